Source: an optimization exercise on an open RTL-to-GDS flow (aim: small area). Production flows keep margins and buffers that such runs may drop.
The RTL was checked by simulation tests, not by an equivalence proof against the original design.
Order is by start time. A run may have started before the one above it ended, and the first run may already hold edits.
Some runs may be left out. An edit can pass the tests and still lose a function that they never use. The clock port is modelled as an ideal driver; clocking choices that lean on that would not hold on a real chip.

**run.sh**
```bash
#!/bin/bash
# synth_recipe.tcl (not shown) runs the flow's synth.tcl, then flattens the netlist and writes it again
# the make line also repeats each setting of config.mk as NAME=value (left out here)
make -C /OpenROAD-flow-scripts/flow DESIGN_CONFIG=/design/flow/config.mk WORK_HOME=/design/flow/orfs CLKGATE_MAP_FILE= SYNTH_SCRIPT=/design/flow/synth_recipe.tcl finish
```
**config.mk**
```make
export PLATFORM = sky130hd
export DESIGN_NAME = conv_window_buffer
export DESIGN_NICKNAME = conv_window_buffer
export VERILOG_FILES = /design/flow/design.v
export SDC_FILE = /design/flow/constraint.sdc
export NUM_CORES = 4
export LEC_CHECK = 0
export CAP_MARGIN = 20
export CORE_MARGIN = 2
export CORE_UTILIZATION = 40
export SLEW_MARGIN = 20
```
**constraint.sdc**
```tcl
create_clock -name core_clock -period 6.0 [get_ports {clk}]
set_input_delay 1.2000 -clock core_clock [delete_from_list [all_inputs] [get_ports {clk}]]
set_output_delay 1.2000 -clock core_clock [all_outputs]
set_load 0.01 [all_outputs]
```
**design.v**
```verilog
module conv_window_buffer #(
    parameter int BITWIDTH     = 8,
    parameter int DATACHANNEL  = 3,
    parameter int FILTERHEIGHT = 5,
    parameter int FILTERWIDTH  = 5,
    parameter int DATAWIDTH    = 28,
    parameter int DATAHEIGHT   = 28
) (
    input  logic clk,
    input  logic rst,
    input  logic in_valid,
    output logic in_ready,
    input  logic [BITWIDTH*DATACHANNEL-1:0] pixel,
    output logic out_valid,
    input  logic out_ready,
    output logic [BITWIDTH*DATACHANNEL*FILTERHEIGHT*FILTERWIDTH-1:0] window,
    output logic out_last
);
    localparam int PW = BITWIDTH * DATACHANNEL;
    localparam int NS = (FILTERHEIGHT - 1) * DATAWIDTH + FILTERWIDTH;
    localparam int CW = (DATAWIDTH > 1) ? $clog2(DATAWIDTH) : 1;
    localparam int RW = (DATAHEIGHT > 1) ? $clog2(DATAHEIGHT) : 1;
    logic [PW-1:0] sr [NS];
    logic [CW-1:0] col;
    logic [RW-1:0] row;
    logic          col_end;
    logic          row_end;
    logic          complete;
    logic          accept;
    logic          ready;
    logic          valid_q;
    assign ready    = !rst && (!valid_q || out_ready);
    assign accept   = in_valid && ready;
    assign col_end  = (col == CW'(DATAWIDTH - 1));
    assign row_end  = (row == RW'(DATAHEIGHT - 1));
    assign complete = (row >= RW'(FILTERHEIGHT - 1)) &&
                      (col >= CW'(FILTERWIDTH - 1));
    assign in_ready  = ready;
    assign out_valid = valid_q;
    assign out_last  = (row == '0) && (col == '0);
    always_comb begin
        for (int r = 0; r < FILTERHEIGHT; r++) begin
            for (int c = 0; c < FILTERWIDTH; c++) begin
                window[(r*FILTERWIDTH + c)*PW +: PW] =
                    sr[(FILTERHEIGHT-1-r)*DATAWIDTH + (FILTERWIDTH-1-c)];
            end
        end
    end
    always_ff @(posedge clk) begin
        if (accept) begin
            sr[0] <= pixel;
            for (int k = 1; k < NS; k++) begin
                sr[k] <= sr[k-1];
            end
        end
    end
    always_ff @(posedge clk) begin
        if (rst) begin
            col <= '0;
            row <= '0;
        end else if (accept) begin
            if (col_end) begin
                col <= '0;
                row <= row_end ? '0 : row + 1'b1;
            end else begin
                col <= col + 1'b1;
            end
        end
    end
    always_ff @(posedge clk) begin
        if (rst) begin
            valid_q <= 1'b0;
        end else if (accept) begin
            valid_q <= complete;
        end else if (out_ready) begin
            valid_q <= 1'b0;
        end
    end
endmodule
```
==> flow_metrics.tcl, run 1 <==
set metrics [dict create \
    instances_no_fill 6891 \
    avgSynthCellArea_um2 29.5 \
    rows 169 \
    slew_headroom_pct 35.0 \
    cts_root_buffer "clkbuf_16" \
    yosysWarnings 2 \
    ys_types 32 \
    skew_ns 0.0612 \
    hold_slack_ns 0.369 \
    required_ns 4.80 \
    drive_above_1_share_pct 11.1 \
    crit_type "in -> out" \
    cap_violations 0 \
    core_area_um2 212000 \
    cp.arrival_ns 2.60 \
    grt_pass1_wl_mm 176 \
    vias 30500 \
    yosys.area_share.simple_pct 0.218 \
    hold_buffers 0 \
    drcViolationCount 0 \
    die_h_um 465 \
    synthMuxAreaShare_pct 0.0295 \
    synthesis.area_um2 85000 \
    ctsResizeCount 0 \
    synth_xor_area_share_pct 0.0309 \
    synth_top_area_share_pct 99.3 \
    final_common_cell "edfxtp_1" \
    io_buffers 630 \
    synthCells 2880 \
    nets 3902 \
    routed_wirelength_mm 115 \
    postRouteAntennaNets 0 \
    fin_ws_ns 2.20 \
    drt_iter0_drc 2775 \
    synthTopCellsByArea "edfxtp_1 (99%), dfxtp_1 (0.26%), ha_1 (0.059%), nor2_1 (0.044%), inv_1 (0.031%)" \
    ios 631 \
    status "no timing/DRC/antenna violations" \
    max_freq_mhz 263 \
    wire_per_inst_um 16.7 \
    synth_edf_count 2808 \
    yosysSeqAreaShare_pct 99.5 \
    post-route-min-period_ns 3.80 \
    synthFlopType "edfxtp_1" \
    clkTransAtPathRegs_ns 0.06 \
    insertion_delay_ns 0.90 \
    hold_class "reg -> reg" \
    synthArstFlopShare_pct 0 \
    cts.sinks 2819 \
    place_inst 6394 \
    die_width_um 465 \
    place_congestion 0.732 \
    r2r-start "valid_q$_SDFFE_PP0P_" \
    yosys.area.top_type "edfxtp_1" \
    h-tree-depth 5 \
    tightest_slew_ns 0.973 \
    grt_antenna_before_repair 1 \
    crit_fanout 4 \
    layout_common_cells "edfxtp_1 (2808), clkdlybuf4s50_1 (630), clkbuf_16 (299), clkinv_1 (64), clkbuf_1 (53)" \
    overflow 0 \
    vias_per_cell 4.42 \
    timing.setup.tns_ns 0 \
    grt_usage_pct 10.3 \
    period_share_pct 63.3 \
    grt_max_degree 135 \
    final_hold_viol_count 0 \
    yosys.area_share.adder_pct 0.0589 \
    drtPass1Iterations 5 \
    grt_pass1_vias 30400 \
    synth.ff_latch_count 2819 \
    startpoint_type "primary input" \
    area_growth_pct 22.9 \
    clockBufferDepth 4 \
    slew_viol_final 0 \
    synth_compound_area_share_pct 0.0884 \
    rsz0062_at_grt "false" \
    die_area_um2 216000 \
    cts_tree "built" \
    synthesis.nets 2912 \
    start_util_pct 40.1 \
    hp-start "sr[66][4]$_DFFE_PP_" \
    crit_start "out_ready" \
    synth_comb_area_leader "simple AND/OR/NAND/NOR gates" \
    cts_made_buffers 295 \
    dp_hpwl_mm 59.7 \
    critical_path.endpoint_type "output port" \
    place_ws_ns 1.67 \
    post_cts_buffers 0 \
    setup_viol 0 \
]
[cell families (layout without fill, tap and decap cells)]
group | after synthesis | after routing
flip-flops | 2819 | 2819
AND/OR/NAND/NOR | 31 | 31
AO/OA/AOI/OAI | 11 | 11
buffers and inverters | 10 | 1197
adder cells (fa/ha/maj) | 4 | 4
XOR/XNOR | 3 | 3
multiplexers | 2 | 2
other | 0 | 3
[flip-flops by register name, summed over array words and instances, names as in the netlist]
| signal | count |
|---|---|
| row | 5 |
| sr | 2808 |
| col | 5 |
| valid_q | 1 |
[cell usage after synthesis, types with 2 or more instances]
library cell	number
edfxtp_1	2808
dfxtp_1	11
nor2_1	10
inv_1	7
a21oi_1	4
ha_1	4
nand3_1	4
nor3_1	4
a41oi_1	2
and2b_2	2
o21ai_0	2
xnor2_1	2
[per-stage QoR]
stage,utilization (%),instance area [um^2]
final,49.3,104000
after global routing,49.3,104000
after CTS,49.3,104000
after detailed placement,45.2,95600
after global placement,45.2,95600
after floorplan,-,85000
[layout make-up]
class,instances,area [um^2]
Timing Repair Buffer,696,7180
Inverter,7,26.3
Tap cell,2821,3530
Sequential cell,2819,84500
Clock buffer,352,7680
Antenna cell,3,7.51
Multi-Input combinational cell,51,370
Fill cell,16600,107000
Clock inverter,142,1100
[per-layer routing]
| metal | vias up | track usage, % | routed length [um] |
|---|---|---|---|
| li1 | 13800 | - | - |
| met1 | 15500 | 14.8 | 54700 |
| met2 | 885 | 14.0 | 48400 |
| met3 | 280 | 3.40 | 8000 |
| met4 | 0 | 4.91 | 3990 |
| met5 | - | 0 | 0 |
[final timing paths]
| path | slack, ns | depth (start not counted) | endpoint |
|---|---|---|---|
| worst max register to register | 3.30 | 4 | sr[28][17]$_DFFE_PP_ |
| worst min register to register | 0.37 | 0 | sr[67][4]$_DFFE_PP_ |
| worst max-delay path | 2.20 | 4 | in_ready |
| worst min-delay path | 0.37 | 0 | sr[67][4]$_DFFE_PP_ |
[worst max-delay path, stage by stage]
cell and delay, ns:
clkdlybuf4s50_1 0.48, and2b_2 0.27, nor2_1 0.10, clkdlybuf4s50_1 0.55
Power of run 1 is not shown: the default activity estimate is doubtful for this run.
==> inputs of run 2 (changes only) <==
==> flow/run.sh (new file) <==
#!/bin/bash
set -euo pipefail
export BUFFER_PORTS_ARGS="-buffer_cell sky130_fd_sc_hd__buf_1"
export CTS_ARGS="-sink_clustering_enable -repair_clock_nets -buf_list {sky130_fd_sc_hd__clkbuf_4 sky130_fd_sc_hd__clkbuf_8} -sink_clustering_size 18 -sink_clustering_max_diameter 50 -dont_use_dummy_load"
bash standard.sh finish > standard_flow.log 2>&1
==> standard.sh (new file) <==
#!/bin/bash
# synth_recipe.tcl (not shown) runs the flow's synth.tcl, then flattens the netlist and writes it again
# the make line also repeats each setting of config.mk as NAME=value (left out here)
make -C /OpenROAD-flow-scripts/flow DESIGN_CONFIG=/design/flow/config.mk WORK_HOME=/design/flow/orfs CLKGATE_MAP_FILE= SYNTH_SCRIPT=/design/flow/synth_recipe.tcl "${@:-finish}"
removed: run.sh
==> run 2 against run 1 <==
Routed wire length is 6.5% lower. Final cell count is 3.8% lower. Still clean on timing, DRC and antenna. Global-route usage is 0.74 points lower.
==> flow_metrics.tcl, run 2 <==
set metrics [dict create \
    r2r-start "valid_q$_SDFFE_PP0P_" \
    top_register "sr" \
    critical-path-slowest-cell "dfxtp_1" \
    yosysSeqAreaShare_pct 99.5 \
    ys_types 32 \
    max_freq_mhz 312 \
    ios 631 \
    crit_fanout 8 \
    tightest_slew_ns 0.648 \
    grt_usage_pct 9.53 \
    cts_root_buffer "clkbuf_8" \
    reg2reg_depth 5 \
    synth_edf_count 2808 \
    io_buffers 630 \
    hp-start "sr[69][10]$_DFFE_PP_" \
    post-route-min-period_ns 3.21 \
    grt_antenna_before_repair 3 \
    yosys.area.top_type "edfxtp_1" \
    crit_type "reg -> out" \
    synthesis.nets 2912 \
    clkTransAtPathRegs_ns 0.10 \
    drcViolationCount 0 \
    vias_per_cell 4.42 \
    status "no timing/DRC/antenna violations" \
    routed_wirelength_mm 108 \
    avgSynthCellArea_um2 29.5 \
    timing.setup.tns_ns 0 \
    nets 3838 \
    ctsResizeCount 0 \
    dp_hpwl_mm 57.9 \
    path_cells "nor3_1 -> and4_1 -> buf_1" \
    overflow 0 \
    final_common_cell "edfxtp_1" \
    post_cts_buffers 0 \
    h-tree-depth 4 \
    netlist_top_cells_count "edfxtp_1 (2808), dfxtp_1 (11), nor2_1 (10)" \
    holdPathStages 0 \
    die_area_um2 216000 \
    skew_ns 0.101 \
    synthFlopType "edfxtp_1" \
    synthTopCellsByArea "edfxtp_1 (99%), dfxtp_1 (0.26%), ha_1 (0.059%), nor2_1 (0.044%), inv_1 (0.031%)" \
    cap_violations 0 \
    rows 169 \
    drt_iter0_drc 2858 \
    clockBufferDepth 3 \
    synth.ff_latch_count 2819 \
    area_growth_pct 11.7 \
    critical_path_buf_inv_count 1 \
    critical_path.endpoint_type "output port" \
    die_width_um 465 \
    core_area_um2 212000 \
    grt_max_degree 121 \
    cts.sinks 2819 \
    synth_top_area_share_pct 99.3 \
    cts_made_buffers 224 \
    place_inst 6401 \
    die_h_um 465 \
    cpPeakStageDelay_ns 0.39 \
    cp.arrival_ns 2.01 \
    final_hold_viol_count 0 \
    r2r_end "sr[8][4]$_DFFE_PP_" \
    largest_reg_flops 2808 \
    start_util_pct 40.1 \
    crit_family "simple AND/OR/NAND/NOR gates" \
    synthArstFlopShare_pct 0 \
    synthesis.area_um2 85000 \
    hold_buffers 0 \
    synthCells 2880 \
    place_congestion 0.783 \
    insertion_delay_ns 0.95 \
    rsz0062_at_grt "false" \
    required_ns 4.80 \
    instances_no_fill 6629 \
    slew_headroom_pct 56.8 \
    slew_viol_final 0 \
    fillers 17500 \
    hold_class "reg -> reg" \
    drive_above_1_share_pct 8.04 \
    vias 29300 \
    yosysWarnings 2 \
    yosysMostFrequentCell "edfxtp_1" \
    postRouteAntennaNets 0 \
    worstHoldEndpoint "sr[70][10]$_DFFE_PP_" \
    setup_viol 0 \
    period_share_pct 53.4 \
    grt_pass1_vias 28700 \
    rrSetupSlack_ns 3.47 \
    cts_tree "built" \
    top_regs "sr x2808, col x5, row x5" \
    drtPass1Iterations 6 \
    wire_per_inst_um 16.2 \
    startpoint_type "flip-flop" \
    grt_pass1_wl_mm 164 \
    layout_common_cells "edfxtp_1 (2808), buf_1 (630), clkbuf_8 (224), buf_4 (40), buf_12 (32)" \
]
[run 2: cell count changes in the layout (fill, tap and decap cells not counted), sizes merged, moves of 7 or more]
cell and delta:
buf +637, clkdlybuf4s50 -630, clkbuf -128, clkinv -110
bufinv -16, clkinvlp -9, inv -7
[run 2: cell type report]
class	count	area [um^2]	share of cell area, %
sequential	2819	84500	89.1
tap	2821	3530	3.72
timing repair buffer	703	3330	3.51
clock buffer	224	3080	3.25
multi-input combinational	51	370	0.390
inverter	7	26.3	0.0277
antenna	4	10.0	0.0105
[run 2: routing by layer]
layer	track usage, %	vias to the layer above	share of wire [%]
li1	-	13400	-
met1	13.9	14900	48
met2	13.5	808	43
met3	2.98	222	6.7
met4	3.47	0	2.6
met5	0	-	0
[run 2: logic make-up (layout without fill, tap and decap cells)]
logic type,after synthesis,in the layout,synth area share [%]
AO/OA/AOI/OAI,11,11,0.0884
XOR/XNOR,3,3,0.0309
adder cells (fa/ha/maj),4,4,0.0589
buffers and inverters,10,934,0.0574
flip-flops,2819,2819,99.5
multiplexers,2,2,0.0295
other,0,4,0
AND/OR/NAND/NOR,31,31,0.218
[run 2: how the worst max path moves through the flow]
stage | from | end | cells after the start
CTS | row[4]$_SDFFE_PP0P_ | out_last | 3
detailed placement | rst | sr[2][4]$_DFFE_PP_ | 6
floorplan | out_ready | sr[0][0]$_DFFE_PP_ | 2
finish | row[3]$_SDFFE_PP0P_ | out_last | 3
global route | row[3]$_SDFFE_PP0P_ | out_last | 3
global placement | rst | sr[107][12]$_DFFE_PP_ | 6
[run 2: metrics by stage]
step	instance area (um^2)	utilization [%]	hold WS [ns]	setup WS, ns
3_5_place_dp	91800	43.4	0.405	2.24
3_3_place_gp	91800	43.4	0.400	1.99
2_1_floorplan	85000	-	0.400	-37.51
5_1_grt	94900	44.8	0.279	2.62
4_1_cts	94900	44.8	0.224	2.63
6_report	94900	44.8	0.315	2.79
Power of run 2 is not shown: the default activity estimate is doubtful for this run.
==> inputs of run 3 (changes only) <==
==> flow/run.sh (replaced) <==
#!/bin/bash
set -euo pipefail
export BUFFER_PORTS_ARGS="-buffer_cell sky130_fd_sc_hd__buf_1"
export CTS_ARGS="-sink_clustering_enable -repair_clock_nets -buf_list {sky130_fd_sc_hd__clkbuf_4 sky130_fd_sc_hd__clkbuf_8} -sink_clustering_size 20 -sink_clustering_max_diameter 55 -dont_use_dummy_load"
bash standard.sh finish > standard_flow.log 2>&1
==> run 3 against run 2 <==
Die area did not move. Setup slack improved by 0.013 ns. Area after synthesis did not move. Synthesized cell count did not move. Critical endpoint unchanged.
==> flow_metrics.tcl, run 3 <==
set metrics [dict create \
    status "no timing/DRC/antenna violations" \
    routed_wirelength_mm 107 \
    reg2reg_depth 5 \
    drtPass1Iterations 5 \
    synth_edf_count 2808 \
    setup_viol 0 \
    final_hold_viol_count 0 \
    synthesis.nets 2912 \
    hold_buffers 0 \
    skew_ns 0.103 \
    critical_path.endpoint_type "output port" \
    core_area_um2 212000 \
    clockBufferDepth 3 \
    rsz0062_at_grt "false" \
    startpoint_type "flip-flop" \
    top_regs "sr x2808, col x5, row x5" \
    area_growth_pct 11.1 \
    slew_viol_final 0 \
    grt_max_degree 121 \
    clkTransAtPathRegs_ns 0.11 \
    required_ns 4.80 \
    wire_per_inst_um 16.2 \
    drt_iter0_drc 2774 \
    r2r-start "valid_q$_SDFFE_PP0P_" \
    tightest_slew_ns 0.654 \
    insertion_delay_ns 0.93 \
    dp_hpwl_mm 57.9 \
    post-route-min-period_ns 3.19 \
    timing.setup.tns_ns 0 \
    layout_common_cells "edfxtp_1 (2808), buf_1 (630), clkbuf_8 (187), buf_4 (40), buf_12 (32)" \
    max_freq_mhz 313 \
    die_width_um 465 \
    ys_types 32 \
    die_area_um2 216000 \
    io_buffers 630 \
    synthFlopType "edfxtp_1" \
    yosysSeqAreaShare_pct 99.5 \
    slew_headroom_pct 56.4 \
    rows 169 \
    final_common_cell "edfxtp_1" \
    grt_antenna_before_repair 3 \
    synthTopCellsByArea "edfxtp_1 (99%), dfxtp_1 (0.26%), ha_1 (0.059%), nor2_1 (0.044%), inv_1 (0.031%)" \
    vias 29200 \
    drcViolationCount 0 \
    postRouteAntennaNets 0 \
    crit_start "row[4]$_SDFFE_PP0P_" \
    cp.arrival_ns 1.99 \
    cts.sinks 2819 \
    ios 631 \
    cap_violations 0 \
    start_util_pct 40.1 \
    ctsResizeCount 0 \
    cts_made_buffers 187 \
    grt_usage_pct 9.49 \
    period_share_pct 53.2 \
    crit_type "reg -> out" \
    yosysWarnings 2 \
    rrSetupSlack_ns 3.45 \
    place_congestion 0.783 \
    synth.ff_latch_count 2819 \
    netlist_top_cells_count "edfxtp_1 (2808), dfxtp_1 (11), nor2_1 (10)" \
    hold_class "reg -> reg" \
    grt_pass1_vias 28500 \
    synthArstFlopShare_pct 0 \
    yosysMostFrequentCell "edfxtp_1" \
    largest_reg_flops 2808 \
    synthesis.area_um2 85000 \
    avgSynthCellArea_um2 29.5 \
    r2r_end "sr[20][19]$_DFFE_PP_" \
    hold_slack_ns 0.318 \
    instances_no_fill 6593 \
    vias_per_cell 4.43 \
    synthCells 2880 \
    post_cts_buffers 0 \
    holdPathStages 0 \
    drive_above_1_share_pct 7.14 \
    place_inst 6401 \
    yosys.area.top_type "edfxtp_1" \
    die_h_um 465 \
    top_register "sr" \
    crit_fanout 5 \
    cts_tree "built" \
    hp-start "sr[37][20]$_DFFE_PP_" \
    synth_top_area_share_pct 99.3 \
    worstHoldEndpoint "sr[38][20]$_DFFE_PP_" \
    nets 3801 \
    overflow 0 \
    grt_pass1_wl_mm 163 \
    cts_root_buffer "clkbuf_8" \
    h-tree-depth 4 \
]
==> run 3: cell count changes in the layout (fill, tap and decap cells not counted), sizes merged <==
| cell | delta |
|---|---|
| clkbuf | -37 |
| diode | +1 |
==> run 3: cells by family (layout without fill, tap and decap cells) <==
logic type	count (synthesis)	count (layout)	synth area share (%)
AO/OA/AOI/OAI	11	11	0.0884
XOR/XNOR	3	3	0.0309
adder cells (fa/ha/maj)	4	4	0.0589
buffers and inverters	10	897	0.0574
flip-flops	2819	2819	99.5
multiplexers	2	2	0.0295
other	0	5	0
AND/OR/NAND/NOR	31	31	0.218
==> run 3: cell type report <==
cell class | count | area, um^2
clock buffer | 187 | 2570
timing repair buffer | 703 | 3330
inverter | 7 | 26.3
tap | 2821 | 3530
fill | 17500 | 117000
sequential | 2819 | 84500
multi-input combinational | 51 | 370
antenna | 5 | 12.5
==> run 3: routing by layer <==
| layer | up-vias | GRT usage, % | wire length, um |
|---|---|---|---|
| li1 | 13300 | - | - |
| met1 | 14900 | 13.9 | 51500 |
| met3 | 198 | 2.87 | 6840 |
| met2 | 785 | 13.5 | 45900 |
| met4 | 0 | 3.29 | 2750 |
| met5 | - | 0 | 0 |
==> run 3: metrics by stage <==
stage          area, um^2  util (%)  setup WS [ns]
2_1_floorplan       85000         -         -37.51
3_3_place_gp        91800      43.4           1.99
3_5_place_dp        91800      43.4           2.24
4_1_cts             94400      44.6           2.63
5_1_grt             94400      44.6           2.59
6_report            94400      44.6           2.81
==> run 3: how the worst max path moves through the flow <==
stage,end,slack [ns],cells after the start
finish,out_last,2.81,3
global route,out_last,2.59,3
CTS,out_last,2.63,3
detailed placement,sr[2][4]$_DFFE_PP_,2.24,6
global placement,sr[107][12]$_DFFE_PP_,1.99,6
floorplan,sr[0][0]$_DFFE_PP_,-37.51,2
==> run 3: worst max-delay path: stages (launching register included) <==
cell	delay, ns
dfxtp_1	0.35
nor3_1	0.33
and4_1	0.27
buf_1	0.16
Power of run 3 is not shown: the default activity estimate is doubtful for this run.
==> inputs of run 4 (changes only) <==
==> flow/run.sh (replaced) <==
#!/bin/bash
set -euo pipefail
export BUFFER_PORTS_ARGS="-buffer_cell sky130_fd_sc_hd__buf_1"
export CTS_ARGS="-sink_clustering_enable -repair_clock_nets -buf_list {sky130_fd_sc_hd__clkbuf_8 sky130_fd_sc_hd__clkbuf_16} -sink_clustering_size 32 -sink_clustering_max_diameter 80 -dont_use_dummy_load"
bash standard.sh finish > standard_flow.log 2>&1
==> run 4 against run 3 <==
Critical path type unchanged. Global-route usage shrank 0.22 points. Sequential cell count is the same. Synthesized cell count is the same. Area after synthesis is the same. Final cell count shrank 1.2%. Die area is the same. Non-clock buffer count is the same. Routed wire length shrank 1.5%. Critical path depth is the same.
==> flow_metrics.tcl, run 4 <==
set metrics [dict create \
    rsz0062_at_grt "false" \
    yosysMostFrequentCell "edfxtp_1" \
    grt_usage_pct 9.27 \
    layout_common_cells "edfxtp_1 (2808), buf_1 (630), clkbuf_16 (109), buf_4 (40), buf_12 (32)" \
    io_buffers 630 \
    slew_headroom_pct 56.5 \
    synthTopCellsByArea "edfxtp_1 (99%), dfxtp_1 (0.26%), ha_1 (0.059%), nor2_1 (0.044%), inv_1 (0.031%)" \
    yosysSeqAreaShare_pct 99.5 \
    routed_wirelength_mm 105 \
    clockBufferDepth 3 \
    synth_edf_count 2808 \
    drt_iter0_drc 2984 \
    period_share_pct 50.3 \
    critical_path.endpoint_type "output port" \
    drcViolationCount 0 \
    cts.sinks 2819 \
    drive_above_1_share_pct 5.18 \
    synthCells 2880 \
    top_regs "sr x2808, col x5, row x5" \
    grt_antenna_before_repair 3 \
    startpoint_type "flip-flop" \
    dpl_cell_area_um2 91800 \
    overflow 0 \
    avgSynthCellArea_um2 29.5 \
    die_width_um 465 \
    timing.setup.tns_ns 0 \
    cap_violations 0 \
    insertion_delay_ns 0.76 \
    tightest_slew_ns 0.652 \
    top_register "sr" \
    area_growth_pct 11.3 \
    post-route-min-period_ns 3.02 \
    design_area_um2 94500 \
    status "no timing/DRC/antenna violations" \
    nets 3723 \
    grt_max_degree 121 \
    crit_fanout 8 \
    cts_tree "built" \
    wire_per_inst_um 16.2 \
    place_congestion 0.783 \
    vias 28800 \
    largest_reg_flops 2808 \
    synthFlopType "edfxtp_1" \
    die_area_um2 216000 \
    dp_hpwl_mm 57.9 \
    drtPass1Iterations 5 \
    max_freq_mhz 331 \
    synthesis.nets 2912 \
    final_hold_viol_count 0 \
    clkTransAtPathRegs_ns 0.09 \
    cp.arrival_ns 1.82 \
    grt_pass1_vias 27600 \
    hold_class "reg -> reg" \
    ys_types 32 \
    synthArstFlopShare_pct 0 \
    postRouteAntennaNets 0 \
    ctsResizeCount 0 \
    required_ns 4.80 \
    slew_viol_final 0 \
    rows 169 \
    synth.ff_latch_count 2819 \
    core_area_um2 212000 \
    cts_made_buffers 109 \
    crit_type "reg -> out" \
    grt_pass1_wl_mm 160 \
    yosys.area.top_type "edfxtp_1" \
    synth_top_area_share_pct 99.3 \
    h-tree-depth 3 \
    vias_per_cell 4.42 \
    setup_viol 0 \
    synthesis.area_um2 85000 \
    start_util_pct 40.1 \
    cts_root_buffer "clkbuf_16" \
    ios 631 \
    hold_buffers 0 \
    post_cts_buffers 0 \
    die_h_um 465 \
    netlist_top_cells_count "edfxtp_1 (2808), dfxtp_1 (11), nor2_1 (10)" \
    final_common_cell "edfxtp_1" \
    skew_ns 0.0500 \
    yosysWarnings 2 \
]
==> run 4: cell counts after synthesis <==
No cell type changed its count.
==> run 4: stage by stage <==
step	util [%]	hold WS [ns]	worst slack, ns	cells
after floorplan	-	0.400	-37.51	2880
after global placement	43.4	0.400	1.99	6400
after detailed placement	43.4	0.405	2.24	6401
after CTS	44.7	0.352	2.87	6510
after global routing	44.7	0.363	2.83	6513
final	44.7	0.355	2.98	6513
==> run 4: kinds of logic (layout without fill, tap and decap cells) <==
| logic type | after synthesis | count (layout) | share of synthesized area [%] |
|---|---|---|---|
| other | 0 | 3 | 0 |
| adders and majority gates | 4 | 4 | 0.0589 |
| muxes | 2 | 2 | 0.0295 |
| buffers and inverters | 10 | 819 | 0.0574 |
| AOI/OAI and AO/OA | 11 | 11 | 0.0884 |
| and+or+nand+nor | 31 | 31 | 0.218 |
| DFF | 2819 | 2819 | 99.5 |
| xor gates and xnor gates | 3 | 3 | 0.0309 |
==> run 4: final cells by class <==
cell class | count | area (um^2)
Antenna cell | 3 | 7.51
Tap cell | 2821 | 3530
Fill cell | 17500 | 117000
Inverter | 7 | 26.3
Timing Repair Buffer | 703 | 3330
Sequential cell | 2819 | 84500
Clock buffer | 109 | 2730
Multi-Input combinational cell | 51 | 370
==> run 4: final timing paths <==
path                        start              endpoint  slack [ns]  depth (start not counted)
min           sr[61][1]$_DFFE_PP_   sr[62][1]$_DFFE_PP_        0.36                          0
max           row[3]$_SDFFE_PP0P_              out_last        2.98                          3
max reg2reg  valid_q$_SDFFE_PP0P_  sr[16][22]$_DFFE_PP_        3.46                          5
min reg2reg   sr[61][1]$_DFFE_PP_   sr[62][1]$_DFFE_PP_        0.36                          0
==> run 4: layer usage <==
metal	GRT usage (%)	vias up	routed length [um]
met4	2.67	0	2410
met2	13.4	689	45500
met1	13.8	14800	51200
li1	-	13200	-
met3	2.53	134	6250
met5	0	-	0
==> run 4: critical path, cell delays in order, from the launching register on <==
cell     delay (ns)
dfxtp_1        0.39
nor3_1         0.29
and4_1         0.26
buf_1          0.16
Power of run 4 is not shown: the default activity estimate is doubtful for this run.
==> inputs of run 5 (changes only) <==
==> flow/run.sh (replaced) <==
#!/bin/bash
set -euo pipefail
export BUFFER_PORTS_ARGS="-buffer_cell sky130_fd_sc_hd__buf_1"
export CTS_ARGS="-sink_clustering_enable -repair_clock_nets -buf_list {sky130_fd_sc_hd__clkbuf_4 sky130_fd_sc_hd__clkbuf_8} -sink_clustering_size 20 -sink_clustering_max_diameter 55 -dont_use_dummy_load"
bash standard.sh finish > standard_flow.log 2>&1
--- a/config.mk
+++ b/config.mk
@@ -9,3 +9,4 @@
 export CORE_MARGIN = 2
-export CORE_UTILIZATION = 40
+export CORE_UTILIZATION = 60
+export PLACE_DENSITY = 0.8
 export SLEW_MARGIN = 20
==> run 5 against run 4 <==
Global-route usage rose by 4.6 points. Final cell count fell by 14%. Synthesized cell count did not move. Critical path depth did not move. First-iteration DRC count fell by 16%. Area after synthesis did not move. Non-clock buffer count fell by 16. Maximum frequency fell by 12%. Core utilization rose by 21 points. Register-to-register slack got worse by 0.27 ns.
==> flow_metrics.tcl, run 5 <==
set metrics [dict create \
    reg2reg_depth 4 \
    cts_tree "built" \
    postRouteAntennaNets 0 \
    clockBufferDepth 3 \
    clkTransAtPathRegs_ns 0.11 \
    grt_usage_pct 13.9 \
    synthCells 2880 \
    die_width_um 380 \
    hp-start "sr[21][1]$_DFFE_PP_" \
    required_ns 4.80 \
    dp_hpwl_mm 57.1 \
    start_util_pct 60.2 \
    cts.sinks 2819 \
    startpoint_type "flip-flop" \
    top_regs "sr x2808, col x5, row x5" \
    place_ws_ns 2.10 \
    die_h_um 380 \
    final_util_pct 65.8 \
    hold_buffers 0 \
    die_area_um2 145000 \
    overflow 0 \
    io_buffers 630 \
    period_share_pct 57.2 \
    slew_viol_final 0 \
    critical_path.endpoint_type "output port" \
    timing.setup.tns_ns 0 \
    grt_pass1_vias 27900 \
    cts_made_buffers 177 \
    post-route-min-period_ns 3.43 \
    synthFlopType "edfxtp_1" \
    avgSynthCellArea_um2 29.5 \
    final_hold_viol_count 0 \
    core_area_um2 141000 \
    final_common_cell "edfxtp_1" \
    drive_above_1_share_pct 6.50 \
    slew_headroom_pct 37.8 \
    ys_types 32 \
    synth_edf_count 2808 \
    h-tree-depth 4 \
    synth_top_area_share_pct 99.3 \
    yosysWarnings 2 \
    largest_reg_flops 2808 \
    routed_wirelength_mm 104 \
    insertion_delay_ns 0.88 \
    layout_common_cells "edfxtp_1 (2808), buf_1 (630), clkbuf_8 (177), buf_4 (35), buf_12 (22)" \
    yosys.area.top_type "edfxtp_1" \
    ctsResizeCount 0 \
    drt_iter0_drc 2520 \
    fillers 8418 \
    cp.arrival_ns 2.23 \
    synthesis.nets 2912 \
    drcViolationCount 0 \
    yosysMostFrequentCell "edfxtp_1" \
    crit_fanout 5 \
    crit_start "col[2]$_SDFFE_PP0P_" \
    top_register "sr" \
    max_freq_mhz 291 \
    vias_per_cell 5.14 \
    post_cts_buffers 0 \
    rsz0062_at_grt "false" \
    ios 631 \
    grt_antenna_before_repair 4 \
    skew_ns 0.129 \
    nets 3775 \
    hold_class "reg -> reg" \
    holdPathStages 0 \
    r2r-start "valid_q$_SDFFE_PP0P_" \
    fin_ws_ns 2.57 \
    place_congestion 0.766 \
    area_growth_pct 9.25 \
    synthTopCellsByArea "edfxtp_1 (99%), dfxtp_1 (0.26%), ha_1 (0.059%), nor2_1 (0.044%), inv_1 (0.031%)" \
    synth.ff_latch_count 2819 \
    drtPass1Iterations 5 \
    grt_max_degree 147 \
    yosysSeqAreaShare_pct 99.5 \
    status "no timing/DRC/antenna violations" \
    setup_viol 0 \
    rows 138 \
    netlist_top_cells_count "edfxtp_1 (2808), dfxtp_1 (11), nor2_1 (10)" \
    synthesis.area_um2 85000 \
    cts_root_buffer "clkbuf_8" \
    synthArstFlopShare_pct 0 \
    tightest_slew_ns 0.930 \
    crit_type "reg -> out" \
    cap_violations 0 \
    wire_per_inst_um 18.5 \
    vias 29000 \
    grt_pass1_wl_mm 156 \
]
## run 5: cell counts after synthesis
No cell type changed its count.
## run 5: cell type report
cell class / instances / area, um^2 / share of cell area (%)
flip-flops and latches: 2819 / 84500 / 91.1
repair buffers: 687 / 3070 / 3.31
clock buffers: 177 / 2440 / 2.62
well taps: 1890 / 2360 / 2.55
multi-input cells: 51 / 370 / 0.399
inverters: 7 / 26.3 / 0.0283
diodes: 1 / 2.50 / 0.00270
## run 5: layer usage
layer	track usage [%]	part of all wire [%]	vias to the layer above
met5	0	0	-
met4	4.39	2.2	0
met3	3.42	5.4	169
met2	21.4	47	770
met1	20.1	46	14800
li1	-	-	13200
## run 5: path summary, 6_finish.rpt
kind                                              end  slack (ns)
worst min register to register    sr[22][1]$_DFFE_PP_        0.31
worst max-delay path                         out_last        2.57
worst min-delay path              sr[22][1]$_DFFE_PP_        0.31
worst max register to register  sr[112][13]$_DFFE_PP_        3.19
## run 5: cell families (layout without fill, tap and decap cells)
| kind of cell | after synthesis | count (layout) | share of synthesized area [%] |
|---|---|---|---|
| adder cells (fa/ha/maj) | 4 | 4 | 0.0589 |
| flip-flops | 2819 | 2819 | 99.5 |
| multiplexers | 2 | 2 | 0.0295 |
| XOR/XNOR | 3 | 3 | 0.0309 |
| AO/OA/AOI/OAI | 11 | 11 | 0.0884 |
| other | 0 | 1 | 0 |
| AND/OR/NAND/NOR | 31 | 31 | 0.218 |
| buffers and inverters | 10 | 871 | 0.0574 |
## run 5: worst max-delay path, stage by stage, from the launching register on
cell and delay, ns:
dfxtp_1 0.37, nor3_1 0.28, and4_1 0.46, buf_1 0.23
## run 5: metrics by stage
| step | hold slack, ns | cells | area (um^2) |
|---|---|---|---|
| finish | 0.309 | 5632 | 92800 |
| global route | 0.298 | 5632 | 92800 |
| CTS | 0.297 | 5631 | 92800 |
| detailed placement | 0.405 | 5454 | 90400 |
| global placement | 0.400 | 5454 | 90400 |
| floorplan | 0.400 | 2880 | 85000 |
Power of run 5 is not shown: the default activity estimate is doubtful for this run.
==> inputs of run 6 (changes only) <==
--- a/design.v
+++ b/design.v
@@ -31,2 +31,5 @@
     logic          valid_q;
+    logic          empty_q;    
+    logic          shift;      
+    logic          hold;       
     assign ready    = !rst && (!valid_q || out_ready);
@@ -37,2 +40,4 @@
                       (col >= CW'(FILTERWIDTH - 1));
+    assign shift = in_valid && !rst && (!valid_q || out_ready);
+    assign hold  = !in_valid || rst || (!empty_q && !out_ready);
     assign in_ready  = ready;
@@ -49,7 +54,5 @@
     always_ff @(posedge clk) begin
-        if (accept) begin
-            sr[0] <= pixel;
-            for (int k = 1; k < NS; k++) begin
-                sr[k] <= sr[k-1];
-            end
+        sr[0] <= ({PW{shift}} & pixel) | ({PW{hold}} & sr[0]);
+        for (int k = 1; k < NS; k++) begin
+            sr[k] <= ({PW{shift}} & sr[k-1]) | ({PW{hold}} & sr[k]);
         end
@@ -72,6 +75,9 @@
             valid_q <= 1'b0;
+            empty_q <= 1'b1;
         end else if (accept) begin
             valid_q <= complete;
+            empty_q <= !complete;
         end else if (out_ready) begin
             valid_q <= 1'b0;
+            empty_q <= 1'b1;
         end
--- a/config.mk
+++ b/config.mk
@@ -9,4 +9,3 @@
 export CORE_MARGIN = 2
-export CORE_UTILIZATION = 60
-export PLACE_DENSITY = 0.8
+export CORE_UTILIZATION = 40
 export SLEW_MARGIN = 20
==> run 6 against run 5 <==
Core utilization shrank 24 points. Sequential cell count grew 1. Global-route usage grew 0.87 points. Critical path type is now in -> out. Critical endpoint is now in_ready.
==> flow_metrics.tcl, run 6 <==
set metrics [dict create \
    grt_antenna_before_repair 8 \
    yosys.area_share.simple_pct 0.204 \
    final_util_pct 41.7 \
    path_common_cell "buf_1" \
    grt_pass1_wl_mm 275 \
    ctsResizeCount 0 \
    final_common_cell "dfxtp_1" \
    startpoint_type "primary input" \
    grt_max_degree 238 \
    path_cells "buf_1 -> nand2b_1 -> nor2b_1 -> buf_1" \
    yosys.area_share.adder_pct 0.0568 \
    die_width_um 473 \
    tightest_slew_ns 1.21 \
    synth_comb_area_leader "compound AO/OA/AOI/OAI gates" \
    netlist_top_cells_count "dfxtp_1 (2820), a22o_1 (2808), buf_6 (514)" \
    yosys.area.top_type "dfxtp_1" \
    nets 6653 \
    timing.setup.tns_ns 0 \
    final_hold_viol_count 0 \
    cp.arrival_ns 2.05 \
    hold_buffers 0 \
    clockBufferDepth 3 \
    yosysWarnings 2 \
    yosysMostFrequentCell "dfxtp_1" \
    clkTransAtPathRegs_ns 0.12 \
    synthTopCellsByArea "dfxtp_1 (64%), a22o_1 (28%), buf_6 (6.6%), buf_8 (0.53%), buf_2 (0.34%)" \
    postRouteAntennaNets 0 \
    drive_above_1_share_pct 4.59 \
    synthCells 6317 \
    synth.ff_latch_count 2820 \
    drcViolationCount 0 \
    die_h_um 473 \
    skew_ns 0.109 \
    cap_violations 0 \
    ys_types 37 \
    core_area_um2 219000 \
    hold_class "reg -> reg" \
    io_buffers 630 \
    start_util_pct 40.2 \
    dpl_cell_area_um2 88700 \
    fillers 20200 \
    crit_start "out_ready" \
    routed_wirelength_mm 175 \
    slew_viol_final 0 \
    cts_root_buffer "clkbuf_8" \
    r2r-start "valid_q$_SDFFE_PP0P_" \
    drtPass1Iterations 5 \
    crit_fanout 10 \
    largest_reg_flops 2808 \
    synthesis.area_um2 88100 \
    drt_iter0_drc 3731 \
    hp-start "sr[77][21]$_DFF_P_" \
    place_ws_ns 2.36 \
    avgSynthCellArea_um2 14.0 \
    cpPeakStageDelay_ns 0.33 \
    grt_pass1_vias 48600 \
    dp_hpwl_mm 107 \
    synth_xor_area_share_pct 0.0298 \
    grt_usage_pct 14.8 \
    area_growth_pct 3.77 \
    setup_viol 0 \
    design_area_um2 91500 \
    post-route-min-period_ns 3.25 \
    place_congestion 0.844 \
    rsz0062_at_grt "false" \
    layout_common_cells "dfxtp_1 (2820), a22o_1 (2808), buf_1 (630), clkbuf_8 (201), buf_4 (59)" \
    critical_path.endpoint_type "output port" \
    overflow 0 \
    synthesis.nets 6349 \
    rows 172 \
    die_area_um2 224000 \
    insertion_delay_ns 0.92 \
    yosysSeqAreaShare_pct 64.1 \
    max_freq_mhz 307 \
    vias 51200 \
    top_regs "sr x2808, col x5, row x5" \
    ios 631 \
    required_ns 4.80 \
    synthMuxAreaShare_pct 0.0114 \
    h-tree-depth 4 \
    post_cts_buffers 0 \
    slew_headroom_pct 19.2 \
    synth_edf_count 0 \
    crit_family "simple AND/OR/NAND/NOR gates" \
    fin_ws_ns 2.75 \
    vias_per_cell 5.39 \
    cts_tree "built" \
    period_share_pct 54.2 \
    synthArstFlopShare_pct 0 \
    synth_compound_area_share_pct 28.0 \
    top_register "sr" \
    status "no timing/DRC/antenna violations" \
    wire_per_inst_um 18.4 \
    synthFlopType "dfxtp_1" \
    cts.sinks 2820 \
    critical-path-slowest-cell "nand2b_1" \
    cts_made_buffers 201 \
    critical_path_buf_inv_count 2 \
    synth_top_area_share_pct 64.1 \
    crit_type "in -> out" \
]
-- run 6: changes by cell type in the layout (fill, tap and decap cells not counted), sizes merged, moves of 2 or more --
cell,before,now
buf,687,730
edfxtp,2808,0
nor3,5,2
and3,0,2
a22o,0,2808
nor2b,1,3
and2b,3,0
clkbuf,177,201
nand3,4,6
diode,1,7
nor2,10,8
dfxtp,11,2820
-- run 6: worst paths after layout --
| path | endpoint | slack [ns] | cells after the start |
|---|---|---|---|
| worst max-delay path | in_ready | 2.75 | 4 |
| worst min-delay path | sr[78][21]$_DFF_P_ | 0.36 | 1 |
| worst max register to register | sr[68][23]$_DFF_P_ | 3.42 | 4 |
| worst min register to register | sr[78][21]$_DFF_P_ | 0.36 | 1 |
-- run 6: cell families (layout without fill, tap and decap cells) --
kind of cell,Yosys count,count (layout)
and+or+nand+nor,32,32
AOI/OAI and AO/OA,2822,2822
xor gates and xnor gates,3,3
other,0,7
buffers and inverters,635,937
DFF,2820,2820
muxes,1,1
adders and majority gates,4,4
-- run 6: final cells by class --
type	count	area, um^2	share of cell area (%)
Sequential cell	2820	56500	61.7
Multi-Input combinational cell	2862	25000	27.3
Timing Repair Buffer	730	3640	3.98
Tap cell	2871	3590	3.93
Clock buffer	201	2770	3.02
Inverter	6	22.5	0.0246
Antenna cell	7	17.5	0.0192
-- run 6: metrics by stage --
stage	hold slack, ns	cells
after floorplan	0.443	6317
after global placement	0.452	9288
after detailed placement	0.451	9289
after CTS	0.291	9490
after global routing	0.347	9495
final	0.356	9497
-- run 6: layer usage --
| metal | GRT usage [%] | vias up | wire length [um] |
|---|---|---|---|
| met2 | 23.7 | 764 | 82300 |
| met4 | 3.80 | 0 | 3470 |
| met1 | 20.2 | 25300 | 81300 |
| li1 | - | 24900 | - |
| met3 | 3.04 | 240 | 7700 |
| met5 | 0 | - | 0 |
Power of run 6 is not shown: the default activity estimate is doubtful for this run.
==> inputs of run 7 (changes only) <==
--- a/config.mk
+++ b/config.mk
@@ -9,3 +9,4 @@
 export CORE_MARGIN = 2
-export CORE_UTILIZATION = 40
+export CORE_UTILIZATION = 60
+export PLACE_DENSITY = 0.8
 export SLEW_MARGIN = 20
==> run 7 against run 6 <==
First-iteration DRC count shrank 9.8%. Hold slack got worse by 0.0050 ns. Maximum frequency down 2.3%. Synthesized cell count did not move. Clock skew increased by 0.032 ns. Global-route usage up 5.4 points. Via count rose by 0.22%. Register-to-register slack improved by 0.05 ns. Sequential cell count unchanged. Count of clock-buffer cells in the layout is 26 lower. Critical endpoint unchanged. Largest cell class unchanged.
==> flow_metrics.tcl, run 7 <==
set metrics [dict create \
    cts_root_buffer "clkbuf_8" \
    ys_types 37 \
    insertion_delay_ns 0.94 \
    grt_pass1_vias 48500 \
    vias_per_cell 6.03 \
    overflow 0 \
    clockBufferDepth 3 \
    reg2reg_depth 5 \
    critical_path.endpoint_type "output port" \
    final_util_pct 61.6 \
    post-route-min-period_ns 3.33 \
    timing.setup.tns_ns 0 \
    core_area_um2 146000 \
    rrSetupSlack_ns 3.47 \
    synthArstFlopShare_pct 0 \
    routed_wirelength_mm 160 \
    wire_per_inst_um 18.8 \
    vias 51300 \
    h-tree-depth 4 \
    tightest_slew_ns 1.11 \
    cts.sinks 2820 \
    avgSynthCellArea_um2 14.0 \
    layout_common_cells "dfxtp_1 (2820), a22o_1 (2808), buf_1 (630), clkbuf_8 (175), buf_4 (54)" \
    slew_headroom_pct 25.9 \
    crit_type "in -> out" \
    post_cts_buffers 0 \
    netlist_top_cells_count "dfxtp_1 (2820), a22o_1 (2808), buf_6 (514)" \
    grt_pass1_wl_mm 257 \
    cts_tree "built" \
    dp_hpwl_mm 99.8 \
    status "no timing/DRC/antenna violations" \
    period_share_pct 55.5 \
    crit_start "out_ready" \
    die_width_um 387 \
    cp.arrival_ns 2.13 \
    rows 140 \
    final_hold_viol_count 0 \
    die_area_um2 150000 \
    grt_max_degree 228 \
    setup_viol 0 \
    synthFlopType "dfxtp_1" \
    io_buffers 630 \
    skew_ns 0.140 \
    grt_antenna_before_repair 2 \
    synth_edf_count 0 \
    holdPathStages 1 \
    rsz0062_at_grt "false" \
    yosys.area_share.simple_pct 0.204 \
    synth_comb_area_leader "compound AO/OA/AOI/OAI gates" \
    crit_fanout 10 \
    postRouteAntennaNets 0 \
    slew_viol_final 0 \
    top_register "sr" \
    hold_buffers 0 \
    hold_class "reg -> reg" \
    yosysSeqAreaShare_pct 64.1 \
    synthTopCellsByArea "dfxtp_1 (64%), a22o_1 (28%), buf_6 (6.6%), buf_8 (0.53%), buf_2 (0.34%)" \
    synth_xor_area_share_pct 0.0298 \
    ctsResizeCount 0 \
    synthesis.area_um2 88100 \
    nets 6616 \
    yosys.area.top_type "dfxtp_1" \
    die_h_um 387 \
    synth.ff_latch_count 2820 \
    grt_usage_pct 20.2 \
    r2r-start "valid_q$_SDFFE_PP0P_" \
    synthCells 6317 \
    startpoint_type "primary input" \
    synth_top_area_share_pct 64.1 \
    max_freq_mhz 300 \
    hp-start "sr[107][21]$_DFF_P_" \
    synthesis.nets 6349 \
    cap_violations 0 \
    drtPass1Iterations 7 \
    final_common_cell "dfxtp_1" \
    cts_made_buffers 175 \
    synthMuxAreaShare_pct 0.0114 \
    yosys.area_share.adder_pct 0.0568 \
    drcViolationCount 0 \
    ios 631 \
    clkTransAtPathRegs_ns 0.11 \
    drive_above_1_share_pct 4.06 \
    top_regs "sr x2808, col x5, row x5" \
    yosysWarnings 2 \
    yosysMostFrequentCell "dfxtp_1" \
    area_growth_pct 1.80 \
    largest_reg_flops 2808 \
    synth_compound_area_share_pct 28.0 \
    required_ns 4.80 \
    place_congestion 0.844 \
    start_util_pct 60.5 \
    drt_iter0_drc 3367 \
]
## run 7: cell families (layout without fill, tap and decap cells)
kind of cell / count (synthesis) / count (layout)
AND/OR/NAND/NOR: 32 / 32
AO/OA/AOI/OAI: 2822 / 2822
multiplexers: 1 / 1
buffers and inverters: 635 / 900
other: 0 / 4
XOR/XNOR: 3 / 3
flip-flops: 2820 / 2820
adder cells (fa/ha/maj): 4 / 4
## run 7: path summary, 6_finish.rpt
| path | end |
|---|---|
| hold reg to reg | sr[108][21]$_DFF_P_ |
| hold / removal | sr[108][21]$_DFF_P_ |
| setup reg to reg | sr[37][18]$_DFF_P_ |
| setup / recovery | in_ready |
## run 7: layer usage
metal | track usage (%) | part of all wire [%] | vias up
met5 | 0 | 0 | -
met1 | 26.8 | 44 | 25300
met3 | 3.28 | 4.0 | 244
li1 | - | - | 24800
met4 | 6.19 | 2.7 | 0
met2 | 33.9 | 49 | 952
## run 7: through the flow
step	cell area [um^2]	instances	setup slack (ns)	hold WS, ns
global placement	87300	8324	2.34	0.452
global route	89700	8501	2.65	0.360
floorplan	88100	6317	3.18	0.443
detailed placement	87300	8324	2.25	0.452
CTS	89700	8499	2.70	0.366
finish	89700	8503	2.67	0.351
## run 7: critical path, cell delays in order
cell and delay [ns]:
buf_1 0.19, nand2b_1 0.34, nor2b_1 0.23, buf_1 0.17
## run 7: final cells by class
type | instances | area (um^2)
tap | 1917 | 2400
inverter | 6 | 22.5
timing repair buffer | 719 | 3460
antenna | 4 | 10.0
sequential | 2820 | 56500
multi-input combinational | 2862 | 25000
clock buffer | 175 | 2410
fill | 11100 | 56000
Power of run 7 is not shown: the default activity estimate is doubtful for this run.
==> inputs of run 8 (changes only) <==
--- a/config.mk
+++ b/config.mk
@@ -7,3 +7,3 @@
 export LEC_CHECK = 0
-export CAP_MARGIN = 20
+export CAP_MARGIN = 5
 export CORE_MARGIN = 2
@@ -11,2 +11,2 @@
 export PLACE_DENSITY = 0.8
-export SLEW_MARGIN = 20
+export SLEW_MARGIN = 5
==> run 8 against run 7 <==
Still clean. Non-clock buffer count is the same. Sequential share of layout area barely moved. Area after synthesis stayed put. Count of clock-buffer cells in the layout is the same. Critical path type unchanged. Critical endpoint unchanged. Highest routed layer unchanged.
==> flow_metrics.tcl, run 8 <==
set metrics [dict create \
    drt_iter0_drc 3367 \
    grt_usage_pct 20.2 \
    cp.arrival_ns 2.13 \
    hold_class "reg -> reg" \
    yosysWarnings 2 \
    wire_per_inst_um 18.8 \
    yosys.area.top_type "dfxtp_1" \
    slew_viol_final 0 \
    yosysSeqAreaShare_pct 64.1 \
    overflow 0 \
    nets 6616 \
    period_share_pct 55.5 \
    dp_hpwl_mm 99.8 \
    post-route-min-period_ns 3.33 \
    insertion_delay_ns 0.94 \
    rows 140 \
    ios 631 \
    clkTransAtPathRegs_ns 0.11 \
    largest_reg_flops 2808 \
    yosysMostFrequentCell "dfxtp_1" \
    core_area_um2 146000 \
    synthCells 6317 \
    dpl_cell_area_um2 87300 \
    synthArstFlopShare_pct 0 \
    synth_edf_count 0 \
    instances_no_fill 8503 \
    grt_pass1_wl_mm 257 \
    grt_antenna_before_repair 2 \
    synth.ff_latch_count 2820 \
    drive_above_1_share_pct 4.06 \
    ys_types 37 \
    design_area_um2 89700 \
    io_buffers 630 \
    crit_type "in -> out" \
    synthTopCellsByArea "dfxtp_1 (64%), a22o_1 (28%), buf_6 (6.6%), buf_8 (0.53%), buf_2 (0.34%)" \
    h-tree-depth 4 \
    status "no timing/DRC/antenna violations" \
    grt_busiest_layer "met2" \
    slew_headroom_pct 25.6 \
    grt_max_degree 228 \
    clockBufferDepth 3 \
    cap_violations 0 \
    area_growth_pct 1.80 \
    netlist_top_cells_count "dfxtp_1 (2820), a22o_1 (2808), buf_6 (514)" \
    rsz0062_at_grt "false" \
    synthFlopType "dfxtp_1" \
    grt_util_met1_pct 26.8 \
    grtUsageMet2_pct 33.9 \
    synthesis.area_um2 88100 \
    critical_path.endpoint_type "output port" \
    avgSynthCellArea_um2 14.0 \
    postRouteAntennaNets 0 \
    routed_wirelength_mm 160 \
    layout_common_cells "dfxtp_1 (2820), a22o_1 (2808), buf_1 (630), clkbuf_8 (175), buf_4 (55)" \
    synthesis.nets 6349 \
    drcViolationCount 0 \
    ctsResizeCount 0 \
    place_inst 8324 \
    die_area_um2 150000 \
    drtPass1Iterations 5 \
    hold_buffers 0 \
    cts_tree "built" \
    cts_made_buffers 175 \
    grt_pass1_vias 48500 \
    vias_per_cell 6.03 \
    crit_fanout 10 \
    skew_ns 0.140 \
    final_hold_viol_count 0 \
    required_ns 4.80 \
    timing.setup.tns_ns 0 \
    startpoint_type "primary input" \
    max_freq_mhz 300 \
    die_width_um 387 \
    fillers 11100 \
    cts_root_buffer "clkbuf_8" \
    final_common_cell "dfxtp_1" \
    setup_viol 0 \
    use_met3_pct 3.28 \
    vias 51300 \
    top_register "sr" \
    post_cts_buffers 0 \
    tightest_slew_ns 1.12 \
    cts.sinks 2820 \
    top_regs "sr x2808, col x5, row x5" \
    place_congestion 0.844 \
    start_util_pct 60.5 \
    synth_top_area_share_pct 64.1 \
    die_h_um 387 \
]
## run 8: area by class of cell
class | instances | area (um^2) | area share, %
sequential | 2820 | 56500 | 62.9
multi-input combinational | 2862 | 25000 | 27.8
timing repair buffer | 719 | 3460 | 3.85
clock buffer | 175 | 2410 | 2.68
tap | 1917 | 2400 | 2.67
inverter | 6 | 22.5 | 0.0251
antenna | 4 | 10.0 | 0.0112
## run 8: logic make-up (layout without fill, tap and decap cells)
logic type / count (synthesis) / count (layout) / synth area share (%)
AND/OR/NAND/NOR: 32 / 32 / 0.204
AO/OA/AOI/OAI: 2822 / 2822 / 28.0
multiplexers: 1 / 1 / 0.0114
XOR/XNOR: 3 / 3 / 0.0298
other: 0 / 4 / 0
adder cells (fa/ha/maj): 4 / 4 / 0.0568
buffers and inverters: 635 / 900 / 7.63
flip-flops: 2820 / 2820 / 64.1
## run 8: metal layers
layer,routed length (um),vias to the layer above,part of all wire (%)
li1,-,24800,-
met1,71100,25300,44
met2,78100,950,49
met3,6460,244,4.0
met4,4240,0,2.7
met5,0,-,0
## run 8: critical path, cell delays in order
cell,delay [ns]
buf_1,0.19
nand2b_1,0.34
nor2b_1,0.23
buf_1,0.17
## run 8: final timing paths
path,start,end,slack [ns],depth (start not counted)
max,out_ready,in_ready,2.67,4
min,sr[107][21]$_DFF_P_,sr[108][21]$_DFF_P_,0.35,1
max reg2reg,valid_q$_SDFFE_PP0P_,sr[37][18]$_DFF_P_,3.47,5
min reg2reg,sr[107][21]$_DFF_P_,sr[108][21]$_DFF_P_,0.35,1
## run 8: metrics by stage
stage                     setup WS, ns  utilization (%)  hold slack (ns)
after floorplan                   3.18                -            0.443
after global placement            2.34             59.9            0.452
after CTS                         2.70             61.6            0.366
after detailed placement          2.25             59.9            0.452
final                             2.67             61.6            0.351
after global routing              2.65             61.6            0.360
Power of run 8 is not shown: the default activity estimate is doubtful for this run.
==> inputs of run 9 (changes only) <==
--- a/design.v
+++ b/design.v
@@ -53,2 +53,10 @@
     end
+    function automatic logic is_tap(input int k);
+        is_tap = (k % DATAWIDTH) < FILTERWIDTH;
+    endfunction
+    logic phase;
+    always_ff @(posedge clk) begin
+        if (rst) phase <= 1'b0;
+        else     phase <= !phase;
+    end
     always_ff @(posedge clk) begin
@@ -56,3 +64,11 @@
         for (int k = 1; k < NS; k++) begin
-            sr[k] <= ({PW{shift}} & sr[k-1]) | ({PW{hold}} & sr[k]);
+            if (is_tap(k) && is_tap(k-1)) begin
+                sr[k] <= ({PW{shift}} & sr[k-1]) | ({PW{hold}} & sr[k]);
+            end else if (is_tap(k)) begin
+                sr[k] <= ({PW{shift}} & (sr[k-1] ^ {PW{phase}})) | ({PW{hold}} & sr[k]);
+            end else if (is_tap(k-1)) begin
+                sr[k] <= ~(({PW{shift}} & (sr[k-1] ^ {PW{phase}})) | ({PW{hold}} & sr[k]));
+            end else begin
+                sr[k] <= ~(({PW{shift}} & sr[k-1]) | ({PW{hold}} & sr[k]));
+            end
         end
--- a/config.mk
+++ b/config.mk
@@ -7,3 +7,3 @@
 export LEC_CHECK = 0
-export CAP_MARGIN = 5
+export CAP_MARGIN = 20
 export CORE_MARGIN = 2
@@ -11,2 +11,2 @@
 export PLACE_DENSITY = 0.8
-export SLEW_MARGIN = 5
+export SLEW_MARGIN = 20
==> run 9 against run 8 <==
Routed wire length increased by 6.6%. Die area decreased by 4.7%. Area after synthesis decreased by 4.7%. Maximum frequency decreased by 5.9%. First-iteration DRC count increased by 57%. Count of clock-buffer cells in the layout increased by 1. Non-clock buffer count decreased by 16. Via count increased by 4.2%. Synthesized cell count increased by 4.9%. Critical path depth unchanged. Hold slack improved by 0.028 ns. Highest routed layer unchanged.
==> flow_metrics.tcl, run 9 <==
set metrics [dict create \
    cts_made_buffers 176 \
    worstHoldEndpoint "sr[53][9]$_DFF_P_" \
    overflow 0 \
    wire_per_inst_um 19.5 \
    yosysMostFrequentCell "dfxtp_1" \
    synthFlopType "dfxtp_1" \
    synthArstFlopShare_pct 0 \
    hold_buffers 0 \
    r2r-start "valid_q$_SDFFE_PP0P_" \
    largest_reg_flops 2808 \
    ys_types 38 \
    rsz0062_at_grt "false" \
    ios 631 \
    tightest_slew_ns 1.10 \
    synth_edf_count 0 \
    synthCells 6627 \
    top_register "sr" \
    path_common_cell "buf_1" \
    grt_usage_pct 22.6 \
    r2r_end "sr[30][9]$_DFF_P_" \
    die_area_um2 143000 \
    post-route-min-period_ns 3.54 \
    yosysWarnings 2 \
    post_cts_buffers 0 \
    area_growth_pct 5.46 \
    die_h_um 378 \
    yosysSeqAreaShare_pct 67.3 \
    die_width_um 378 \
    drcViolationCount 0 \
    postRouteAntennaNets 0 \
    cpPeakStageDelay_ns 0.56 \
    ctsResizeCount 0 \
    place_congestion 0.892 \
    crit_type "in -> out" \
    cts_root_buffer "clkbuf_8" \
    synth_top_area_share_pct 67.3 \
    clkTransAtPathRegs_ns 0.11 \
    rrSetupSlack_ns 3.35 \
    timing.setup.tns_ns 0 \
    cts.sinks 2821 \
    routed_wirelength_mm 171 \
    hold_slack_ns 0.379 \
    startpoint_type "primary input" \
    final_hold_viol_count 0 \
    drtPass1Iterations 7 \
    crit_fanout 14 \
    core_area_um2 139000 \
    dp_hpwl_mm 109 \
    holdPathStages 1 \
    setup_viol 0 \
    synthesis.area_um2 83900 \
    insertion_delay_ns 0.92 \
    layout_common_cells "dfxtp_1 (2820), a22oi_1 (2208), buf_1 (630), a22o_1 (504), clkbuf_8 (176)" \
    rows 137 \
    start_util_pct 60.3 \
    reg2reg_depth 4 \
    cp.arrival_ns 2.34 \
    period_share_pct 59.0 \
    top_regs "sr x2808, col x5, row x5" \
    slew_headroom_pct 26.7 \
    io_buffers 630 \
    required_ns 4.80 \
    hold_class "reg -> reg" \
    max_freq_mhz 283 \
    clockBufferDepth 3 \
    nets 6892 \
    synthesis.nets 6659 \
    vias_per_cell 6.12 \
    path_depth 4 \
    avgSynthCellArea_um2 12.7 \
    netlist_top_cells_count "dfxtp_1 (2821), a22oi_1 (2208), buf_2 (556)" \
    drt_iter0_drc 5294 \
    critical_path_buf_inv_count 3 \
    final_common_cell "dfxtp_1" \
    hp-start "sr[52][9]$_DFF_P_" \
    grt_pass1_wl_mm 264 \
    h-tree-depth 4 \
    cts_tree "built" \
    critical-path-slowest-cell "buf_1" \
    yosys.area.top_type "dfxtp_1" \
    skew_ns 0.0736 \
    path_cells "buf_1 -> inv_1 -> and2_1 -> buf_1" \
    grt_pass1_vias 48200 \
    grt_max_degree 254 \
    critical_path.endpoint_type "output port" \
    crit_family "buffers and inverters" \
    slew_viol_final 0 \
    drive_above_1_share_pct 3.75 \
    grt_antenna_before_repair 4 \
    synth.ff_latch_count 2821 \
    cap_violations 0 \
    synthTopCellsByArea "dfxtp_1 (67%), a22oi_1 (20%), a22o_1 (5.3%), buf_2 (3.3%), xnor2_1 (1.0%)" \
    status "no timing/DRC/antenna violations" \
    vias 53400 \
]
[run 9: final cells by class]
class / count / area (um^2)
diodes: 3 / 7.51
inverters: 5 / 18.8
clock buffers: 176 / 2420
well taps: 1876 / 2350
flip-flops and latches: 2821 / 56500
repair buffers: 703 / 3340
fillers: 10700 / 50700
multi-input cells: 3153 / 23900
[run 9: cell families (layout without fill, tap and decap cells)]
logic type | Yosys count | count (layout) | share of synthesized area [%]
xor gates and xnor gates | 192 | 192 | 2.00
adders and majority gates | 4 | 4 | 0.0596
muxes | 2 | 2 | 0.0253
and+or+nand+nor | 130 | 130 | 0.660
AOI/OAI and AO/OA | 2825 | 2825 | 25.7
other | 0 | 3 | 0
buffers and inverters | 653 | 884 | 4.26
DFF | 2821 | 2821 | 67.3
[run 9: routing by layer]
layer	part of all wire, %	up-vias	GRT usage [%]
li1	-	25600	-
met5	0	-	0
met1	47	26500	32.8
met2	46	1117	34.5
met4	2.1	0	5.98
met3	5.4	228	4.40
[run 9: how the worst max path moves through the flow]
stage | slack (ns) | start | to
2_1_floorplan | 3.06 | rst | in_ready
3_3_place_gp | 2.22 | rst | sr[27][13]$_DFF_P_
4_1_cts | 2.50 | rst | in_ready
5_1_grt | 2.38 | rst | in_ready
3_5_place_dp | 2.14 | rst | sr[51][13]$_DFF_P_
6_report | 2.46 | rst | in_ready
[run 9: worst register-to-register path, stage by stage, from the launching register on]
cell and delay (ns):
dfxtp_1 0.32, nand2b_1 0.28, and2_4 0.84, buf_12 0.76, a22o_1 0.38
[run 9: stage by stage]
stage	cells	worst slack [ns]	cell area (um^2)	utilization, %
floorplan	6627	3.06	83900	-
global placement	8556	2.22	86100	61.8
detailed placement	8558	2.14	86100	61.9
CTS	8734	2.50	88500	63.6
global route	8735	2.38	88500	63.6
finish	8737	2.46	88500	63.6
Power of run 9 is not shown: the default activity estimate is doubtful for this run.
==> inputs of run 10 (changes only) <==
--- a/config.mk
+++ b/config.mk
@@ -9,4 +9,4 @@
 export CORE_MARGIN = 2
-export CORE_UTILIZATION = 60
-export PLACE_DENSITY = 0.8
+export CORE_UTILIZATION = 70
+export PLACE_DENSITY = 0.85
 export SLEW_MARGIN = 20
==> run 10 against run 9 <==
Hold slack worse by 0.023 ns. Critical path depth unchanged. Clock skew up 0.0071 ns. Register-to-register slack improved by 0.05 ns. Area after synthesis unchanged. Core utilization increased by 10 points. Sequential cell count stayed put. Count of clock-buffer cells in the layout down 7. Die area fell by 14%.
==> flow_metrics.tcl, run 10 <==
set metrics [dict create \
    status "no timing/DRC/antenna violations" \
    grt_pass1_wl_mm 255 \
    yosysSeqAreaShare_pct 67.3 \
    top_regs "sr x2808, col x5, row x5" \
    drtPass1Iterations 8 \
    synthFlopType "dfxtp_1" \
    post_cts_buffers 0 \
    vias_per_cell 6.31 \
    hold_class "reg -> reg" \
    ys_types 38 \
    cts_made_buffers 169 \
    h-tree-depth 4 \
    io_buffers 630 \
    ctsResizeCount 0 \
    yosys.area.top_type "dfxtp_1" \
    cap_violations 0 \
    grt_antenna_before_repair 3 \
    drive_above_1_share_pct 3.78 \
    cts_tree "built" \
    netlist_top_cells_count "dfxtp_1 (2821), a22oi_1 (2208), buf_2 (556)" \
    rsz0062_at_grt "false" \
    vias 53400 \
    cts.sinks 2821 \
    fillers 8067 \
    synthTopCellsByArea "dfxtp_1 (67%), a22oi_1 (20%), a22o_1 (5.3%), buf_2 (3.3%), xnor2_1 (1.0%)" \
    register_area_um2 56500 \
    drt_iter0_drc 5186 \
    dp_hpwl_mm 103 \
    clockBufferDepth 3 \
    post-route-min-period_ns 3.64 \
    synthArstFlopShare_pct 0 \
    die_h_um 350 \
    startpoint_type "primary input" \
    cp.arrival_ns 2.44 \
    skew_ns 0.0807 \
    period_share_pct 60.7 \
    slew_viol_final 0 \
    timing.setup.tns_ns 0 \
    slew_headroom_pct 25.5 \
    area_growth_pct 4.99 \
    synth_edf_count 0 \
    synthesis.nets 6659 \
    final_common_cell "dfxtp_1" \
    insertion_delay_ns 0.89 \
    postRouteAntennaNets 0 \
    overflow 0 \
    synth.ff_latch_count 2821 \
    tightest_slew_ns 1.12 \
    synth_top_area_share_pct 67.3 \
    largest_reg_flops 2808 \
    crit_fanout 14 \
    grt_pass1_vias 48100 \
    clkTransAtPathRegs_ns 0.11 \
    die_area_um2 123000 \
    crit_type "in -> out" \
    setup_viol 0 \
    max_freq_mhz 274 \
    yosysMostFrequentCell "dfxtp_1" \
    synthCells 6627 \
    core_area_um2 119000 \
    rows 127 \
    place_congestion 0.908 \
    yosysWarnings 2 \
    ios 631 \
    layout_common_cells "dfxtp_1 (2820), a22oi_1 (2208), buf_1 (630), a22o_1 (504), clkbuf_8 (169)" \
    avgSynthCellArea_um2 12.7 \
    grt_usage_pct 25.3 \
    cts_root_buffer "clkbuf_8" \
    drcViolationCount 0 \
    synthesis.area_um2 83900 \
    multi_input_comb_area_um2 23900 \
    required_ns 4.80 \
    wire_per_inst_um 19.3 \
    top_register "sr" \
    critical_path.endpoint_type "output port" \
    grt_max_degree 249 \
    hold_buffers 0 \
    die_width_um 350 \
    final_hold_viol_count 0 \
    start_util_pct 70.3 \
    nets 6894 \
    routed_wirelength_mm 163 \
]
-- run 10: cell counts after synthesis --
No cell type changed its count.
-- run 10: area by class of cell --
type / count / area share (%)
Tap cell: 1612 / 2.29
Sequential cell: 2821 / 64.1
Clock buffer: 169 / 2.64
Inverter: 5 / 0.0213
Timing Repair Buffer: 712 / 3.82
Multi-Input combinational cell: 3153 / 27.1
Antenna cell: 3 / 0.00852
-- run 10: worst max-delay path, stage by stage --
cell	delay, ns
buf_1	0.51
inv_1	0.22
and2_1	0.30
buf_1	0.20
-- run 10: metal layers --
layer / part of all wire, % / GRT usage [%] / up-vias
met3: 4.8 / 4.39 / 248
met2: 47 / 39.6 / 1141
met4: 2.6 / 7.84 / 0
met1: 45 / 36.1 / 26500
li1: - / - / 25500
met5: 0 / 0 / -
-- run 10: logic make-up after synthesis --
group / share of synthesized area [%]
fa+ha+maj: 0.0596
xor+xnor: 2.00
flops: 67.3
mux: 0.0253
compound gates: 25.7
simple gates: 0.660
buf+inv: 4.26
-- run 10: through the flow --
stage                     hold slack [ns]  cell area [um^2]  util (%)  cells  setup WS (ns)
after global routing                0.373             88100      73.8   8475           2.29
after CTS                           0.351             88100      73.7   8472           2.38
after floorplan                     0.418             83900         -   6627           3.06
final                               0.356             88100      73.8   8475           2.36
after global placement              0.424             85800      71.8   8303           2.31
after detailed placement            0.427             85800      71.8   8303           2.22
-- run 10: worst paths after layout --
kind                        startpoint            endpoint  slack [ns]  cells past startpoint
setup / recovery                   rst            in_ready        2.36                      4
hold / removal      sr[80][15]$_DFF_P_  sr[81][15]$_DFF_P_        0.36                      1
setup reg to reg  valid_q$_SDFFE_PP0P_  sr[94][13]$_DFF_P_        3.40                      4
hold reg to reg     sr[80][15]$_DFF_P_  sr[81][15]$_DFF_P_        0.36                      1
Power of run 10 is not shown: the default activity estimate is doubtful for this run.
==> inputs of run 11 (changes only) <==
--- a/design.v
+++ b/design.v
@@ -69,5 +69,5 @@
             end else if (is_tap(k-1)) begin
-                sr[k] <= ~(({PW{shift}} & (sr[k-1] ^ {PW{phase}})) | ({PW{hold}} & sr[k]));
+                sr[k] <= ~(({PW{hold}} | (sr[k-1] ^ {PW{phase}})) & ({PW{shift}} | sr[k]));
             end else begin
-                sr[k] <= ~(({PW{shift}} & sr[k-1]) | ({PW{hold}} & sr[k]));
+                sr[k] <= ~(({PW{hold}} | sr[k-1]) & ({PW{shift}} | sr[k]));
             end
--- a/config.mk
+++ b/config.mk
@@ -9,4 +9,4 @@
 export CORE_MARGIN = 2
-export CORE_UTILIZATION = 70
-export PLACE_DENSITY = 0.85
+export CORE_UTILIZATION = 60
+export PLACE_DENSITY = 0.8
 export SLEW_MARGIN = 20
==> run 11 against run 10 <==
Non-clock buffer count grew 12. Area after synthesis down 3.6%. Core utilization is 9.6 points lower. Critical path type unchanged. Via count is 0.38% lower. Sequential cell count stayed put. Clock skew up 0.019 ns. Synthesized cell count is the same. Still clean on timing, DRC and antenna. Design area down 2.8%.
==> flow_metrics.tcl, run 11 <==
set metrics [dict create \
    netlist_top_cells_count "dfxtp_1 (2821), o22ai_1 (2208), buf_2 (581)" \
    ctsResizeCount 0 \
    cap_violations 0 \
    rows 134 \
    synth.ff_latch_count 2821 \
    synthMuxAreaShare_pct 0.0263 \
    timing.setup.tns_ns 0 \
    routed_wirelength_mm 173 \
    critical_path.endpoint_type "output port" \
    synth_edf_count 0 \
    period_share_pct 58.8 \
    clkTransAtPathRegs_ns 0.11 \
    synthesis.nets 6659 \
    wire_per_inst_um 20.0 \
    top_register "sr" \
    die_area_um2 138000 \
    final_hold_viol_count 0 \
    clockBufferDepth 3 \
    cp.arrival_ns 2.33 \
    largest_reg_flops 2808 \
    grt_usage_pct 23.8 \
    synthCells 6627 \
    grt_max_degree 219 \
    die_h_um 371 \
    required_ns 4.80 \
    layout_common_cells "dfxtp_1 (2820), o22ai_1 (2208), buf_1 (630), a22o_1 (504), clkbuf_8 (169)" \
    overflow 0 \
    postRouteAntennaNets 0 \
    grt_pass1_vias 48500 \
    hold_class "reg -> reg" \
    nets 6906 \
    crit_fanout 14 \
    status "no timing/DRC/antenna violations" \
    synthesis.area_um2 80900 \
    worstHoldEndpoint "sr[91][11]$_DFF_P_" \
    drive_above_1_share_pct 3.94 \
    r2r_end "col[0]$_SDFFE_PP0P_" \
    synth_xor_area_share_pct 2.08 \
    skew_ns 0.0992 \
    yosys.area.top_type "dfxtp_1" \
    grt_antenna_before_repair 7 \
    synth_top_area_share_pct 69.8 \
    area_growth_pct 5.94 \
    slew_viol_final 0 \
    synth_compound_area_share_pct 23.3 \
    synthFlopType "dfxtp_1" \
    cts_made_buffers 169 \
    crit_type "in -> out" \
    grt_pass1_wl_mm 268 \
    rsz0062_at_grt "false" \
    cts_tree "built" \
    reg2reg_depth 6 \
    io_buffers 630 \
    hp-start "sr[90][11]$_DFF_P_" \
    drtPass1Iterations 5 \
    yosysWarnings 2 \
    drcViolationCount 0 \
    setup_viol 0 \
    synth_comb_area_leader "compound AO/OA/AOI/OAI gates" \
    place_congestion 0.867 \
    cts_root_buffer "clkbuf_8" \
    final_common_cell "dfxtp_1" \
    r2r-start "valid_q$_SDFFE_PP0P_" \
    holdPathStages 1 \
    ys_types 37 \
    vias 53200 \
    die_width_um 371 \
    avgSynthCellArea_um2 12.2 \
    core_area_um2 134000 \
    synthTopCellsByArea "dfxtp_1 (70%), o22ai_1 (17%), a22o_1 (5.5%), buf_2 (3.6%), xnor2_1 (1.0%)" \
    h-tree-depth 4 \
    start_util_pct 60.5 \
    tightest_slew_ns 1.09 \
    insertion_delay_ns 0.91 \
    yosysMostFrequentCell "dfxtp_1" \
    yosys.area_share.adder_pct 0.0619 \
    yosysSeqAreaShare_pct 69.8 \
    cts.sinks 2821 \
    yosys.area_share.simple_pct 0.682 \
    ios 631 \
    post-route-min-period_ns 3.53 \
    synthArstFlopShare_pct 0 \
    post_cts_buffers 0 \
    dp_hpwl_mm 111 \
    slew_headroom_pct 27.4 \
    rrSetupSlack_ns 3.35 \
    drt_iter0_drc 4518 \
    top_regs "sr x2808, col x5, row x5" \
    startpoint_type "primary input" \
    vias_per_cell 6.16 \
    hold_buffers 0 \
    max_freq_mhz 283 \
]
==> run 11: cell count changes in the layout (fill, tap and decap cells not counted), sizes merged <==
cell / change
buf: +12
diode: +5
a22oi: -2208
o22ai: +2208
==> run 11: layout make-up <==
| type | count | area (um^2) |
|---|---|---|
| Tap cell | 1768 | 2210 |
| Fill cell | 10200 | 47900 |
| Multi-Input combinational cell | 3153 | 21200 |
| Clock buffer | 169 | 2330 |
| Sequential cell | 2821 | 56500 |
| Antenna cell | 8 | 20.0 |
| Timing Repair Buffer | 724 | 3500 |
| Inverter | 5 | 18.8 |
==> run 11: cells by family after synthesis <==
family / after synthesis
xor+xnor: 192
fa+ha+maj: 4
simple gates: 130
compound gates: 2825
buf+inv: 653
flops: 2821
mux: 2
==> run 11: metrics by stage <==
step	setup slack, ns	utilization (%)	cell area, um^2	hold WS, ns	instances
6_report	2.47	64.1	85700	0.399	8648
3_3_place_gp	2.25	62.4	83400	0.418	8471
2_1_floorplan	3.06	-	80900	0.412	6627
3_5_place_dp	2.17	62.4	83400	0.427	8471
4_1_cts	2.49	64.1	85700	0.397	8640
5_1_grt	2.40	64.1	85700	0.399	8643
==> run 11: how the worst max path moves through the flow <==
stage,slack (ns),start,to
floorplan,3.06,rst,in_ready
global placement,2.25,rst,sr[63][23]$_DFF_P_
detailed placement,2.17,rst,sr[70][23]$_DFF_P_
CTS,2.49,rst,in_ready
global route,2.40,rst,in_ready
finish,2.47,rst,in_ready
==> run 11: worst max-delay path, cell delays in order <==
cell,delay (ns)
buf_1,0.51
inv_1,0.27
and2_1,0.21
buf_1,0.13
==> run 11: layer usage <==
layer	global-route usage, %	wire (um)	up-vias	part of all wire, %
met4	6.95	4460	4	2.6
met1	34.4	81100	25900	47
li1	-	-	25900	-
met5	0	21	-	0.012
met3	4.11	9470	274	5.5
met2	36.7	78100	1211	45
Power of run 11 is not shown: the default activity estimate is doubtful for this run.
==> inputs of run 12 (changes only) <==
==> flow/run.sh (replaced) <==
#!/bin/bash
set -euo pipefail
export BUFFER_PORTS_ARGS="-buffer_cell sky130_fd_sc_hd__buf_1"
export CTS_ARGS="-sink_clustering_enable -repair_clock_nets -buf_list {sky130_fd_sc_hd__clkbuf_4 sky130_fd_sc_hd__clkbuf_8} -sink_clustering_size 20 -sink_clustering_max_diameter 75 -dont_use_dummy_load"
bash standard.sh finish > standard_flow.log 2>&1
==> run 12 against run 11 <==
Still clean. Die area did not move. Routed wire length fell by 0.40%. Setup slack gained 0.0038 ns. Design area down 0.12%. Critical path type unchanged.
==> flow_metrics.tcl, run 12 <==
set metrics [dict create \
    cts_made_buffers 161 \
    die_area_um2 138000 \
    critical_path_buf_inv_count 3 \
    synth_edf_count 0 \
    cp-endpoint "in_ready" \
    r2r-start "valid_q$_SDFFE_PP0P_" \
    avgSynthCellArea_um2 12.2 \
    post_cts_buffers 0 \
    grt_pass1_vias 48400 \
    rrSetupSlack_ns 3.30 \
    ios 631 \
    grt_usage_pct 23.7 \
    fin_ws_ns 2.48 \
    io_buffers 630 \
    wire_per_inst_um 20.0 \
    max_freq_mhz 284 \
    ctsResizeCount 0 \
    critical_path.endpoint_type "output port" \
    largest_reg_flops 2808 \
    top_regs "sr x2808, col x5, row x5" \
    place_inst 8471 \
    netlist_top_cells_count "dfxtp_1 (2821), o22ai_1 (2208), buf_2 (581)" \
    required_ns 4.80 \
    nets 6898 \
    timing.setup.tns_ns 0 \
    cts.sinks 2821 \
    synthCells 6627 \
    cts_root_buffer "clkbuf_8" \
    vias_per_cell 6.17 \
    postRouteAntennaNets 0 \
    slew_headroom_pct 27.0 \
    skew_ns 0.120 \
    dp_hpwl_mm 111 \
    synth.ff_latch_count 2821 \
    insertion_delay_ns 0.92 \
    place_ws_ns 2.17 \
    core_area_um2 134000 \
    startpoint_type "primary input" \
    drcViolationCount 0 \
    layout_common_cells "dfxtp_1 (2820), o22ai_1 (2208), buf_1 (630), a22o_1 (504), clkbuf_8 (161)" \
    cap_violations 0 \
    r2r_end "sr[75][23]$_DFF_P_" \
    final_util_pct 64.1 \
    yosysSeqAreaShare_pct 69.8 \
    synthesis.nets 6659 \
    rows 134 \
    crit_family "buffers and inverters" \
    drive_above_1_share_pct 3.83 \
    area_growth_pct 5.82 \
    path_depth 4 \
    reg2reg_depth 4 \
    die_width_um 371 \
    grt_pass1_wl_mm 267 \
    setup_viol 0 \
    crit_type "in -> out" \
    synthArstFlopShare_pct 0 \
    hold_class "reg -> reg" \
    die_h_um 371 \
    yosys.area.top_type "dfxtp_1" \
    crit_start "rst" \
    yosysMostFrequentCell "dfxtp_1" \
    clkTransAtPathRegs_ns 0.11 \
    top_register "sr" \
    path_common_cell "buf_1" \
    drtPass1Iterations 5 \
    yosysWarnings 2 \
    drt_iter0_drc 4345 \
    slew_viol_final 0 \
    critical-path-slowest-cell "buf_1" \
    rsz0062_at_grt "false" \
    final_hold_viol_count 0 \
    h-tree-depth 4 \
    synthFlopType "dfxtp_1" \
    place_congestion 0.867 \
    synthesis.area_um2 80900 \
    ys_types 37 \
    post-route-min-period_ns 3.52 \
    routed_wirelength_mm 172 \
    synthTopCellsByArea "dfxtp_1 (70%), o22ai_1 (17%), a22o_1 (5.5%), buf_2 (3.6%), xnor2_1 (1.0%)" \
    cpPeakStageDelay_ns 0.51 \
    start_util_pct 60.5 \
    grt_max_degree 219 \
    cp.arrival_ns 2.32 \
    final_common_cell "dfxtp_1" \
    crit_fanout 14 \
    vias 53300 \
    clockBufferDepth 3 \
    fillers 10200 \
    synth_top_area_share_pct 69.8 \
    status "no timing/DRC/antenna violations" \
    tightest_slew_ns 1.09 \
    overflow 0 \
    instances_no_fill 8643 \
    period_share_pct 58.7 \
    cts_tree "built" \
    grt_antenna_before_repair 10 \
    hold_buffers 0 \
    path_cells "buf_1 -> inv_1 -> and2_1 -> buf_1" \
]
-- run 12: changes by cell type in the layout (fill, tap and decap cells not counted), sizes merged --
cell | previous run | this run
clkbuf | 169 | 161
diode | 8 | 11
-- run 12: worst min-delay path by stage --
stage                       startpoint                 end  slack [ns]  depth (start not counted)
floorplan           sr[100][0]$_DFF_P_  sr[100][0]$_DFF_P_        0.41                          1
global placement     sr[68][0]$_DFF_P_   sr[68][0]$_DFF_P_        0.42                          1
detailed placement  sr[16][10]$_DFF_P_  sr[16][10]$_DFF_P_        0.43                          1
CTS                  sr[65][5]$_DFF_P_   sr[66][5]$_DFF_P_        0.38                          1
global route        sr[25][22]$_DFF_P_  sr[26][22]$_DFF_P_        0.41                          1
finish               sr[65][5]$_DFF_P_   sr[66][5]$_DFF_P_        0.39                          1
-- run 12: cell type report --
type / instances / area [um^2] / area share [%]
Sequential cell: 2821 / 56500 / 66.0
Inverter: 5 / 18.8 / 0.0219
Antenna cell: 11 / 27.5 / 0.0322
Clock buffer: 161 / 2220 / 2.59
Timing Repair Buffer: 724 / 3500 / 4.08
Tap cell: 1768 / 2210 / 2.58
Multi-Input combinational cell: 3153 / 21200 / 24.7
-- run 12: logic make-up (layout without fill, tap and decap cells) --
group | Yosys count | in the layout | synth area share [%]
xor+xnor | 192 | 192 | 2.08
simple gates | 130 | 130 | 0.682
compound gates | 2825 | 2825 | 23.3
other cells | 0 | 11 | 0
fa+ha+maj | 4 | 4 | 0.0619
mux | 2 | 2 | 0.0263
flops | 2821 | 2821 | 69.8
buf+inv | 653 | 890 | 4.07
-- run 12: per-layer routing --
layer  wire [um]  track usage, %
met1       79900            34.3
met2       77900            36.5
met3       10000            4.15
met4        4570            7.26
met5          34               0
-- run 12: metrics by stage --
stage	instance area, um^2	hold WS [ns]
after floorplan	80900	0.412
after global placement	83400	0.418
after detailed placement	83400	0.427
after CTS	85600	0.378
after global routing	85600	0.408
final	85600	0.387
Power of run 12 is not shown: the default activity estimate is doubtful for this run.

## port drivers added, routing unchanged
Ports are ideal in the flow. The routed layouts listed here were re-timed in OpenROAD. Step 1, drivers: a clkbuf_16 drives clk and a buf_2 each remaining input, both assumed. Step 2 times the ports against the registers' clock, not the clock port: input delays grow and output delays shrink by t, the midpoint of the rising clock arrivals with the driver on. Slacks: ideal ports / drivers / drivers and shift; pairs: ideal ports / drivers.
run	t, ns	setup slack, ns	worst setup path at the end	worst slew at a driven data input, ns
run 1	0.968	2.202 / 2.177 / 1.783	input to register	0.03
run 2	0.968	2.793 / 2.711 / 2.347	input to register	0.03
run 3	0.954	2.806 / 2.729 / 2.324	input to register	0.03
run 4	0.830	2.983 / 2.899 / 2.348	input to register	0.03
run 5	0.910	2.566 / 2.485 / 2.158	input to register	0.04
run 6	0.978	2.747 / 2.722 / 2.270	input to register	0.06
run 7	0.934	2.671 / 2.647 / 2.235	input to register	0.04
run 8	0.934	2.671 / 2.647 / 2.235	input to register	0.04
run 9	0.948	2.462 / 2.399 / 2.049	input to register	0.08
run 10	0.917	2.357 / 2.305 / 2.158	input to register	0.08
run 11	0.953	2.472 / 2.441 / 2.158	input to register	0.22
run 12	0.954	2.475 / 2.445 / 2.154	input to register	0.20
After both steps every run listed still meets setup and hold. For run 4, which loses most, drivers alone change the setup slack by -0.084 ns; drivers and shift together by -0.635 ns.
